This is an optimization exercise on Yosys and OpenROAD, whose aim is small area, a short achievable clock period and few clock cycles per item, not a production implementation.
RTL that was checked went through simulation tests only; none was proved equivalent to the original.
The runs stand in the order in which they began. Some may have run side by side, so a run need not build on the results above it, and the first need not be the original design.
Some runs may be left out. An edit can pass the tests and still lose a function that they never use.
The RTL of runs 1 and 3 was laid out without a check of its function.

--- design.v ---
`default_nettype none
package bsort_pkg;
    localparam int MAX_ITEMS_DEF   = 64;
    localparam int MAX_BUCKETS_DEF = 16;
    localparam int VAL_W           = 17;
    localparam int BCNT_W          = 5;
    localparam int BKT_W           = 4;
    localparam int PADDR_W         = 3;
    localparam logic [BCNT_W-1:0] BCNT_RST  = 5'd16;
    localparam logic [VAL_W-1:0]  BWIDTH_RST = 17'd6250;
    localparam logic REG_BCNT   = 1'b0;
    localparam logic REG_BWIDTH = 1'b1;
endpackage
`default_nettype wire
`default_nettype none
module bsort_ram #(
    parameter int WIDTH = 8,
    parameter int DEPTH = 16
) (
    input  wire                      aclk,
    input  wire                      we,
    input  wire [$clog2(DEPTH)-1:0]  waddr,
    input  wire [WIDTH-1:0]          wdata,
    input  wire [$clog2(DEPTH)-1:0]  raddr,
    output logic [WIDTH-1:0]         rdata
);
    logic [WIDTH-1:0] mem [DEPTH];
    always_ff @(posedge aclk) begin
        if (we) begin
            mem[waddr] <= wdata;
        end
        rdata <= mem[raddr];
    end
endmodule
`default_nettype wire
`default_nettype none
module bucket_sort_core #(
    parameter int MAX_ITEMS   = bsort_pkg::MAX_ITEMS_DEF,
    parameter int MAX_BUCKETS = bsort_pkg::MAX_BUCKETS_DEF
) (
    input  wire                             aclk,
    input  wire                             aresetn,
    input  wire                             psel,
    input  wire                             penable,
    input  wire                             pwrite,
    input  wire [bsort_pkg::PADDR_W-1:0]    paddr,
    input  wire [31:0]                      pwdata,
    output logic [31:0]                     prdata,
    output logic                            pready,
    input  wire                             s_valid,
    output logic                            s_ready,
    input  wire [bsort_pkg::VAL_W-1:0]      s_value,
    input  wire                             s_last,
    output logic                            m_valid,
    input  wire                             m_ready,
    output logic [bsort_pkg::VAL_W-1:0]     m_sorted_value,
    output logic                            m_final_res,
    output logic                            m_overflow,
    output logic [bsort_pkg::BKT_W-1:0]     m_bucket
);
    localparam int VW  = bsort_pkg::VAL_W;
    localparam int AW  = $clog2(MAX_ITEMS);
    localparam int CW  = $clog2(MAX_ITEMS + 1);
    localparam int TW  = (MAX_BUCKETS > 1) ? $clog2(MAX_BUCKETS) : 1;
    localparam int KW  = TW + VW;
    localparam int ACW = VW + 2;
    typedef enum logic [2:0] {
        ST_IDLE, ST_DIV, ST_RD, ST_CMP, ST_KEY0, ST_ORD, ST_OCAP
    } state_t;
    state_t              state_reg;
    logic [4:0]          bcnt_reg;
    logic [VW-1:0]       bwidth_reg;
    logic [VW-1:0]       val_reg;
    logic                last_reg;
    logic [TW-1:0]       k_reg;
    logic [ACW-1:0]      acc_reg;
    logic [CW-1:0]       cnt_reg;
    logic [CW-1:0]       pos_reg;
    logic [AW-1:0]       o_reg;
    logic                flag_reg;
    logic                we;
    logic [AW-1:0]       waddr;
    logic [KW-1:0]       wdata;
    logic [AW-1:0]       raddr;
    logic [KW-1:0]       rdata;
    logic [KW-1:0]       key;
    logic [6:0]          nb_used;
    logic [TW-1:0]       nb_m1;
    logic [ACW-1:0]      width_eff;
    logic                cfg_wr;
    logic                is_final;
    assign pready  = 1'b1;
    assign cfg_wr  = psel && penable && pwrite;
    assign s_ready = (state_reg == ST_IDLE);
    assign key     = {k_reg, val_reg};
    assign is_final = (o_reg == AW'(cnt_reg - CW'(1)));
    always_comb begin
        prdata = 32'd0;
        if (paddr[2] == bsort_pkg::REG_BWIDTH) begin
            prdata[VW-1:0] = bwidth_reg;
        end else begin
            prdata[4:0] = bcnt_reg;
        end
    end
    always_comb begin
        if (bcnt_reg == 5'd0) begin
            nb_used = 7'd1;
        end else if ({2'b00, bcnt_reg} > 7'(MAX_BUCKETS)) begin
            nb_used = 7'(MAX_BUCKETS);
        end else begin
            nb_used = {2'b00, bcnt_reg};
        end
        nb_m1 = TW'(nb_used - 7'd1);
        width_eff = (bwidth_reg == '0) ? ACW'(1) : {2'b00, bwidth_reg};
    end
    always_comb begin
        we    = 1'b0;
        waddr = '0;
        wdata = key;
        raddr = o_reg;
        case (state_reg)
            ST_RD: begin
                if (cnt_reg == '0) begin
                    we = 1'b1;
                end else begin
                    raddr = AW'(cnt_reg - CW'(1));
                end
            end
            ST_CMP: begin
                we    = 1'b1;
                waddr = pos_reg[AW-1:0];
                if (rdata > key) begin
                    wdata = rdata;
                    raddr = AW'(pos_reg - CW'(2));
                end
            end
            ST_KEY0: begin
                we = 1'b1;
            end
            default: begin
                raddr = o_reg;
            end
        endcase
    end
    bsort_ram #(.WIDTH(KW), .DEPTH(MAX_ITEMS)) u_store (
        .aclk  (aclk),
        .we    (we),
        .waddr (waddr),
        .wdata (wdata),
        .raddr (raddr),
        .rdata (rdata)
    );
    always_ff @(posedge aclk) begin
        if (!aresetn) begin
            state_reg  <= ST_IDLE;
            bcnt_reg   <= bsort_pkg::BCNT_RST;
            bwidth_reg <= bsort_pkg::BWIDTH_RST;
            cnt_reg    <= '0;
            flag_reg   <= 1'b0;
            m_valid    <= 1'b0;
            o_reg      <= '0;
            pos_reg    <= '0;
        end else begin
            if (cfg_wr) begin
                if (paddr[2] == bsort_pkg::REG_BCNT) begin
                    bcnt_reg <= pwdata[4:0];
                end else begin
                    bwidth_reg <= pwdata[VW-1:0];
                end
            end
            if (m_ready && state_reg != ST_OCAP) begin
                m_valid <= 1'b0;
            end
            case (state_reg)
                ST_IDLE: begin
                    if (s_valid) begin
                        last_reg <= s_last;
                        o_reg    <= '0;
                        if (cnt_reg == CW'(MAX_ITEMS)) begin
                            flag_reg <= 1'b1;
                            if (s_last) begin
                                state_reg <= ST_ORD;
                            end
                        end else begin
                            val_reg   <= s_value;
                            k_reg     <= '0;
                            acc_reg   <= width_eff;
                            state_reg <= ST_DIV;
                        end
                    end
                end
                ST_DIV: begin
                    if (k_reg < nb_m1 && acc_reg <= {2'b00, val_reg}) begin
                        k_reg   <= k_reg + TW'(1);
                        acc_reg <= acc_reg + width_eff;
                    end else begin
                        state_reg <= ST_RD;
                    end
                end
                ST_RD: begin
                    if (cnt_reg == '0) begin
                        cnt_reg   <= cnt_reg + CW'(1);
                        state_reg <= last_reg ? ST_ORD : ST_IDLE;
                    end else begin
                        pos_reg   <= cnt_reg;
                        state_reg <= ST_CMP;
                    end
                end
                ST_CMP: begin
                    if (rdata > key) begin
                        if (pos_reg == CW'(1)) begin
                            state_reg <= ST_KEY0;
                        end else begin
                            pos_reg <= pos_reg - CW'(1);
                        end
                    end else begin
                        cnt_reg   <= cnt_reg + CW'(1);
                        state_reg <= last_reg ? ST_ORD : ST_IDLE;
                    end
                end
                ST_KEY0: begin
                    cnt_reg   <= cnt_reg + CW'(1);
                    state_reg <= last_reg ? ST_ORD : ST_IDLE;
                end
                ST_ORD: begin
                    state_reg <= ST_OCAP;
                end
                ST_OCAP: begin
                    if (!m_valid || m_ready) begin
                        m_valid        <= 1'b1;
                        m_sorted_value <= rdata[VW-1:0];
                        m_bucket       <= bsort_pkg::BKT_W'(rdata[KW-1:VW]);
                        m_final_res    <= is_final;
                        m_overflow     <= flag_reg;
                        if (is_final) begin
                            cnt_reg   <= '0;
                            flag_reg  <= 1'b0;
                            state_reg <= ST_IDLE;
                        end else begin
                            o_reg     <= o_reg + AW'(1);
                            state_reg <= ST_ORD;
                        end
                    end
                end
                default: begin
                    state_reg <= ST_IDLE;
                end
            endcase
        end
    end
endmodule
`default_nettype wire
--- run.sh ---
#!/bin/bash
# synth_recipe.tcl (not shown) runs the flow's synth.tcl, then flattens the netlist and writes it again
# the make line also repeats each setting of config.mk as NAME=value (left out here)
make -C /OpenROAD-flow-scripts/flow DESIGN_CONFIG=/design/flow/config.mk WORK_HOME=/design/flow/orfs CLKGATE_MAP_FILE= SYNTH_SCRIPT=/design/flow/synth_recipe.tcl finish
--- constraint.sdc ---
create_clock -name core_clock -period 6.5 [get_ports {aclk}]
set_input_delay 1.3000 -clock core_clock [delete_from_list [all_inputs] [get_ports {aclk}]]
set_output_delay 1.3000 -clock core_clock [all_outputs]
set_load 0.01 [all_outputs]
--- config.mk ---
export PLATFORM = sky130hd
export DESIGN_NAME = bucket_sort_core
export DESIGN_NICKNAME = bucket_sort_core
export VERILOG_FILES = /design/flow/design.v
export SDC_FILE = /design/flow/constraint.sdc
export NUM_CORES = 4
export LEC_CHECK = 0
export CAP_MARGIN = 20
export CORE_MARGIN = 2
export CORE_UTILIZATION = 40
export SLEW_MARGIN = 20
==> impl_metrics.ini, run 1 <==
[final_layout]
largest_register_ffs = 1344
fillers = 13277
syn_to_final_growth_pct = 13.6
multi_input_area_sq_um = 16500
instances_no_fill = 6264
register_area_sq_um = 43600
final_cell_area_sq_um = 69400
nNetsFinal = 4249
drive_gt1_share_pct = 10.0

[global_routing]
grt_start_max_net_pins = 146
grt_pass1_vias = 32684
overflow = 0
grt_pass1_wl_mm = 218
gr-usage-all-layers_pct = 18.9
grt_antenna_before_repair = 1

[clocking]
clk_path_buf_depth = 3
numCtsBuffers = 155
clk_latency_ns = 0.79
clkTransAtPathRegs_ns = 0.06
post_cts_resized = 0
post-cts-setup-buffers = 0
cts_sinks = 1476
htreeDepth = 4
cts_tree = done
cts_hold_buf = 0
clockRootBuffer = clkbuf_16

[setup_path]
crit_fanout = 11
regToRegStartpoint = k_reg[0]
required_ns = 7.11
worstPathArrival_ns = 5.65
critical_path_class = flip-flop to flip-flop
r2r-end = u_store.rdata[14]
startpoint_type = flip-flop
end_kind = flip-flop
worstRegToRegCells = 14
r2r_slack_ns = 1.46

[routing]
drtAntennaViolNets = 0
routed-via-count = 34217
first_pass_iters = 8
wl_mm = 150
post-route-drc-count = 0
avgRoutedWirePerCell_um = 23.9
via_per_inst = 5.46
drt_iter0_drc = 2872

[floorplan]
io_pins = 118
placementRows = 143
dieWidth_um = 395
core_region_area_sq_um = 152000
die-area_sq_um = 156000
die_h_um = 395
initial_core_util_pct = 40.3

[synthesis]
ys_ff_latch = 1476
yosys.area.top_type = edfxtp_1
ys.flop_type = edfxtp_1
netlist_instances = 4049
yosysUniqueCellTypes = 77
synth-async-reset-ratio_pct = 0
yosysSeqAreaShare_pct = 71.5
synth_area_sq_um = 61100
synth.top_cell.area_share_pct = 69.2
synth_top_cells_by_area = edfxtp_1 (69%), mux2i_1 (5.7%), a211oi_1 (4.6%), nor2b_1 (3.4%), a21oi_1 (2.6%)
synth_edf_count = 1408
synth.avg_cell_area_sq_um = 15.1
synth_warnings = 2

[timing]
tightest_slew_ns = 1.05
finalMaxSlewViolations = 0
grt_setup_unrepaired = false
tns_ns = 0
hold_viol = 0
max-slew-margin-rel_pct = 30.0
fmax_mhz = 199
fin_crit_ns = 5.04
clock_skew_ns = 0.0451
finalSetupViolCount = 0
fin_hold_ws_ns = 0.434
period_share_pct = 77.5

[min_path]
hp-class = flip-flop to flip-flop
holdPathStages = 0
min_to = m_overflow
hp-start = flag_reg

[placed_design]
io_buffers = 84
hpwl_mm = 86.9
place_congestion = 0.851
placed_area_sq_um = 64600
dp_cells = 5993

[outcome]
status = complete, no violations

[job]
drv_cap = 0
[cell type report]
class / count / area share, %
sequential: 1476 / 62.9
multi-input combinational: 2267 / 23.8
clock buffer: 205 / 6.00
tap: 2030 / 3.66
timing repair buffer: 184 / 2.59
clock inverter: 63 / 0.817
inverter: 37 / 0.200
antenna: 2 / 0.00721
[cell families (layout without fill, tap and decap cells)]
logic type | after synthesis | after routing | share of synthesized area (%)
other | 2 | 18 | 0.0123
and+or+nand+nor | 788 | 788 | 7.06
DFF | 1476 | 1476 | 71.5
AOI/OAI and AO/OA | 994 | 994 | 10.9
xor gates and xnor gates | 40 | 40 | 0.574
muxes | 361 | 361 | 5.94
buffers and inverters | 320 | 489 | 2.64
adders and majority gates | 68 | 68 | 1.41
[worst max path at each step]
stage | start | endpoint | slack (ns) | cells after the start
global placement | k_reg[0] | u_store.rdata[14] | 1.49 | 14
global route | val_reg[12] | u_store.rdata[2] | 1.29 | 13
CTS | k_reg[0] | u_store.rdata[14] | 1.43 | 14
detailed placement | k_reg[0] | u_store.rdata[14] | 1.44 | 14
finish | k_reg[0] | u_store.rdata[14] | 1.46 | 14
floorplan | k_reg[0] | u_store.mem[0][10] | 1.08 | 10
[cells in the mapped netlist, types with 11 or more instances]
cell type  instances
nor2_1           135
clkbuf_1         130
edfxtp_1        1408
and2_1            22
a211oi_1         377
nor3_1            39
xnor2_1           18
ha_1              67
buf_6             15
mux2_2            11
a22o_1            20
a21boi_0          14
dfxtp_1           68
and4_1            21
a21oi_1          317
nand4_1           30
and3_1            11
a22oi_1          122
nand3_1           37
inv_1             36
buf_2             72
o21ai_0           59
xor2_1            22
mux2i_1          350
buf_4             56
nand2_1          119
nor2b_1          336
[critical path: stages (launching register included)]
cell,delay [ns]
edfxtp_1,0.40
inv_1,0.16
ha_1,0.34
nand3_1,0.13
nor4_4,0.39
o311a_1,0.29
a211oi_2,0.10
o31a_1,0.45
a221oi_4,0.53
nor2_1,0.24
nand3_1,0.50
buf_4,0.34
a211oi_1,0.06
nor3_1,0.73
nand4_1,0.19
[routing by layer]
metal / global-route usage (%) / vias up / wire (um)
li1: - / 15927 / -
met1: 25.5 / 17120 / 65100
met2: 30.7 / 963 / 71500
met3: 3.51 / 207 / 8910
met4: 5.98 / 0 / 4070
met5: 0 / - / 0
[through the flow]
stage | utilization [%] | setup WS (ns)
after floorplan | - | 1.08
after global placement | 42.6 | 1.49
after detailed placement | 42.6 | 1.44
after CTS | 45.7 | 1.43
after global routing | 45.7 | 1.29
final | 45.7 | 1.46
[layout by cell type, fill, tap and decap left out, types with 46 or more instances in the layout]
| cell | instances |
|---|---|
| a211oi_1 | 377 |
| a21oi_1 | 317 |
| a22oi_1 | 122 |
| buf_4 | 84 |
| clkbuf_16 | 159 |
| clkdlybuf4s50_1 | 84 |
| dfxtp_1 | 68 |
| edfxtp_1 | 1408 |
| ha_1 | 67 |
| mux2i_1 | 350 |
| nand2_1 | 118 |
| nor2_1 | 70 |
| nor2_4 | 46 |
| nor2b_1 | 336 |
Power of run 1 is not shown: the default activity estimate is doubtful for this run.
==> run 2, diff against run 1 <==
==> design.v (replaced) <==
`default_nettype none
package bsort_pkg;
    localparam int MAX_ITEMS_DEF   = 64;
    localparam int MAX_BUCKETS_DEF = 16;
    localparam int VAL_W           = 17;
    localparam int BCNT_W          = 5;
    localparam int BKT_W           = 4;
    localparam int PADDR_W         = 3;
    localparam logic [BCNT_W-1:0] BCNT_RST  = 5'd16;
    localparam logic [VAL_W-1:0]  BWIDTH_RST = 17'd6250;
    localparam logic REG_BCNT   = 1'b0;
    localparam logic REG_BWIDTH = 1'b1;
endpackage
`default_nettype wire
`default_nettype none
module bsort_div2 #(
    parameter int VW = 17,
    parameter int SH = 0
) (
    input  wire [VW-1:0]  rem_in,    
    input  wire [VW-1:0]  width,     
    output logic [1:0]    q,
    output logic [VW-1:0] rem_out
);
    localparam int XW = VW + SH + 2;
    logic [XW-1:0] d1, d0, r;
    always_comb begin
        d1 = XW'(width) << (SH + 1);
        d0 = XW'(width) << SH;
        r  = XW'(rem_in);
        q[1] = (r >= d1);
        if (q[1]) r = r - d1;
        q[0] = (r >= d0);
        if (q[0]) r = r - d0;
        rem_out = r[VW-1:0];
    end
endmodule
`default_nettype wire
`default_nettype none
module bucket_sort_core #(
    parameter int MAX_ITEMS   = bsort_pkg::MAX_ITEMS_DEF,
    parameter int MAX_BUCKETS = bsort_pkg::MAX_BUCKETS_DEF
) (
    input  wire                             aclk,
    input  wire                             aresetn,
    input  wire                             psel,
    input  wire                             penable,
    input  wire                             pwrite,
    input  wire [bsort_pkg::PADDR_W-1:0]    paddr,
    input  wire [31:0]                      pwdata,
    output logic [31:0]                     prdata,
    output logic                            pready,
    input  wire                             s_valid,
    output logic                            s_ready,
    input  wire [bsort_pkg::VAL_W-1:0]      s_value,
    input  wire                             s_last,
    output logic                            m_valid,
    input  wire                             m_ready,
    output logic [bsort_pkg::VAL_W-1:0]     m_sorted_value,
    output logic                            m_final_res,
    output logic                            m_overflow,
    output logic [bsort_pkg::BKT_W-1:0]     m_bucket
);
    localparam int VW = bsort_pkg::VAL_W;
    localparam int BW = bsort_pkg::BKT_W;
    localparam int NI = MAX_ITEMS;
    localparam int CW = $clog2(MAX_ITEMS + 1);
    logic [4:0]    bcnt_reg;
    logic [VW-1:0] bwidth_reg;
    logic [VW-1:0] prd_reg;
    logic [VW-1:0] width_eff;
    logic [BW-1:0] nb_m1;
    assign pready = 1'b1;
    assign prdata = {{(32 - VW){1'b0}}, prd_reg};
    always_comb begin
        width_eff = bwidth_reg;
        if (bwidth_reg == '0) width_eff = VW'(1);
        if (bcnt_reg == 5'd0) nb_m1 = '0;
        else if (bcnt_reg > 5'(MAX_BUCKETS)) nb_m1 = BW'(MAX_BUCKETS - 1);
        else nb_m1 = BW'(bcnt_reg - 5'd1);
    end
    logic          in_v, in_last, in_drop;
    logic [VW-1:0] in_k;
    logic [CW-1:0] acc_cnt;         
    logic          ovf_open;        
    logic          ovf_act;         
    logic [VW-1:0] ev [NI];
    logic [NI-1:0] occ, cls, fin;
    logic [NI:0]   lt;              
    logic          pop, push, proc, room, close;
    logic [NI-1:0] occ_n;
    logic          s1_v, s1_fin, s1_ovf;
    logic [VW-1:0] s1_val, s1_rem;
    logic [1:0]    s1_q;
    logic          o_v, k_v;        
    logic [VW-1:0] k_val;
    logic [BW-1:0] k_bkt;
    logic          k_fin, k_ovf;
    logic [1:0]    qa, qb;
    logic [VW-1:0] rem_a, rem_b;
    logic [BW-1:0] bkt_b, q_full;
    assign m_valid = o_v;
    always_comb begin
        for (int i = 0; i < NI; i++) begin
            lt[i] = occ[i] && (cls[i] || ev[i] <= in_k);
        end
        lt[NI] = 1'b0;
        pop   = occ[0] && cls[0] && !(s1_v && o_v && k_v);
        room  = !occ[NI-1] || pop;
        proc  = in_v && (in_drop || room);
        push  = proc && !in_drop;
        close = proc && in_last;
        for (int i = 0; i < NI; i++) begin
            if (push && !pop) occ_n[i] = (i == 0) ? 1'b1 : occ[i-1];
            else if (pop && !push) occ_n[i] = (i == NI - 1) ? 1'b0 : occ[i+1];
            else occ_n[i] = occ[i];
        end
    end
    assign s_ready = !in_v || proc;
    bsort_div2 #(.VW(VW), .SH(2)) u_div_a (
        .rem_in (ev[0]), .width (width_eff), .q (qa), .rem_out (rem_a)
    );
    bsort_div2 #(.VW(VW), .SH(0)) u_div_b (
        .rem_in (s1_rem), .width (width_eff), .q (qb), .rem_out (rem_b)
    );
    assign q_full = {s1_q, qb};
    assign bkt_b  = (q_full > nb_m1) ? nb_m1 : q_full;
    always_ff @(posedge aclk) begin
        for (int i = 0; i < NI; i++) begin
            logic l_prev, l_next;
            l_prev = (i == 0) ? 1'b1 : lt[i-1];
            l_next = lt[i+1];
            if (pop) begin
                if (!push || l_next) begin
                    if (i < NI - 1) begin
                        ev[i]  <= ev[(i < NI - 1) ? i + 1 : i];
                        fin[i] <= fin[(i < NI - 1) ? i + 1 : i];
                    end
                end else if (lt[i]) begin
                    ev[i]  <= in_k;
                    fin[i] <= 1'b0;
                end
            end else if (push) begin
                if (!lt[i]) begin
                    if (l_prev) begin
                        ev[i]  <= in_k;
                        fin[i] <= 1'b0;
                    end else begin
                        ev[i]  <= ev[(i > 0) ? i - 1 : 0];
                        fin[i] <= fin[(i > 0) ? i - 1 : 0];
                    end
                end
            end
            if (close && occ_n[i] && ((i == NI - 1) || !occ_n[(i < NI - 1) ? i + 1 : i])) begin
                fin[i] <= 1'b1;
            end
        end
    end
    always_ff @(posedge aclk) begin
        if (!aresetn) begin
            occ <= '0;
            cls <= '0;
        end else begin
            occ <= occ_n;
            for (int i = 0; i < NI; i++) begin
                logic l_prev, l_next;
                l_prev = (i == 0) ? 1'b1 : lt[i-1];
                l_next = lt[i+1];
                if (close) begin
                    cls[i] <= occ_n[i];
                end else if (pop) begin
                    if (!push || l_next) begin
                        cls[i] <= (i < NI - 1) ? cls[(i < NI - 1) ? i + 1 : i] : 1'b0;
                    end else if (lt[i]) begin
                        cls[i] <= 1'b0;
                    end
                end else if (push) begin
                    if (!lt[i]) begin
                        cls[i] <= l_prev ? 1'b0 : cls[(i > 0) ? i - 1 : 0];
                    end
                end
            end
        end
    end
    always_ff @(posedge aclk) begin
        prd_reg <= paddr[2] ? bwidth_reg : VW'(bcnt_reg);
        if (s_valid && s_ready) begin
            in_k    <= s_value;
            in_last <= s_last;
            in_drop <= (acc_cnt == CW'(NI));
        end
        if (!aresetn) begin
            bcnt_reg   <= bsort_pkg::BCNT_RST;
            bwidth_reg <= bsort_pkg::BWIDTH_RST;
            in_v       <= 1'b0;
            acc_cnt    <= '0;
            ovf_open   <= 1'b0;
            ovf_act    <= 1'b0;
        end else begin
            if (psel && penable && pwrite) begin
                if (paddr[2] == bsort_pkg::REG_BCNT) bcnt_reg <= pwdata[4:0];
                else bwidth_reg <= pwdata[VW-1:0];
            end
            if (s_valid && s_ready) begin
                in_v <= 1'b1;
                if (s_last) acc_cnt <= '0;
                else if (acc_cnt != CW'(NI)) acc_cnt <= acc_cnt + CW'(1);
            end else if (proc) begin
                in_v <= 1'b0;
            end
            if (pop && fin[0]) ovf_act <= 1'b0;
            if (close) begin
                ovf_open <= 1'b0;
                if (ovf_open || in_drop) ovf_act <= 1'b1;
            end else if (proc && in_drop) begin
                ovf_open <= 1'b1;
            end
        end
    end
    logic leave, qroom, incoming;
    assign leave    = !o_v || m_ready;
    assign qroom    = !(o_v && k_v) || m_ready;
    assign incoming = s1_v && qroom;
    always_ff @(posedge aclk) begin
        if (pop) begin
            s1_val <= ev[0];
            s1_rem <= rem_a;
            s1_q   <= qa;
            s1_fin <= fin[0];
            s1_ovf <= ovf_act;
        end
        if (leave) begin
            if (k_v) begin
                m_sorted_value <= k_val;
                m_bucket       <= k_bkt;
                m_final_res    <= k_fin;
                m_overflow     <= k_ovf;
            end else begin
                m_sorted_value <= s1_val;
                m_bucket       <= bkt_b;
                m_final_res    <= s1_fin;
                m_overflow     <= s1_ovf;
            end
        end
        if (incoming && (leave == k_v)) begin
            k_val <= s1_val;
            k_bkt <= bkt_b;
            k_fin <= s1_fin;
            k_ovf <= s1_ovf;
        end
        if (!aresetn) begin
            s1_v <= 1'b0;
            o_v  <= 1'b0;
            k_v  <= 1'b0;
        end else begin
            s1_v <= pop || (s1_v && !qroom);
            if (leave) begin
                o_v <= k_v || incoming;
                k_v <= k_v && incoming;
            end else begin
                k_v <= k_v || incoming;
            end
        end
    end
endmodule
`default_nettype wire
==> impl_metrics.ini, run 2 <==
[synthesis]
synth_warnings = 5
ys.flop_type = edfxtp_1
yosys.area.top_type = edfxtp_1
synth.avg_cell_area_sq_um = 9.50
synth_area_sq_um = 110000
synth_top_cells_by_area = edfxtp_1 (32%), ha_1 (13%), mux2i_1 (7.9%), o21ai_0 (5.8%), mux2_2 (4.7%)
synth_most_common_cell = o21ai_0
yosysUniqueCellTypes = 115
ys_ff_latch = 1433
synth.top_cell.area_share_pct = 32.3
synth_commonest_cells = o21ai_0 (1286), edfxtp_1 (1189), ha_1 (1161), a21oi_1 (940), nor2_1 (936)
yosysSeqAreaShare_pct = 36.8
synth-async-reset-ratio_pct = 0
synth_edf_count = 1189
netlist_instances = 11621

[floorplan]
core_region_area_sq_um = 274000
die-area_sq_um = 280000
io_pins = 118
dieWidth_um = 529
placementRows = 192
initial_core_util_pct = 40.3
die_h_um = 529

[routing]
wl_mm = 407
post-route-drc-count = 0
drtAntennaViolNets = 0
first_pass_iters = 9
via_per_inst = 6.34
routed-via-count = 96584
avgRoutedWirePerCell_um = 26.7
drt_iter0_drc = 10365

[clocking]
clockRootBuffer = clkbuf_16
post-cts-setup-buffers = 0
clk_latency_ns = 0.90
clkTransAtPathRegs_ns = 0.05
numCtsBuffers = 184
clk_path_buf_depth = 4
cts_tree = done
cts_sinks = 1433
htreeDepth = 4

[final_layout]
nNetsFinal = 12613
final_common_cell = o21ai_0
drive_gt1_share_pct = 10.6
final_cell_area_sq_um = 121000
syn_to_final_growth_pct = 9.93
largest_register_ffs = 1088
register_area_sq_um = 40600
multi_input_area_sq_um = 65700
layout_common_cells = o21ai_0 (1267), edfxtp_1 (1189), ha_1 (1161), a21oi_1 (931), nor2_1 (926)
largest-register = ev
fillers = 26006
finish.utilization_pct = 44.3

[setup_path]
critical_path_class = flip-flop to flip-flop
critPathSlowestCell = fa_1
cpPeakStageDelay_ns = 0.44
worst_path_most_repeated_cell = a21oi_1
worstPathArrival_ns = 6.74
required_ns = 7.11
end_kind = flip-flop
crit_fanout = 12
startpoint_type = flip-flop

[global_routing]
grt_antenna_before_repair = 13
gr-usage-all-layers_pct = 28.1
grt_pass1_wl_mm = 605
overflow = 0
grt_start_max_net_pins = 248
grt_pass1_vias = 95250

[placed_design]
pre_cts_ws_ns = 0.227
hpwl_mm = 281
placed_area_sq_um = 115000
io_buffers = 84
place_congestion = 0.956

[min_path]
hp-class = flip-flop to flip-flop

[timing]
clock_skew_ns = 0.0521
finalSetupViolCount = 0
tightest_slew_ns = 1.23
max-slew-margin-rel_pct = 17.9
finalMaxSlewViolations = 0
fin_crit_ns = 6.13
hold_viol = 0
fin_ws_ns = 0.369
tns_ns = 0
grt_setup_unrepaired = false
period_share_pct = 94.3
fmax_mhz = 163

[outcome]
status = complete, no violations

[job]
drv_cap = 0
==> run 2: final timing paths <==
check / slack [ns] / from / endpoint / cells after the start
worst min register to register: 0.46 / s1_val[13] / k_val[13] / 0
worst max-delay path: 0.37 / bwidth_reg[7] / m_bucket[3] / 31
worst min-delay path: 0.46 / s1_val[13] / k_val[13] / 0
worst max register to register: 0.37 / bwidth_reg[7] / m_bucket[3] / 31
==> run 2: through the flow <==
step	std cells	hold slack [ns]
2_1_floorplan	11635	0.402
3_3_place_gp	14887	0.433
3_5_place_dp	14887	0.439
4_1_cts	15218	0.454
5_1_grt	15221	0.469
6_report	15226	0.456
==> run 2: final cells by class <==
cell class / instances / area share [%]
Multi-Input combinational cell: 9085 / 54.1
Sequential cell: 1433 / 33.4
Clock buffer: 256 / 4.24
Tap cell: 3686 / 3.80
Timing Repair Buffer: 387 / 2.86
Inverter: 298 / 0.963
Clock inverter: 75 / 0.599
Antenna cell: 6 / 0.0124
==> run 2: worst max-delay path, delay by kind of cell (launching register included) <==
kind                     cells  cell delay [ns]
AO/OA/AOI/OAI               15             2.71
adder cells (fa/ha/maj)      4             1.09
AND/OR/NAND/NOR              5             0.50
multiplexers                 2             0.61
buffers and inverters        5             0.65
flip-flops                   1             0.32
==> run 2: layer usage <==
layer  GRT usage, %  part of all wire [%]
met2           44.8                    45
met1           35.9                    41
met3           5.31                   8.3
met5              0                 0.017
met4           14.8                   6.0
==> run 2: kinds of logic after synthesis <==
kind of cell	share of synthesized area (%)
AO/OA/AOI/OAI	21.1
multiplexers	12.8
buffers and inverters	4.34
XOR/XNOR	0.301
other	0.00680
AND/OR/NAND/NOR	11.5
flip-flops	36.8
adder cells (fa/ha/maj)	13.2
==> run 2: repair_timing <==
item | 4_1_cts | 5_1_grt
hold buffers | 0 | 0
setup endpoints to repair | 0 | 7
gates resized for setup | 0 | 3
Testbench counts for the RTL of run 2, summed over its fixed seeds: cycles 5,813, items 5,277.
Power of run 2 is not shown: the default activity estimate is doubtful for this run.
==> run 3, diff against run 2 <==
==> design.v (replaced) <==
`default_nettype none
package bsort_pkg;
    localparam int MAX_ITEMS_DEF   = 64;
    localparam int MAX_BUCKETS_DEF = 16;
    localparam int VAL_W           = 17;
    localparam int BCNT_W          = 5;
    localparam int BKT_W           = 4;
    localparam int PADDR_W         = 3;
    localparam logic [BCNT_W-1:0] BCNT_RST  = 5'd16;
    localparam logic [VAL_W-1:0]  BWIDTH_RST = 17'd6250;
    localparam logic REG_BCNT   = 1'b0;
    localparam logic REG_BWIDTH = 1'b1;
endpackage
`default_nettype wire
`default_nettype none
module bsort_ao4 #(
    parameter int W = 1
) (
    input  wire [W-1:0] a,
    input  wire [W-1:0] b,
    input  wire [W-1:0] c,
    input  wire [W-1:0] d,
    input  wire         sa,
    input  wire         sb,
    input  wire         sc,
    input  wire         sd,
    output logic [W-1:0] y
);
    assign y = ({W{sa}} & a) | ({W{sb}} & b) | ({W{sc}} & c) | ({W{sd}} & d);
endmodule
module bsort_gt #(
    parameter int W = 17
) (
    input  wire [W-1:0] a,
    input  wire [W-1:0] nb,
    output logic        gt
);
    always_comb begin
        logic c;
        c = 1'b0;
        for (int j = 0; j < W; j++) begin
            c = (a[j] & nb[j]) | (a[j] & c) | (nb[j] & c);
        end
        gt = c;
    end
endmodule
module bsort_qdig_a #(
    parameter int VW = 17
) (
    input  wire [VW-1:0]  v,
    input  wire [VW-1:0]  w,
    input  wire [VW+1:0]  w3,       
    output logic [1:0]    q,
    output logic [VW-1:0] rem
);
    logic [VW+3:0] d1, d2, d3;
    logic [VW:0]   t1, t2, t3;
    logic          g1, g2, g3;
    always_comb begin
        d1 = (VW+4)'(w) << 2;
        d2 = (VW+4)'(w) << 3;
        d3 = (VW+4)'(w3) << 2;
        t1 = {1'b0, v} - {1'b0, d1[VW-1:0]};
        t2 = {1'b0, v} - {1'b0, d2[VW-1:0]};
        t3 = {1'b0, v} - {1'b0, d3[VW-1:0]};
        g1 = (d1[VW+3:VW] == '0) && !t1[VW];
        g2 = (d2[VW+3:VW] == '0) && !t2[VW];
        g3 = (d3[VW+3:VW] == '0) && !t3[VW];
        if (g3) begin
            q = 2'd3;
            rem = t3[VW-1:0];
        end else if (g2) begin
            q = 2'd2;
            rem = t2[VW-1:0];
        end else if (g1) begin
            q = 2'd1;
            rem = t1[VW-1:0];
        end else begin
            q = 2'd0;
            rem = v;
        end
    end
endmodule
module bsort_qdig_b #(
    parameter int VW = 17
) (
    input  wire [VW-1:0] r,
    input  wire [VW-1:0] w,
    input  wire [VW+1:0] w3,        
    output logic [1:0]   q
);
    logic [VW+1:0] nr;
    logic          x1, x2, x3;
    assign nr = ~{2'b00, r};
    bsort_gt #(.W(VW + 2)) u_c1 (.a({2'b00, w}), .nb(nr), .gt(x1));
    bsort_gt #(.W(VW + 2)) u_c2 (.a({1'b0, w, 1'b0}), .nb(nr), .gt(x2));
    bsort_gt #(.W(VW + 2)) u_c3 (.a(w3), .nb(nr), .gt(x3));
    assign q = !x3 ? 2'd3 : (!x2 ? 2'd2 : (!x1 ? 2'd1 : 2'd0));
endmodule
`default_nettype wire
`default_nettype none
module bucket_sort_core #(
    parameter int MAX_ITEMS   = bsort_pkg::MAX_ITEMS_DEF,
    parameter int MAX_BUCKETS = bsort_pkg::MAX_BUCKETS_DEF
) (
    input  wire                             aclk,
    input  wire                             aresetn,
    input  wire                             psel,
    input  wire                             penable,
    input  wire                             pwrite,
    input  wire [bsort_pkg::PADDR_W-1:0]    paddr,
    input  wire [31:0]                      pwdata,
    output logic [31:0]                     prdata,
    output logic                            pready,
    input  wire                             s_valid,
    output logic                            s_ready,
    input  wire [bsort_pkg::VAL_W-1:0]      s_value,
    input  wire                             s_last,
    output logic                            m_valid,
    input  wire                             m_ready,
    output logic [bsort_pkg::VAL_W-1:0]     m_sorted_value,
    output logic                            m_final_res,
    output logic                            m_overflow,
    output logic [bsort_pkg::BKT_W-1:0]     m_bucket
);
    localparam int VW = bsort_pkg::VAL_W;
    localparam int BW = bsort_pkg::BKT_W;
    localparam int NI = MAX_ITEMS;
    localparam int CW = $clog2(MAX_ITEMS + 1);
    localparam int XW = VW + 4;
    logic [4:0]    bcnt_reg;
    logic [VW-1:0] weff_reg;
    logic          wz_reg;
    logic [VW+1:0] w3_reg;
    logic [VW-1:0] prd_reg;
    logic [BW-1:0] nb_m1;
    assign pready = 1'b1;
    assign prdata = {{(32 - VW){1'b0}}, prd_reg};
    always_comb begin
        if (bcnt_reg == 5'd0) nb_m1 = '0;
        else if (bcnt_reg > 5'(MAX_BUCKETS)) nb_m1 = BW'(MAX_BUCKETS - 1);
        else nb_m1 = BW'(bcnt_reg - 5'd1);
    end
    logic          a_v, a_last, a_drop;     
    logic [VW-1:0] a_k;
    logic          b_v, b_last, b_drop;     
    logic [VW-1:0] b_k;
    logic [CW-1:0] acc_cnt;         
    logic          ovf_open;        
    logic          ovf_act;         
    logic [VW-1:0] ev [NI];
    logic [NI-1:0] tag;             
    logic          open_par;        
    logic [NI-1:0] cmp;             
    logic [CW-1:0] n_occ, n_cls;    
    logic [CW-1:0] n_occ_n;
    logic [NI-1:0] occ, cls;
    logic [NI:0]   lt;              
    logic [NI-1:0] s_keep, s_left, s_right, s_new;
    logic [NI-1:0] gt_a;            
    logic [NI-1:0] cmp_src;
    logic          cmp_new;
    logic          pop, push, proc, room, close, b_adv;
    logic          cls0_q, full_q;   
    logic          cls1_q;           
    logic          head_fin;         
    logic          s_ready_q;
    logic [CW-1:0] n_cls_n;
    logic [VW-1:0] nk_a;
    logic          s1_v, s1_fin, s1_ovf;
    logic [VW-1:0] s1_val, s1_rem;
    logic [1:0]    s1_q;
    logic          o_v, k_v;        
    logic [VW-1:0] k_val;
    logic [BW-1:0] k_bkt;
    logic          k_fin, k_ovf;
    logic [1:0]    qa, qb;
    logic [VW-1:0] rem_a;
    logic [BW-1:0] bkt_b, q_full;
    assign m_valid = o_v;
    assign nk_a = ~a_k;
    for (genvar i = 0; i < NI; i++) begin : g_cmp
        bsort_gt #(.W(VW)) u_gt (.a(ev[i]), .nb(nk_a), .gt(gt_a[i]));
    end
    logic gt_ba;
    bsort_gt #(.W(VW)) u_gt_ba (.a(b_k), .nb(nk_a), .gt(gt_ba));
    assign cmp_new = !gt_ba;
    always_comb begin
        for (int i = 0; i < NI; i++) begin
            occ[i] = (n_occ > CW'(i));
            cls[i] = (n_cls > CW'(i));
            lt[i]  = cls[i] || (occ[i] && cmp[i]);
        end
        lt[NI] = 1'b0;
        pop   = cls0_q && !(s1_v && o_v && k_v);
        room  = !full_q || pop;
        proc  = b_v && (b_drop || room);
        push  = proc && !b_drop;
        close = proc && b_last;
        b_adv = a_v && (!b_v || proc);
        n_occ_n = n_occ + CW'(push) - CW'(pop);
        if (close) n_cls_n = n_occ_n;
        else if (pop) n_cls_n = n_cls - CW'(1);
        else n_cls_n = n_cls;
        head_fin = !cls1_q || (tag[0] != tag[1]);
        for (int i = 0; i < NI; i++) begin
            logic l_prev, l_next;
            l_prev = (i == 0) ? 1'b1 : lt[i-1];
            l_next = lt[i+1];
            s_right[i] = pop && (!push || l_next);
            s_new[i]   = push && (pop ? (lt[i] && !l_next) : (!lt[i] && l_prev));
            s_left[i]  = push && !pop && !l_prev;
            s_keep[i]  = !(pop || push) || (push && (pop ? !lt[i] : lt[i]));
        end
        for (int i = 0; i < NI; i++) begin
            cmp_src[i] = b_adv ? !gt_a[i] : cmp[i];
        end
    end
    assign s_ready = s_ready_q;
    logic [VW-1:0] ev_n [NI];
    logic [NI-1:0] tag_n, cmp_n;
    for (genvar i = 0; i < NI; i++) begin : g_ent
        localparam int IL = (i > 0) ? i - 1 : 0;
        localparam int IR = (i < NI - 1) ? i + 1 : i;
        logic [VW+1:0] src_k, src_l, src_r, src_n, nx;
        assign src_k = {cmp_src[i], tag[i], ev[i]};
        assign src_l = (i > 0) ? {cmp_src[IL], tag[IL], ev[IL]} : '0;
        assign src_r = (i < NI - 1) ? {cmp_src[IR], tag[IR], ev[IR]} : '0;
        assign src_n = {cmp_new, open_par, b_k};
        for (genvar b = 0; b < VW + 2; b++) begin : g_bit
            bsort_ao4 #(.W(1)) u_mux (
                .a (src_k[b]), .b (src_l[b]), .c (src_r[b]), .d (src_n[b]),
                .sa(s_keep[i]), .sb(s_left[i]), .sc(s_right[i]), .sd(s_new[i]),
                .y (nx[b])
            );
        end
        assign ev_n[i]  = nx[VW-1:0];
        assign cmp_n[i] = nx[VW+1];
        assign tag_n[i] = nx[VW];
    end
    always_ff @(posedge aclk) begin
        for (int i = 0; i < NI; i++) begin
            ev[i] <= ev_n[i];
        end
        tag <= tag_n;
        cmp <= cmp_n;
    end
    always_ff @(posedge aclk) begin
        if (!aresetn) begin
            n_occ  <= '0;
            n_cls  <= '0;
            cls0_q <= 1'b0;
            cls1_q <= 1'b0;
            open_par <= 1'b0;
            full_q <= 1'b0;
        end else begin
            n_occ  <= n_occ_n;
            n_cls  <= n_cls_n;
            cls0_q <= (n_cls_n != '0);
            cls1_q <= (n_cls_n > CW'(1));
            if (close) open_par <= !open_par;
            full_q <= (n_occ_n == CW'(NI));
        end
    end
    bsort_qdig_a #(.VW(VW)) u_div_a (
        .v (ev[0]), .w (weff_reg), .w3 (w3_reg), .q (qa), .rem (rem_a)
    );
    bsort_qdig_b #(.VW(VW)) u_div_b (
        .r (s1_rem), .w (weff_reg), .w3 (w3_reg), .q (qb)
    );
    assign q_full = {s1_q, qb};
    assign bkt_b  = (q_full > nb_m1) ? nb_m1 : q_full;
    always_ff @(posedge aclk) begin
        prd_reg <= paddr[2] ? (wz_reg ? '0 : weff_reg) : VW'(bcnt_reg);
        w3_reg  <= (VW+2)'(weff_reg) + ((VW+2)'(weff_reg) << 1);
        if (s_valid && s_ready) begin
            a_k    <= s_value;
            a_last <= s_last;
            a_drop <= (acc_cnt == CW'(NI));
        end
        if (b_adv) begin
            b_k    <= a_k;
            b_last <= a_last;
            b_drop <= a_drop;
        end
        if (!aresetn) begin
            bcnt_reg <= bsort_pkg::BCNT_RST;
            weff_reg <= bsort_pkg::BWIDTH_RST;
            wz_reg   <= 1'b0;
            a_v      <= 1'b0;
            b_v      <= 1'b0;
            acc_cnt  <= '0;
            ovf_open <= 1'b0;
            ovf_act  <= 1'b0;
        end else begin
            if (psel && penable && pwrite) begin
                if (paddr[2] == bsort_pkg::REG_BCNT) bcnt_reg <= pwdata[4:0];
                else begin
                    weff_reg <= (pwdata[VW-1:0] == '0) ? VW'(1) : pwdata[VW-1:0];
                    wz_reg   <= (pwdata[VW-1:0] == '0);
                end
            end
            if (s_valid && s_ready) begin
                a_v <= 1'b1;
                if (s_last) acc_cnt <= '0;
                else if (acc_cnt != CW'(NI)) acc_cnt <= acc_cnt + CW'(1);
            end else if (b_adv) begin
                a_v <= 1'b0;
            end
            if (b_adv) b_v <= 1'b1;
            else if (proc) b_v <= 1'b0;
            if (pop && head_fin) ovf_act <= 1'b0;
            if (close) begin
                ovf_open <= 1'b0;
                if (ovf_open || b_drop) ovf_act <= 1'b1;
            end else if (proc && b_drop) begin
                ovf_open <= 1'b1;
            end
        end
    end
    logic a_v_n, b_v_n, b_drop_n, s1_v_n, o_v_n, k_v_n;
    always_comb begin
        a_v_n    = (s_valid && s_ready) ? 1'b1 : (b_adv ? 1'b0 : a_v);
        b_v_n    = b_adv ? 1'b1 : (proc ? 1'b0 : b_v);
        b_drop_n = b_adv ? a_drop : b_drop;
    end
    always_ff @(posedge aclk) begin
        if (!aresetn) begin
            s_ready_q <= 1'b1;
        end else begin
            s_ready_q <= !a_v_n || !b_v_n || b_drop_n || (n_occ_n != CW'(NI)) ||
                         ((n_cls_n != '0) && !(s1_v_n && o_v_n && k_v_n));
        end
    end
    logic leave, qroom, incoming;
    assign leave    = !o_v || m_ready;
    assign qroom    = !(o_v && k_v) || m_ready;
    assign incoming = s1_v && qroom;
    always_comb begin
        s1_v_n = pop || (s1_v && !qroom);
        o_v_n  = leave ? (k_v || incoming) : o_v;
        k_v_n  = leave ? (k_v && incoming) : (k_v || incoming);
    end
    always_ff @(posedge aclk) begin
        if (pop) begin
            s1_val <= ev[0];
            s1_rem <= rem_a;
            s1_q   <= qa;
            s1_fin <= head_fin;
            s1_ovf <= ovf_act;
        end
        if (leave) begin
            if (k_v) begin
                m_sorted_value <= k_val;
                m_bucket       <= k_bkt;
                m_final_res    <= k_fin;
                m_overflow     <= k_ovf;
            end else begin
                m_sorted_value <= s1_val;
                m_bucket       <= bkt_b;
                m_final_res    <= s1_fin;
                m_overflow     <= s1_ovf;
            end
        end
        if (incoming && (leave == k_v)) begin
            k_val <= s1_val;
            k_bkt <= bkt_b;
            k_fin <= s1_fin;
            k_ovf <= s1_ovf;
        end
        if (!aresetn) begin
            s1_v <= 1'b0;
            o_v  <= 1'b0;
            k_v  <= 1'b0;
        end else begin
            s1_v <= s1_v_n;
            o_v  <= o_v_n;
            k_v  <= k_v_n;
        end
    end
endmodule
`default_nettype wire
--- a/config.mk
+++ b/config.mk
@@ -9,3 +9,5 @@
 export CORE_MARGIN = 2
 export CORE_UTILIZATION = 40
+export PLACE_DENSITY = 0.5
 export SLEW_MARGIN = 20
+export SYNTH_HIERARCHICAL = 1
==> impl_metrics.ini, run 3 <==
[synthesis]
synth_most_common_cell = a22oi_1
synth_warnings = 14
synth_edf_count = 121
yosysSeqAreaShare_pct = 37.5
synth-async-reset-ratio_pct = 0
synth_commonest_cells = a22oi_1 (2765), nand2_1 (1667), dfxtp_1 (1309), nor2_1 (579), a21oi_1 (466)
yosys.area.top_type = dfxtp_1
netlist_instances = 9589
synth.top_cell.area_share_pct = 32.9
ys_ff_latch = 1430
synth_area_sq_um = 79700
synth.avg_cell_area_sq_um = 8.31
ys.flop_type = dfxtp_1
synth_top_cells_by_area = dfxtp_1 (33%), a22oi_1 (26%), nand2_1 (7.9%), edfxtp_1 (4.6%), o22ai_1 (3.3%)
yosysUniqueCellTypes = 96

[placed_design]
place_congestion = 0.971
dp_cells = 12531
io_buffers = 84
pre_cts_ws_ns = 1.56
hpwl_mm = 243

[timing]
fmax_mhz = 199
clock_skew_ns = 0.0265
grt_setup_unrepaired = false
period_share_pct = 77.5
fin_crit_ns = 5.04
tns_ns = 0
max-slew-margin-rel_pct = 18.2
fin_ws_ns = 1.46
hold_viol = 0
tightest_slew_ns = 1.23
finalSetupViolCount = 0
finalMaxSlewViolations = 0

[final_layout]
largest_register_ffs = 1088
nNetsFinal = 10233
fillers = 20035
syn_to_final_growth_pct = 15.4
drive_gt1_share_pct = 7.05
final_common_cell = a22oi_1
largest-register = ev
layout_common_cells = a22oi_1 (2765), nand2_1 (1667), dfxtp_1 (1308), nor2_1 (513), a21oi_1 (466)
instances_no_fill = 12856

[floorplan]
core_region_area_sq_um = 198000
die_h_um = 450
initial_core_util_pct = 40.3
placementRows = 163
dieWidth_um = 450
die-area_sq_um = 203000
io_pins = 118

[global_routing]
overflow = 0
grt_pass1_wl_mm = 534
grt_start_max_net_pins = 107
gr-usage-all-layers_pct = 33.4
busiest_layer = met2
grt_pass1_vias = 85030
grt.met2_usage_pct = 57.6
grt_antenna_before_repair = 5
met3_usage_pct = 5.40
met1_usage_pct = 41.3

[clocking]
post-cts-setup-buffers = 0
cts_tree = done
clk_latency_ns = 0.86
htreeDepth = 4
clk_path_buf_depth = 3
clkTransAtPathRegs_ns = 0.06
cts_hold_buf = 0
post_cts_resized = 0
cts_sinks = 1430
clockRootBuffer = clkbuf_16
numCtsBuffers = 174

[setup_path]
worstPathArrival_ns = 5.72
r2r-end = s_ready_q
required_ns = 7.18
critical_path_class = flip-flop to flip-flop
worstRegToRegCells = 16
endpoint = s_ready_q
startpoint_type = flip-flop
cpPeakStageDelay_ns = 0.61
crit_fanout = 39
r2r_slack_ns = 1.46
regToRegStartpoint = s1_v
end_kind = flip-flop
cp-startpoint = s1_v
critPathSlowestCell = nor3_1
crit_chain = nand3_1, and2_4, inv_6, nand2_1, nand3b_1, ha_1, buf_4, inv_1, ha_1, and3b_1, o311ai_0, nand3_1, mux2_2, a21o_1, nor3_1, o221ai_1

[routing]
routed-via-count = 87790
wl_mm = 354
avgRoutedWirePerCell_um = 27.5
drt_iter0_drc = 9782
drtAntennaViolNets = 0
post-route-drc-count = 0
via_per_inst = 6.83
first_pass_iters = 11

[min_path]
hp-class = flip-flop to flip-flop

[job]
drv_cap = 0

[outcome]
status = complete, no violations
run 3: cell types whose count changed in the layout (fill, tap and decap cells not counted), sizes merged, moves of 439 or more:
cell    change
a21oi     -476
a22oi    +2759
dfxtp    +1065
edfxtp   -1068
ha       -1063
mux2      -439
mux2i     -837
nand2     +905
o21ai     -862
run 3: cells by family after synthesis:
family / share of synthesized area (%)
mux: 0.933
flops: 37.5
buf+inv: 1.44
simple gates: 14.2
fa+ha+maj: 1.77
other cells: 0.0188
compound gates: 43.3
xor+xnor: 0.814
run 3: per-stage QoR:
step | cell area (sq um) | utilization, % | hold WS, ns
CTS | 91800 | 46.4 | 0.436
detailed placement | 85800 | 43.4 | 0.422
finish | 91900 | 46.5 | 0.430
floorplan | 80000 | - | 0.399
global route | 91900 | 46.5 | 0.453
global placement | 85700 | 43.4 | 0.406
run 3: final cells by class:
cell class	count	area (sq um)	area share, %
Timing Repair Buffer	356	2940	3.20
Multi-Input combinational cell	7987	49300	53.6
Antenna cell	7	17.5	0.0191
Clock buffer	264	5210	5.66
Inverter	121	558	0.607
Tap cell	2640	3300	3.59
Sequential cell	1430	29800	32.5
Clock inverter	51	748	0.814
run 3: worst min path at each step:
stage,start,endpoint,slack [ns],depth (start not counted)
3_5_place_dp,a_last,b_last,0.42,0
4_1_cts,a_last,b_last,0.44,0
5_1_grt,a_last,b_last,0.45,0
2_1_floorplan,ovf_act,s1_ovf,0.40,0
6_report,a_last,b_last,0.43,0
3_3_place_gp,ovf_act,s1_ovf,0.41,0
run 3: critical path, delay by kind of cell (launching register included):
family / cells / cell delay, ns
AO/OA/AOI/OAI: 3 / 0.88
AND/OR/NAND/NOR: 7 / 2.07
flip-flops: 1 / 0.40
adder cells (fa/ha/maj): 2 / 0.46
buffers and inverters: 3 / 0.72
multiplexers: 1 / 0.32
run 3: layer usage:
layer	wire length, um	vias up
li1	-	39793
met1	143000	43213
met2	171000	3908
met3	24500	874
met4	14600	2
met5	16	-
Power of run 3 is not shown: the default activity estimate is doubtful for this run.
==> run 4, diff against run 3 <==
--- a/design.v
+++ b/design.v
@@ -134,5 +134,5 @@
     logic [VW+1:0] w3_reg;
     logic [VW-1:0] prd_reg;
-    logic [BW-1:0] nb_m1;
+    logic [BW-1:0] nb_m1, nbm1_reg;
     assign pready = 1'b1;
     assign prdata = {{(32 - VW){1'b0}}, prd_reg};
@@ -153,7 +153,5 @@
     logic          open_par;        
     logic [NI-1:0] cmp;             
-    logic [CW-1:0] n_occ, n_cls;    
-    logic [CW-1:0] n_occ_n;
-    logic [NI-1:0] occ, cls;
+    logic [NI-1:0] occ, cls;        
     logic [NI:0]   lt;              
     logic [NI-1:0] s_keep, s_left, s_right, s_new;
@@ -162,13 +160,16 @@
     logic          cmp_new;
     logic          pop, push, proc, room, close, b_adv;
-    logic          cls0_q, full_q;   
-    logic          cls1_q;           
+    logic          cred;             
     logic          head_fin;         
     logic          s_ready_q;
-    logic [CW-1:0] n_cls_n;
+    logic [NI-1:0] occ_n, cls_n;
     logic [VW-1:0] nk_a;
-    logic          s1_v, s1_fin, s1_ovf;
+    logic          s1_v, s1_fin, s1_ovf, s1_cgt, s1_ceq;
     logic [VW-1:0] s1_val, s1_rem;
     logic [1:0]    s1_q;
+    logic          s2_v, s2_fin, s2_ovf;
+    logic [VW-1:0] s2_val;
+    logic [BW-1:0] s2_bkt;
+    logic [1:0]    qb_c;
     logic          o_v, k_v;        
     logic [VW-1:0] k_val;
@@ -177,5 +178,5 @@
     logic [1:0]    qa, qb;
     logic [VW-1:0] rem_a;
-    logic [BW-1:0] bkt_b, q_full;
+    logic [BW-1:0] bkt_b;
     assign m_valid = o_v;
     assign nk_a = ~a_k;
@@ -188,20 +189,26 @@
     always_comb begin
         for (int i = 0; i < NI; i++) begin
-            occ[i] = (n_occ > CW'(i));
-            cls[i] = (n_cls > CW'(i));
-            lt[i]  = cls[i] || (occ[i] && cmp[i]);
+            lt[i] = cls[i] || (occ[i] && cmp[i]);
         end
         lt[NI] = 1'b0;
-        pop   = cls0_q && !(s1_v && o_v && k_v);
-        room  = !full_q || pop;
+        pop   = cls[0] && cred;
+        room  = !occ[NI-1] || pop;
         proc  = b_v && (b_drop || room);
         push  = proc && !b_drop;
         close = proc && b_last;
         b_adv = a_v && (!b_v || proc);
-        n_occ_n = n_occ + CW'(push) - CW'(pop);
-        if (close) n_cls_n = n_occ_n;
-        else if (pop) n_cls_n = n_cls - CW'(1);
-        else n_cls_n = n_cls;
-        head_fin = !cls1_q || (tag[0] != tag[1]);
+        for (int i = 0; i < NI; i++) begin
+            logic o_l, o_r, c_r;
+            o_l = (i == 0) ? 1'b1 : occ[(i > 0) ? i - 1 : 0];
+            o_r = (i == NI - 1) ? 1'b0 : occ[(i < NI - 1) ? i + 1 : i];
+            c_r = (i == NI - 1) ? 1'b0 : cls[(i < NI - 1) ? i + 1 : i];
+            if (push && !pop) occ_n[i] = o_l;
+            else if (pop && !push) occ_n[i] = o_r;
+            else occ_n[i] = occ[i];
+            if (close) cls_n[i] = occ_n[i];
+            else if (pop) cls_n[i] = c_r;
+            else cls_n[i] = cls[i];
+        end
+        head_fin = !cls[1] || (tag[0] != tag[1]);
         for (int i = 0; i < NI; i++) begin
             logic l_prev, l_next;
@@ -248,17 +255,11 @@
     always_ff @(posedge aclk) begin
         if (!aresetn) begin
-            n_occ  <= '0;
-            n_cls  <= '0;
-            cls0_q <= 1'b0;
-            cls1_q <= 1'b0;
+            occ      <= '0;
+            cls      <= '0;
             open_par <= 1'b0;
-            full_q <= 1'b0;
         end else begin
-            n_occ  <= n_occ_n;
-            n_cls  <= n_cls_n;
-            cls0_q <= (n_cls_n != '0);
-            cls1_q <= (n_cls_n > CW'(1));
+            occ <= occ_n;
+            cls <= cls_n;
             if (close) open_par <= !open_par;
-            full_q <= (n_occ_n == CW'(NI));
         end
     end
@@ -269,9 +270,10 @@
         .r (s1_rem), .w (weff_reg), .w3 (w3_reg), .q (qb)
     );
-    assign q_full = {s1_q, qb};
-    assign bkt_b  = (q_full > nb_m1) ? nb_m1 : q_full;
+    assign qb_c  = (qb > nbm1_reg[1:0]) ? nbm1_reg[1:0] : qb;
+    assign bkt_b = s1_cgt ? nbm1_reg : {s1_q, s1_ceq ? qb_c : qb};
     always_ff @(posedge aclk) begin
         prd_reg <= paddr[2] ? (wz_reg ? '0 : weff_reg) : VW'(bcnt_reg);
         w3_reg  <= (VW+2)'(weff_reg) + ((VW+2)'(weff_reg) << 1);
+        nbm1_reg <= nb_m1;
         if (s_valid && s_ready) begin
             a_k    <= s_value;
@@ -319,5 +321,5 @@
         end
     end
-    logic a_v_n, b_v_n, b_drop_n, s1_v_n, o_v_n, k_v_n;
+    logic a_v_n, b_v_n, b_drop_n, s1_v_n, s2_v_n, o_v_n, k_v_n, cred_n;
     always_comb begin
         a_v_n    = (s_valid && s_ready) ? 1'b1 : (b_adv ? 1'b0 : a_v);
@@ -329,16 +331,19 @@
             s_ready_q <= 1'b1;
         end else begin
-            s_ready_q <= !a_v_n || !b_v_n || b_drop_n || (n_occ_n != CW'(NI)) ||
-                         ((n_cls_n != '0) && !(s1_v_n && o_v_n && k_v_n));
+            s_ready_q <= !a_v_n || !b_v_n || b_drop_n || !occ_n[NI-1] ||
+                         (cls_n[0] && cred_n);
         end
     end
-    logic leave, qroom, incoming;
-    assign leave    = !o_v || m_ready;
-    assign qroom    = !(o_v && k_v) || m_ready;
-    assign incoming = s1_v && qroom;
+    logic leave, qroom, s2_adv, s1_adv;
+    assign leave  = !o_v || m_ready;
+    assign qroom  = !(o_v && k_v) || m_ready;
+    assign s2_adv = s2_v && qroom;
+    assign s1_adv = s1_v && (!s2_v || s2_adv);
     always_comb begin
-        s1_v_n = pop || (s1_v && !qroom);
-        o_v_n  = leave ? (k_v || incoming) : o_v;
-        k_v_n  = leave ? (k_v && incoming) : (k_v || incoming);
+        s1_v_n = pop || (s1_v && !s1_adv);
+        s2_v_n = s1_adv || (s2_v && !s2_adv);
+        o_v_n  = leave ? (k_v || s2_adv) : o_v;
+        k_v_n  = leave ? (k_v && s2_adv) : (k_v || s2_adv);
+        cred_n = !(s1_v_n && s2_v_n && o_v_n && k_v_n);
     end
     always_ff @(posedge aclk) begin
@@ -347,7 +352,15 @@
             s1_rem <= rem_a;
             s1_q   <= qa;
+            s1_cgt <= (qa > nbm1_reg[3:2]);
+            s1_ceq <= (qa == nbm1_reg[3:2]);
             s1_fin <= head_fin;
             s1_ovf <= ovf_act;
         end
+        if (s1_adv) begin
+            s2_val <= s1_val;
+            s2_bkt <= bkt_b;
+            s2_fin <= s1_fin;
+            s2_ovf <= s1_ovf;
+        end
         if (leave) begin
             if (k_v) begin
@@ -357,24 +370,28 @@
                 m_overflow     <= k_ovf;
             end else begin
-                m_sorted_value <= s1_val;
-                m_bucket       <= bkt_b;
-                m_final_res    <= s1_fin;
-                m_overflow     <= s1_ovf;
+                m_sorted_value <= s2_val;
+                m_bucket       <= s2_bkt;
+                m_final_res    <= s2_fin;
+                m_overflow     <= s2_ovf;
             end
         end
-        if (incoming && (leave == k_v)) begin
-            k_val <= s1_val;
-            k_bkt <= bkt_b;
-            k_fin <= s1_fin;
-            k_ovf <= s1_ovf;
+        if (s2_adv && (leave == k_v)) begin
+            k_val <= s2_val;
+            k_bkt <= s2_bkt;
+            k_fin <= s2_fin;
+            k_ovf <= s2_ovf;
         end
         if (!aresetn) begin
             s1_v <= 1'b0;
+            s2_v <= 1'b0;
             o_v  <= 1'b0;
             k_v  <= 1'b0;
+            cred <= 1'b1;
         end else begin
             s1_v <= s1_v_n;
+            s2_v <= s2_v_n;
             o_v  <= o_v_n;
             k_v  <= k_v_n;
+            cred <= cred_n;
         end
     end
--- a/config.mk
+++ b/config.mk
@@ -10,4 +10,5 @@
 export CORE_UTILIZATION = 40
 export PLACE_DENSITY = 0.5
+export SETUP_SLACK_MARGIN = 3.3
 export SLEW_MARGIN = 20
 export SYNTH_HIERARCHICAL = 1
==> impl_metrics.ini, run 4 <==
[outcome]
status = complete, no violations

[routing]
via_per_inst = 6.75
avgRoutedWirePerCell_um = 26.7
wl_met3_mm = 28.4
wl_met1_mm = 152
drtAntennaViolNets = 0
top_layer_used = met5
wl_met2_mm = 159
wl_mm = 353
drt_iter0_drc = 10338
post-route-drc-count = 0
first_pass_iters = 8
routed-via-count = 89253

[setup_path]
startpoint_type = flip-flop
worst_path_most_repeated_cell = buf_6
worstRegToRegCells = 13
worstPathArrival_ns = 3.98
crit_chain = clkinvlp_4, buf_6, buf_6, ha_4, nor2b_4, o31a_1, o211ai_1, a311oi_2, o21ai_4, nand2_4, buf_6, o211ai_1, a2bb2oi_1
critical_path_class = flip-flop to flip-flop
cpPeakStageDelay_ns = 0.40
r2r_slack_ns = 3.20
end_kind = flip-flop
regToRegStartpoint = weff_reg[2]
critPathSlowestCell = o211ai_1
r2r-end = s1_rem[2]
required_ns = 7.18
crit_fanout = 5

[floorplan]
dieWidth_um = 459
placementRows = 167
die-area_sq_um = 211000
io_pins = 118
core_region_area_sq_um = 206000
die_h_um = 459
initial_core_util_pct = 40.1

[global_routing]
grt_pass1_wl_mm = 530
gr-usage-all-layers_pct = 31.9
grt_pass1_vias = 83991
overflow = 0
grt_antenna_before_repair = 4
grt_start_max_net_pins = 129

[clocking]
clk_latency_ns = 0.85
cts_tree = done
cts_hold_buf = 0
clkTransAtPathRegs_ns = 0.06
numCtsBuffers = 186
clockRootBuffer = clkbuf_16
htreeDepth = 4
clk_path_buf_depth = 3
cts_sinks = 1572

[timing]
grt_setup_unrepaired = true
fin_hold_ws_ns = 0.418
fin_crit_ns = 3.30
period_share_pct = 50.7
finalSetupViolCount = 0
hold_viol = 0
finalMaxSlewViolations = 0
max-slew-margin-rel_pct = 20.4
clock_skew_ns = 0.0312
fmax_mhz = 303
tns_ns = 0
tightest_slew_ns = 1.19

[final_layout]
syn_to_final_growth_pct = 17.2
final_common_cell = a22oi_1
nNetsFinal = 10490
layout_common_cells = a22oi_1 (2763), nand2_1 (1824), dfxtp_1 (1402), a21oi_1 (440), nor2_1 (428)
largest_register_ffs = 1088
largest-register = ev
drive_gt1_share_pct = 8.40

[synthesis]
synth_top_cells_by_area = dfxtp_1 (34%), a22oi_1 (25%), nand2_1 (8.3%), edfxtp_1 (5.3%), o22ai_1 (3.1%)
synth_area_sq_um = 82900
synth_warnings = 14
yosysUniqueCellTypes = 89
ys_ff_latch = 1572
netlist_instances = 9758
synth_commonest_cells = a22oi_1 (2765), nand2_1 (1829), dfxtp_1 (1426), nor2_1 (463), a21oi_1 (457)
synth.avg_cell_area_sq_um = 8.49
synth-async-reset-ratio_pct = 0
yosysSeqAreaShare_pct = 39.7
synth_edf_count = 146
ys.flop_type = dfxtp_1
yosys.area.top_type = dfxtp_1
synth.top_cell.area_share_pct = 34.5
synth_most_common_cell = a22oi_1

[min_path]
hp-start = s1_val[15]
hp-class = flip-flop to flip-flop
min_to = s2_val[15]
holdPathStages = 0

[placed_design]
io_buffers = 84
place_congestion = 0.906
hpwl_mm = 231

[job]
drv_cap = 0
==> run 4: changes by cell type after synthesis, sizes merged, moves of 27 or more <==
cell / previous run / this run
o31ai: 136 / 200
and2: 75 / 22
ha: 98 / 70
nand2: 1667 / 1830
nor2: 579 / 463
clkbuf: 92 / 65
a21o: 25 / 71
dfxtp: 1309 / 1426
nor2b: 55 / 10
nand3: 46 / 146
mux2i: 36 / 142
==> run 4: timing repair <==
| item | in CTS | in global routing |
|---|---|---|
| pin swaps | 14 | 25 |
| hold endpoints to repair | 0 | 0 |
| setup endpoints to repair | 917 | 257 |
| setup buffers | 28 | 37 |
| gates cloned | 6 | 3 |
| gates resized for setup | 127 | 96 |
==> run 4: cells by family (layout without fill, tap and decap cells) <==
family	Yosys count	count (layout)	share of synthesized area (%)
AOI/OAI and AO/OA	4929	4930	41.7
and+or+nand+nor	2692	2695	13.2
DFF	1572	1572	39.7
buffers and inverters	253	901	1.33
muxes	180	180	2.24
adders and majority gates	80	80	1.23
xor gates and xnor gates	48	48	0.507
other	4	107	0.0181
==> run 4: worst max-delay path by stage <==
stage	from	slack, ns	cells past startpoint	endpoint
2_1_floorplan	a_k[5]	2.06	8	cmp[1]
3_3_place_gp	a_k[15]	2.13	9	cmp[23]
3_5_place_dp	m_ready	2.52	7	s_ready_q
4_1_cts	weff_reg[1]	3.13	11	s1_rem[5]
5_1_grt	weff_reg[2]	3.15	13	s1_rem[2]
6_report	weff_reg[2]	3.20	13	s1_rem[2]
==> run 4: stage by stage <==
| stage | utilization (%) | worst slack (ns) | cell area, sq um | std cells |
|---|---|---|---|---|
| floorplan | - | 2.06 | 83300 | 9856 |
| global placement | 43.2 | 2.13 | 89300 | 12793 |
| detailed placement | 43.3 | 2.52 | 89400 | 12798 |
| CTS | 46.7 | 3.13 | 96300 | 13172 |
| global route | 47.0 | 3.15 | 97100 | 13214 |
| finish | 47.0 | 3.20 | 97100 | 13217 |
==> run 4: area by class of cell <==
class	instances	area, sq um
fillers	20662	109000
multi-input cells	8035	49900
flip-flops and latches	1572	33000
clock buffers	266	5410
repair buffers	453	4060
well taps	2704	3380
clock inverters	74	752
inverters	105	576
repair inverters	3	15.0
diodes	5	12.5
==> run 4: per-layer routing <==
metal	up-vias	global-route usage [%]
li1	40696	-
met1	43741	43.4
met2	4016	50.7
met3	798	5.37
met4	2	11.1
met5	-	0
==> run 4: worst max-delay path, delay by kind of cell, from the launching register on <==
family / cells / cell delay, ns
AO/OA/AOI/OAI: 6 / 1.74
buffers and inverters: 4 / 0.55
flip-flops: 1 / 0.39
AND/OR/NAND/NOR: 2 / 0.23
adder cells (fa/ha/maj): 1 / 0.22
Testbench counts for the RTL of run 4, summed over its fixed seeds: cycles 5,829, items 5,277.
Power of run 4 is not shown: the default activity estimate is doubtful for this run.
==> run 5, diff against run 4 <==
--- a/design.v
+++ b/design.v
@@ -14,18 +14,37 @@
 `default_nettype wire
 `default_nettype none
-module bsort_ao4 #(
-    parameter int W = 1
-) (
-    input  wire [W-1:0] a,
-    input  wire [W-1:0] b,
-    input  wire [W-1:0] c,
-    input  wire [W-1:0] d,
-    input  wire         sa,
-    input  wire         sb,
-    input  wire         sc,
-    input  wire         sd,
-    output logic [W-1:0] y
+module bsort_ao4 (
+    input  wire  a,
+    input  wire  b,
+    input  wire  c,
+    input  wire  d,
+    input  wire  sa,
+    input  wire  sb,
+    input  wire  sc,
+    input  wire  sd,
+    output logic y
+);
+    logic t, n;
+    bsort_aoi3 u_abc (.a(a), .b(b), .c(c), .sa(sa), .sb(sb), .sc(sc), .y(t));
+    bsort_nd2  u_d   (.a(sd), .b(d), .y(n));
+    bsort_nd2  u_y   (.a(t), .b(n), .y(y));
+endmodule
+module bsort_aoi3 (
+    input  wire  a,
+    input  wire  b,
+    input  wire  c,
+    input  wire  sa,
+    input  wire  sb,
+    input  wire  sc,
+    output logic y
+);
+    assign y = ~((sa & a) | (sb & b) | (sc & c));
+endmodule
+module bsort_nd2 (
+    input  wire  a,
+    input  wire  b,
+    output logic y
 );
-    assign y = ({W{sa}} & a) | ({W{sb}} & b) | ({W{sc}} & c) | ({W{sd}} & d);
+    assign y = ~(a & b);
 endmodule
 module bsort_gt #(
@@ -165,5 +184,5 @@
     logic [NI-1:0] occ_n, cls_n;
     logic [VW-1:0] nk_a;
-    logic          s1_v, s1_fin, s1_ovf, s1_cgt, s1_ceq;
+    logic          s1_v, s1_fin, s1_ovf;
     logic [VW-1:0] s1_val, s1_rem;
     logic [1:0]    s1_q;
@@ -180,11 +199,12 @@
     logic [BW-1:0] bkt_b;
     assign m_valid = o_v;
-    assign nk_a = ~a_k;
     for (genvar i = 0; i < NI; i++) begin : g_cmp
         bsort_gt #(.W(VW)) u_gt (.a(ev[i]), .nb(nk_a), .gt(gt_a[i]));
     end
-    logic gt_ba;
-    bsort_gt #(.W(VW)) u_gt_ba (.a(b_k), .nb(nk_a), .gt(gt_ba));
-    assign cmp_new = !gt_ba;
+    logic          gt_ns;
+    logic [VW-1:0] b_k_n, ns_value;
+    assign b_k_n    = b_adv ? a_k : b_k;
+    assign ns_value = ~s_value;
+    bsort_gt #(.W(VW)) u_gt_ns (.a(b_k_n), .nb(ns_value), .gt(gt_ns));
     always_comb begin
         for (int i = 0; i < NI; i++) begin
@@ -236,5 +256,5 @@
         assign src_n = {cmp_new, open_par, b_k};
         for (genvar b = 0; b < VW + 2; b++) begin : g_bit
-            bsort_ao4 #(.W(1)) u_mux (
+            bsort_ao4 u_mux (
                 .a (src_k[b]), .b (src_l[b]), .c (src_r[b]), .d (src_n[b]),
                 .sa(s_keep[i]), .sb(s_left[i]), .sc(s_right[i]), .sd(s_new[i]),
@@ -271,5 +291,6 @@
     );
     assign qb_c  = (qb > nbm1_reg[1:0]) ? nbm1_reg[1:0] : qb;
-    assign bkt_b = s1_cgt ? nbm1_reg : {s1_q, s1_ceq ? qb_c : qb};
+    assign bkt_b = (s1_q > nbm1_reg[3:2]) ? nbm1_reg :
+                   {s1_q, (s1_q == nbm1_reg[3:2]) ? qb_c : qb};
     always_ff @(posedge aclk) begin
         prd_reg <= paddr[2] ? (wz_reg ? '0 : weff_reg) : VW'(bcnt_reg);
@@ -277,5 +298,7 @@
         nbm1_reg <= nb_m1;
         if (s_valid && s_ready) begin
-            a_k    <= s_value;
+            a_k     <= s_value;
+            nk_a    <= ns_value;
+            cmp_new <= !gt_ns;
             a_last <= s_last;
             a_drop <= (acc_cnt == CW'(NI));
@@ -352,6 +375,4 @@
             s1_rem <= rem_a;
             s1_q   <= qa;
-            s1_cgt <= (qa > nbm1_reg[3:2]);
-            s1_ceq <= (qa == nbm1_reg[3:2]);
             s1_fin <= head_fin;
             s1_ovf <= ovf_act;
--- a/config.mk
+++ b/config.mk
@@ -9,4 +9,6 @@
 export CORE_MARGIN = 2
 export CORE_UTILIZATION = 40
+export CTS_CLUSTER_DIAMETER = 60
+export CTS_CLUSTER_SIZE = 25
 export PLACE_DENSITY = 0.5
 export SETUP_SLACK_MARGIN = 3.3
==> impl_metrics.ini, run 5 <==
[synthesis]
synth_area_sq_um = 82300
synthSimpleGateAreaFrac_pct = 19.2
synth_edf_count = 145
synthXorXnorAreaFrac_pct = 0.468
synth_comb_area_leader = compound AO/OA/AOI/OAI gates
synth-async-reset-ratio_pct = 0
synth.top_cell.area_share_pct = 35.1
synth.avg_cell_area_sq_um = 8.28
netlist_instances = 9932
ys_ff_latch = 1588
synthAdderAreaFrac_pct = 1.27
synth_warnings = 14
yosys.area.top_type = dfxtp_1
synthMuxAreaShare_pct = 2.48
yosysUniqueCellTypes = 91
synth_top_cells_by_area = dfxtp_1 (35%), a222oi_1 (16%), nand2_1 (14%), edfxtp_1 (5.3%), o22ai_1 (3.1%)
synth-compound-area-share_pct = 34.5
synth_most_common_cell = nand2_1
synth_commonest_cells = nand2_1 (3098), dfxtp_1 (1443), a222oi_1 (1281), nor2_1 (469), a21oi_1 (450)
ys.flop_type = dfxtp_1
yosysSeqAreaShare_pct = 40.4

[routing]
wl_mm = 357
via_per_inst = 6.83
drt_iter0_drc = 15643
first_pass_iters = 11
routed-via-count = 90727
avgRoutedWirePerCell_um = 26.8
drtAntennaViolNets = 0
post-route-drc-count = 0

[global_routing]
gr-usage-all-layers_pct = 32.2
grt_antenna_before_repair = 7
grt_pass1_vias = 83696
grt_start_max_net_pins = 131
met3_usage_pct = 5.73
met1_usage_pct = 42.5
overflow = 0
busiest_layer = met2
grt_pass1_wl_mm = 535
grt.met2_usage_pct = 52.0

[final_layout]
drive_gt1_share_pct = 8.21
nNetsFinal = 10591
layout_common_cells = nand2_1 (3093), dfxtp_1 (1401), a222oi_1 (1281), nor2_1 (428), a21oi_1 (426)
finish.utilization_pct = 46.9
syn_to_final_growth_pct = 16.6
largest-register = ev
largest_register_ffs = 1088
final_common_cell = nand2_1

[timing]
fin_hold_ws_ns = 0.421
finalMaxSlewViolations = 0
finalSetupViolCount = 0
tightest_slew_ns = 1.13
tns_ns = 0
fin_crit_ns = 3.37
period_share_pct = 51.9
hold_viol = 0
max-slew-margin-rel_pct = 24.5
grt_setup_unrepaired = true
clock_skew_ns = 0.0407
fmax_mhz = 297

[clocking]
clk_path_buf_depth = 3
clockRootBuffer = clkbuf_16
cts_tree = done
cts_hold_buf = 0
cts_sinks = 1588
htreeDepth = 4
numCtsBuffers = 163
clk_latency_ns = 0.85
clkTransAtPathRegs_ns = 0.09

[floorplan]
placementRows = 166
die-area_sq_um = 209000
dieWidth_um = 458
die_h_um = 458
io_pins = 118
core_region_area_sq_um = 205000
initial_core_util_pct = 40.2

[placed_design]
io_buffers = 84
hpwl_mm = 233
place_congestion = 0.891

[setup_path]
required_ns = 7.10
critical_path_class = flip-flop to flip-flop
worstPathArrival_ns = 3.97
r2r_slack_ns = 3.13
crit_fanout = 4
r2r-end = s2_bkt[0]
worstRegToRegCells = 15
regToRegStartpoint = s1_rem[12]
startpoint_type = flip-flop
end_kind = flip-flop

[outcome]
status = complete, no violations

[min_path]
holdPathStages = 0
hp-class = flip-flop to flip-flop
min_to = s2_val[2]
hp-start = s1_val[2]

[job]
drv_cap = 0
run 5: layout make-up:
cell class	instances	area [sq um]
Clock inverter	121	1640
Tap cell	2688	3360
Timing Repair Buffer	412	3740
Fill cell	19900	109000
Antenna cell	4	10.0
Clock buffer	185	4350
Inverter	165	651
Sequential cell	1588	33400
Multi-Input combinational cell	8126	48800
run 5: timing repair:
action,CTS,global route
setup buffers,19,25
resized for setup,114,65
setup endpoints to repair,684,515
cloned,4,2
hold endpoints to repair,0,0
pin swaps,18,17
run 5: critical path: stages (launching register included):
cell	delay (ns)
edfxtp_1	0.38
inv_2	0.13
buf_4	0.13
o22ai_2	0.09
nor3_2	0.23
o221ai_1	0.21
o22ai_2	0.24
nand3_1	0.11
a221o_1	0.37
nand3_2	0.13
nand2_4	0.11
ha_1	0.31
nor2b_1	0.14
o21ai_1	0.12
nand2_1	0.09
mux2_4	0.33
run 5: layer usage:
| metal | up-vias | routed length [um] | share of wire (%) |
|---|---|---|---|
| met1 | 44233 | 147000 | 41 |
| met2 | 4682 | 164000 | 46 |
| li1 | 41021 | - | - |
| met3 | 791 | 31900 | 8.9 |
| met4 | 0 | 13700 | 3.8 |
| met5 | - | 0 | 0 |
run 5: kinds of logic (layout without fill, tap and decap cells):
group	Yosys count	in the layout
mux	197	197
compound gates	3711	3712
simple gates	3986	3989
fa+ha+maj	82	82
buf+inv	320	883
xor+xnor	44	44
flops	1588	1588
other cells	4	106
run 5: worst max-delay path by stage:
stage               start  slack, ns    endpoint
2_1_floorplan     nk_a[5]       0.79     cmp[62]
3_3_place_gp     ev[0][3]       2.57  s1_rem[13]
3_5_place_dp     ev[0][3]       2.52   s1_rem[3]
4_1_cts        s1_rem[12]       3.11   s2_bkt[0]
5_1_grt        s1_rem[12]       3.03   s2_bkt[0]
6_report       s1_rem[12]       3.13   s2_bkt[0]
run 5: metrics by stage:
step / setup slack (ns) / instances / cell area (sq um)
finish: 3.13 / 13289 / 95900
CTS: 3.11 / 13258 / 95300
global placement: 2.57 / 12926 / 88700
global route: 3.03 / 13287 / 95900
detailed placement: 2.52 / 12929 / 88700
floorplan: 0.789 / 10030 / 82700
run 5: per-module statistics from Yosys, one instance, submodules excluded, excerpt:
module | flip-flops and latches | cells | times used
bucket_sort_core | 1588 | 3361 | 1
bsort_aoi3 | 0 | 1 | 1216
bsort_nd2 | 0 | 1 | 2432
Testbench counts for the RTL of run 5, summed over its fixed seeds: cycles 5,829, items 5,277.
Power of run 5 is not shown: the default activity estimate is doubtful for this run.
==> run 6, diff against run 5 <==
--- a/design.v
+++ b/design.v
@@ -75,4 +75,22 @@
     logic [VW+3:0] d1, d2, d3;
     logic [VW:0]   t1, t2, t3;
+    function automatic logic [VW:0] sub_f(input logic [VW-1:0] a, input logic [VW-1:0] b);
+        logic [VW-1:0] g, p, gg, pp, c;
+        g  = a & ~b;
+        p  = a ^ ~b;
+        gg = g;
+        pp = p;
+        for (int l = 1; l < VW; l = l * 2) begin
+            for (int i = VW - 1; i >= 0; i--) begin
+                if ((i / l) % 2 == 1) begin
+                    gg[i] = gg[i] | (pp[i] & gg[(i / l) * l - 1]);
+                    pp[i] = pp[i] & pp[(i / l) * l - 1];
+                end
+            end
+        end
+        c[0] = 1'b1;
+        for (int i = 1; i < VW; i++) c[i] = gg[i-1] | pp[i-1];
+        sub_f = {!(gg[VW-1] | pp[VW-1]), p ^ c};
+    endfunction
     logic          g1, g2, g3;
     always_comb begin
@@ -80,7 +98,7 @@
         d2 = (VW+4)'(w) << 3;
         d3 = (VW+4)'(w3) << 2;
-        t1 = {1'b0, v} - {1'b0, d1[VW-1:0]};
-        t2 = {1'b0, v} - {1'b0, d2[VW-1:0]};
-        t3 = {1'b0, v} - {1'b0, d3[VW-1:0]};
+        t1 = sub_f(v, d1[VW-1:0]);
+        t2 = sub_f(v, d2[VW-1:0]);
+        t3 = sub_f(v, d3[VW-1:0]);
         g1 = (d1[VW+3:VW] == '0) && !t1[VW];
         g2 = (d2[VW+3:VW] == '0) && !t2[VW];
--- a/config.mk
+++ b/config.mk
@@ -12,5 +12,5 @@
 export CTS_CLUSTER_SIZE = 25
 export PLACE_DENSITY = 0.5
-export SETUP_SLACK_MARGIN = 3.3
+export SETUP_SLACK_MARGIN = 3.4
 export SLEW_MARGIN = 20
 export SYNTH_HIERARCHICAL = 1
==> impl_metrics.ini, run 6 <==
[routing]
first_pass_iters = 14
drtAntennaViolNets = 0
routed-via-count = 89437
via_per_inst = 6.85
avgRoutedWirePerCell_um = 26.3
drt_iter0_drc = 15713
wl_mm = 343
post-route-drc-count = 0

[timing]
finalSetupViolCount = 0
grt_setup_unrepaired = true
clock_skew_ns = 0.0402
tightest_slew_ns = 1.12
finalMaxSlewViolations = 0
max-slew-margin-rel_pct = 25.4
fin_crit_ns = 3.26
fin_hold_ws_ns = 0.417
hold_viol = 0
tns_ns = 0
period_share_pct = 50.1
fmax_mhz = 307

[setup_path]
worst_path_most_repeated_cell = inv_2
crit_fanout = 5
r2r-end = s2_bkt[0]
critical_path_class = flip-flop to flip-flop
cpPeakStageDelay_ns = 0.41
regToRegStartpoint = s1_rem[8]
critPathSlowestCell = edfxtp_1
end_kind = flip-flop
r2r_slack_ns = 3.24
crit_chain = inv_2, o22ai_2, nor3_2, o221ai_4, o22ai_4, nand3_1, a221o_1, nand3_2, inv_2, o21ai_4, inv_2, ha_4, a21oi_2, o21ai_1, nand2_1, mux2_4
required_ns = 7.11
worstRegToRegCells = 16
worstPathArrival_ns = 3.86
startpoint_type = flip-flop

[min_path]
holdPathStages = 0
min_to = s2_ovf
hp-start = s1_ovf
hp-class = flip-flop to flip-flop

[synthesis]
synth_commonest_cells = nand2_1 (2791), dfxtp_1 (1443), a222oi_1 (1281), nor2_1 (535), a21oi_1 (513)
synthXorXnorAreaFrac_pct = 0.503
ys_ff_latch = 1588
synthMuxAreaShare_pct = 2.93
synth_warnings = 14
synth_comb_area_leader = compound AO/OA/AOI/OAI gates
synth_top_cells_by_area = dfxtp_1 (35%), a222oi_1 (16%), nand2_1 (13%), edfxtp_1 (5.3%), o22ai_1 (3.2%)
synth_area_sq_um = 81900
synth.top_cell.area_share_pct = 35.3
netlist_instances = 9708
synthSimpleGateAreaFrac_pct = 18.5
synth.avg_cell_area_sq_um = 8.43
ys.flop_type = dfxtp_1
yosysSeqAreaShare_pct = 40.6
yosys.area.top_type = dfxtp_1
synth-compound-area-share_pct = 34.8
synth_most_common_cell = nand2_1
synthAdderAreaFrac_pct = 1.23
synth_edf_count = 145
yosysUniqueCellTypes = 86
synth-async-reset-ratio_pct = 0

[global_routing]
gr-usage-all-layers_pct = 31.2
grt_pass1_wl_mm = 522
overflow = 0
busiest_layer = met2
grt_pass1_vias = 83226
grt_antenna_before_repair = 11
grt_start_max_net_pins = 135
met1_usage_pct = 42.3
grt.met2_usage_pct = 49.8
met3_usage_pct = 5.34

[placed_design]
place_congestion = 0.895
hpwl_mm = 229
dp_cells = 12691
io_buffers = 84

[final_layout]
drive_gt1_share_pct = 8.12
largest_register_ffs = 1088
layout_common_cells = nand2_1 (2790), dfxtp_1 (1392), a222oi_1 (1281), nor2_1 (495), a21oi_1 (494)
fillers = 20037
largest-register = ev
finish.utilization_pct = 46.7
final_common_cell = nand2_1
instances_no_fill = 13048
nNetsFinal = 10348
syn_to_final_growth_pct = 16.4

[floorplan]
die-area_sq_um = 208000
io_pins = 118
initial_core_util_pct = 40.1
placementRows = 166
core_region_area_sq_um = 204000
dieWidth_um = 456
die_h_um = 456

[clocking]
clockRootBuffer = clkbuf_16
cts_tree = done
clk_latency_ns = 0.85
numCtsBuffers = 167
cts_hold_buf = 0
cts_sinks = 1588
clk_path_buf_depth = 3
htreeDepth = 4
clkTransAtPathRegs_ns = 0.08

[outcome]
status = complete, no violations

[job]
drv_cap = 0
==> run 6: repair_timing <==
action,4_1_cts,5_1_grt
gates resized for setup,136,56
endpoints found under the setup margin,1297,422
setup buffers,19,13
cloned,7,3
pin swaps,19,22
==> run 6: Yosys stat by module, one instance, submodules excluded, a selection <==
module	flip-flops and latches	cells	area, sq um	copies in the design
bsort_aoi3	0	1	10.0	1216
bucket_sort_core	1588	3175	42800	1
bsort_nd2	0	1	3.75	2432
==> run 6: how the worst max path moves through the flow <==
stage	from	endpoint	slack, ns
2_1_floorplan	nk_a[6]	cmp[10]	0.94
3_3_place_gp	cls[0]	ev[54][1]	1.98
3_5_place_dp	cls[0]	ev[56][6]	2.29
4_1_cts	s1_rem[8]	s2_bkt[0]	3.22
5_1_grt	s1_rem[8]	s2_bkt[0]	3.18
6_report	s1_rem[8]	s2_bkt[0]	3.24
==> run 6: logic make-up (layout without fill, tap and decap cells) <==
kind of cell               after synthesis  after routing
adders and majority gates               81             81
AOI/OAI and AO/OA                     3710           3711
buffers and inverters                  262            805
other                                    4            106
xor gates and xnor gates                47             47
DFF                                   1588           1588
and+or+nand+nor                       3782           3788
muxes                                  234            234
==> run 6: metal layers <==
| layer | wire length, um | up-vias |
|---|---|---|
| li1 | - | 40459 |
| met1 | 145000 | 43775 |
| met2 | 156000 | 4537 |
| met3 | 30700 | 660 |
| met4 | 11300 | 6 |
| met5 | 41 | - |
==> run 6: worst max-delay path, delay by kind of cell, from the launching register on <==
kind / cells / cell delay (ns)
AO/OA/AOI/OAI: 7 / 1.30
AND/OR/NAND/NOR: 4 / 0.54
flip-flops: 1 / 0.41
multiplexers: 1 / 0.30
buffers and inverters: 3 / 0.26
adder cells (fa/ha/maj): 1 / 0.21
==> run 6: final cells by class <==
type                            count  area, sq um  share of cell area [%]
Clock inverter                    115         1430                    1.50
Timing Repair Buffer              391         3550                    3.72
Antenna cell                        4         10.0                  0.0105
Inverter                          102          414                   0.435
Multi-Input combinational cell   7963        48600                    51.0
Sequential cell                  1588        33400                    35.0
Timing Repair inverter              1         8.76                 0.00919
Tap cell                         2688         3360                    3.53
Clock buffer                      196         4550                    4.77
==> run 6: stage by stage <==
step	setup WS (ns)	area, sq um
detailed placement	2.29	88300
global route	3.18	95300
finish	3.24	95300
CTS	3.22	94900
global placement	1.98	88200
floorplan	0.942	82200
Testbench counts for the RTL of run 6, summed over its fixed seeds: cycles 5,829, items 5,277.
Power of run 6 is not shown: the default activity estimate is doubtful for this run.
==> run 7, diff against run 6 <==
--- a/design.v
+++ b/design.v
@@ -197,4 +197,6 @@
     logic          cmp_new;
     logic          pop, push, proc, room, close, b_adv;
+    logic          op_pp, op_pn, op_np, op_nn;   
+    logic          b_ins;            
     logic          cred;             
     logic          head_fin;         
@@ -233,5 +235,9 @@
         room  = !occ[NI-1] || pop;
         proc  = b_v && (b_drop || room);
-        push  = proc && !b_drop;
+        op_pp = pop && push;
+        op_pn = pop && !push;
+        op_np = !pop && push;
+        op_nn = !pop && !push;
+        push  = b_ins && room;
         close = proc && b_last;
         b_adv = a_v && (!b_v || proc);
@@ -253,8 +259,8 @@
             l_prev = (i == 0) ? 1'b1 : lt[i-1];
             l_next = lt[i+1];
-            s_right[i] = pop && (!push || l_next);
-            s_new[i]   = push && (pop ? (lt[i] && !l_next) : (!lt[i] && l_prev));
-            s_left[i]  = push && !pop && !l_prev;
-            s_keep[i]  = !(pop || push) || (push && (pop ? !lt[i] : lt[i]));
+            s_right[i] = op_pn || (op_pp && l_next);
+            s_new[i]   = (op_pp && lt[i] && !l_next) || (op_np && !lt[i] && l_prev);
+            s_left[i]  = op_np && !l_prev;
+            s_keep[i]  = op_nn || (op_pp && !lt[i]) || (op_np && lt[i]);
         end
         for (int i = 0; i < NI; i++) begin
@@ -363,4 +369,8 @@
     end
     logic a_v_n, b_v_n, b_drop_n, s1_v_n, s2_v_n, o_v_n, k_v_n, cred_n;
+    always_ff @(posedge aclk) begin
+        if (!aresetn) b_ins <= 1'b0;
+        else b_ins <= b_v_n && !b_drop_n;
+    end
     always_comb begin
         a_v_n    = (s_valid && s_ready) ? 1'b1 : (b_adv ? 1'b0 : a_v);
--- a/config.mk
+++ b/config.mk
@@ -9,6 +9,4 @@
 export CORE_MARGIN = 2
 export CORE_UTILIZATION = 40
-export CTS_CLUSTER_DIAMETER = 60
-export CTS_CLUSTER_SIZE = 25
 export PLACE_DENSITY = 0.5
 export SETUP_SLACK_MARGIN = 3.4
==> impl_metrics.ini, run 7 <==
[outcome]
status = complete, no violations

[routing]
via_per_inst = 6.87
avgRoutedWirePerCell_um = 26.6
first_pass_iters = 13
drtAntennaViolNets = 0
wl_mm = 351
drt_iter0_drc = 15986
routed-via-count = 90375
post-route-drc-count = 0

[placed_design]
io_buffers = 84
hpwl_mm = 230
placed_area_sq_um = 87300
place_congestion = 0.869

[timing]
fin_hold_ws_ns = 0.414
fin_crit_ns = 3.10
fmax_mhz = 322
clock_skew_ns = 0.0238
grt_setup_unrepaired = true
max-slew-margin-rel_pct = 24.4
tightest_slew_ns = 1.13
finalSetupViolCount = 0
finalMaxSlewViolations = 0
hold_viol = 0
period_share_pct = 47.8
tns_ns = 0

[floorplan]
die_h_um = 454
io_pins = 118
die-area_sq_um = 206000
initial_core_util_pct = 40.2
core_region_area_sq_um = 202000
placementRows = 165
dieWidth_um = 454

[final_layout]
largest_register_ffs = 1088
final_cell_area_sq_um = 95200
multi_input_area_sq_um = 47700
nNetsFinal = 10469
finish.utilization_pct = 47.2
fillers = 19704
final_common_cell = nand2_1
layout_common_cells = nand2_1 (3196), dfxtp_1 (1396), a222oi_1 (1281), o22ai_1 (454), nor2_1 (397)
drive_gt1_share_pct = 8.42
register_area_sq_um = 33400
largest-register = ev
syn_to_final_growth_pct = 17.3

[synthesis]
synth_edf_count = 145
synth-async-reset-ratio_pct = 0
ys_ff_latch = 1589
yosys.area.top_type = dfxtp_1
synth_top_cells_by_area = dfxtp_1 (36%), a222oi_1 (16%), nand2_1 (15%), edfxtp_1 (5.4%), o22ai_1 (3.6%)
synth_commonest_cells = nand2_1 (3205), dfxtp_1 (1444), a222oi_1 (1281), o22ai_1 (472), nor2_1 (440)
synth_warnings = 14
yosysSeqAreaShare_pct = 41.0
synth_area_sq_um = 81100
yosysUniqueCellTypes = 91
netlist_instances = 9803
synth_most_common_cell = nand2_1
ys.flop_type = dfxtp_1
synth.top_cell.area_share_pct = 35.6
synth.avg_cell_area_sq_um = 8.28

[global_routing]
grt_pass1_wl_mm = 527
gr-usage-all-layers_pct = 32.2
grt_antenna_before_repair = 6
overflow = 0
grt_start_max_net_pins = 134
grt_pass1_vias = 82433

[setup_path]
required_ns = 7.20
crit_fanout = 50
cpPeakStageDelay_ns = 0.63
critical_path_buf_inv_count = 3
crit_family = buffers and inverters
startpoint_type = flip-flop
r2r-end = ev[10][7]
crit_chain = nand2_8, inv_12, nor3b_4, buf_8, nand2_1, clkinvlp_2, a222oi_1, nand2_1
worstPathArrival_ns = 3.81
critPathSlowestCell = clkinvlp_2
critical_path_class = flip-flop to flip-flop
regToRegStartpoint = cls[0]
worstRegToRegCells = 8
worst_path_most_repeated_cell = nand2_1
r2r_slack_ns = 3.40
end_kind = flip-flop

[job]
drv_cap = 0

[clocking]
cts_tree = done
cts_sinks = 1589
clockRootBuffer = clkbuf_16
clk_path_buf_depth = 3
numCtsBuffers = 188
clk_latency_ns = 0.85
htreeDepth = 4
clkTransAtPathRegs_ns = 0.06

[min_path]
min_to = s2_val[6]
hp-start = s1_val[6]
holdPathStages = 0
hp-class = flip-flop to flip-flop
## run 7: per-stage QoR
stage | setup WS, ns | std cells
floorplan | 0.790 | 9901
global route | 3.23 | 13159
CTS | 3.25 | 13101
detailed placement | 2.55 | 12736
global placement | 2.60 | 12736
finish | 3.40 | 13163
## run 7: logic make-up (layout without fill, tap and decap cells)
group	after synthesis	in the layout	synth area share [%]
xor+xnor	50	50	0.540
compound gates	3721	3722	35.5
other cells	4	108	0.0185
simple gates	3992	3997	19.4
mux	48	48	0.655
fa+ha+maj	81	81	1.24
flops	1589	1589	41.0
buf+inv	318	896	1.64
## run 7: area by class of cell
cell class              instances  area share (%)
well taps                    2672            3.51
repair buffers                381            3.87
multi-input cells            8000            50.1
clock buffers                 286            5.97
flip-flops and latches       1589            35.1
repair inverters               14          0.0815
inverters                     161           0.848
clock inverters                54           0.540
diodes                          6          0.0158
## run 7: layer usage
metal  global-route usage (%)  share of wire (%)  vias to the layer above
li1                         -                  -                    40582
met1                     45.5                 43                    44363
met2                     49.9                 44                     4785
met3                     5.80                9.9                      645
met4                     9.14                2.7                        0
met5                        0                  0                        -
## run 7: worst max path at each step
| stage | cells past startpoint | end | from |
|---|---|---|---|
| after global placement | 5 | weff_reg[2] | paddr[2] |
| after global routing | 18 | s2_bkt[0] | s1_rem[10] |
| final | 8 | ev[10][7] | cls[0] |
| after detailed placement | 5 | weff_reg[8] | paddr[2] |
| after CTS | 10 | ev[24][5] | cls[0] |
| after floorplan | 7 | cmp[44] | nk_a[5] |
## run 7: what timing repair did
item                                     CTS  global route
hold buffers                               0             0
setup buffers                             16            42
pin swaps                                 17            22
gates resized for setup                  179            87
cloned                                     9            14
endpoints found under the setup margin  1201          1224
## run 7: Yosys stat by module, one instance, submodules excluded, excerpt
| module | flops+latches | times used |
|---|---|---|
| bucket_sort_core | 1589 | 1 |
| bsort_aoi3 | 0 | 1216 |
| bsort_nd2 | 0 | 2432 |
Testbench counts for the RTL of run 7, summed over its fixed seeds: cycles 5,829, items 5,277.
Power of run 7 is not shown: the default activity estimate is doubtful for this run.

-- port drivers added, routing unchanged --
No port has a modelled driver above. Below, the same layouts with a new extraction and two added sets of constraints. Step 1 assumes that a clkbuf_16 drives the clock port and a buf_2 every other input. Step 2 adds t to the input delays and takes it off the output delays; t is the mean of the earliest and latest rising clock arrival at the registers after step 1. Input paths then give back, and output paths get back, about the clock's delay inside the block. a / b / c = ideal / step 1 / step 2; a / b = the first two.
run	t, ns	setup WS [ns]	hold slack, ns
run 1	0.845	1.462 / 1.462 / 1.462	0.434 / 0.434 / 0.434
run 2	0.966	0.369 / 0.369 / 0.369	0.456 / 0.456 / 0.456
run 3	0.928	1.465 / 1.465 / 1.465	0.430 / 0.430 / 0.430
run 4	0.921	3.204 / 3.204 / 2.651	0.418 / 0.418 / 0.418
run 5	0.921	3.128 / 3.128 / 2.713	0.421 / 0.421 / 0.421
run 6	0.921	3.244 / 3.244 / 2.879	0.417 / 0.417 / 0.417
run 7	0.921	3.395 / 3.389 / 2.777	0.414 / 0.414 / 0.414
After both steps every run listed still meets setup and hold. The setup slack of run 7, which loses most, moves by -0.006 ns with the drivers and by -0.618 ns with both steps.
